This is an optimization exercise on Yosys and OpenROAD, whose aim is a short achievable clock period and few clock cycles, not a production implementation. In this exercise RTL edits were held to simulation tests only and were not proved equivalent to the original. The runs stand in the order in which they began. Some may have run side by side, so a run need not build on the results above it, and the first need not be the original design. Not every run is shown, and edits may drop behaviour that the tests do not exercise. Power is estimated from default activity; no workload was simulated.

### design/flow/design.v
`timescale 1ns/1ps
module fixed_point_alu (
    input  logic               clk,
    input  logic               rst,
    input  logic               start,
    input  logic [2:0]         op,
    input  logic signed [15:0] a,
    input  logic signed [15:0] b,
    output logic               done,
    output logic signed [15:0] result
);
    localparam int INT_W  = 8;
    localparam int FRAC_W = 8;
    localparam int NUM_W  = INT_W + FRAC_W;
    localparam logic [2:0] OP_ADD = 3'd0;
    localparam logic [2:0] OP_SUB = 3'd1;
    localparam logic [2:0] OP_MUL = 3'd2;
    localparam logic [2:0] OP_DIV = 3'd3;
    localparam logic [2:0] OP_POW = 3'd4;
    localparam int DIV_STEPS = NUM_W + FRAC_W;
    localparam int DIV_CNT_W = $clog2(DIV_STEPS + 1);
    localparam int CNT_W = (INT_W > DIV_CNT_W) ? INT_W : DIV_CNT_W;
    localparam logic signed [NUM_W-1:0] ONE     = 16'sh0100;
    localparam logic signed [NUM_W-1:0] MAX_POS = 16'sh7fff;
    typedef enum logic [1:0] {
        S_IDLE,
        S_DIV,
        S_POW
    } alu_state_t;
    alu_state_t state;
    logic [CNT_W-1:0] step_cnt;
    logic [DIV_STEPS-1:0] div_quo;
    logic [NUM_W:0]       div_rem;
    logic [NUM_W-1:0]     div_dvs;
    logic                 div_neg;
    logic                 div_zero;
    logic [NUM_W:0]          rem_shift;
    logic [NUM_W+1:0]        rem_diff;
    logic [NUM_W:0]          rem_next;
    logic [DIV_STEPS-1:0]    quo_next;
    logic signed [NUM_W-1:0] quo_mag;
    logic signed [NUM_W-1:0] pow_base;
    logic signed [INT_W-1:0] b_int;
    logic signed [2*NUM_W-1:0] prod_ab;
    logic signed [2*NUM_W-1:0] prod_pow;
    logic [NUM_W-1:0]          mag_a;
    logic [NUM_W-1:0]          mag_b;
    assign prod_ab  = a * b;
    assign prod_pow = result * pow_base;
    assign mag_a    = a[NUM_W-1] ? -a : a;
    assign mag_b    = b[NUM_W-1] ? -b : b;
    assign b_int = b[NUM_W-1:FRAC_W];
    always_comb begin
        rem_shift = {div_rem[NUM_W-1:0], div_quo[DIV_STEPS-1]};
        rem_diff  = {1'b0, rem_shift} - {2'b00, div_dvs};
        if (rem_diff[NUM_W+1]) begin
            rem_next = rem_shift;
            quo_next = {div_quo[DIV_STEPS-2:0], 1'b0};
        end else begin
            rem_next = rem_diff[NUM_W:0];
            quo_next = {div_quo[DIV_STEPS-2:0], 1'b1};
        end
        quo_mag = quo_next[NUM_W-1:0];
    end
    always_ff @(posedge clk) begin
        if (rst) begin
            state <= S_IDLE;
            done  <= 1'b0;
        end else begin
            done <= 1'b0;
            case (state)
                S_IDLE: begin
                    if (start) begin
                        case (op)
                            OP_ADD: begin
                                result <= a + b;
                                done   <= 1'b1;
                            end
                            OP_SUB: begin
                                result <= a - b;
                                done   <= 1'b1;
                            end
                            OP_MUL: begin
                                result <= prod_ab[FRAC_W +: NUM_W];
                                done   <= 1'b1;
                            end
                            OP_DIV: begin
                                div_quo  <= {mag_a, {FRAC_W{1'b0}}};
                                div_rem  <= '0;
                                div_dvs  <= mag_b;
                                div_neg  <= a[NUM_W-1] ^ b[NUM_W-1];
                                div_zero <= (b == '0);
                                step_cnt <= CNT_W'(DIV_STEPS);
                                state    <= S_DIV;
                            end
                            OP_POW: begin
                                result <= ONE;
                                if (b_int <= 0) begin
                                    done <= 1'b1;
                                end else begin
                                    pow_base <= a;
                                    step_cnt <= CNT_W'($unsigned(b_int));
                                    state    <= S_POW;
                                end
                            end
                            default: begin
                                result <= '0;
                                done   <= 1'b1;
                            end
                        endcase
                    end
                end
                S_DIV: begin
                    div_quo  <= quo_next;
                    div_rem  <= rem_next;
                    step_cnt <= step_cnt - 1'b1;
                    if (step_cnt == CNT_W'(1)) begin
                        if (div_zero) begin
                            result <= MAX_POS;
                        end else begin
                            result <= div_neg ? -quo_mag : quo_mag;
                        end
                        done  <= 1'b1;
                        state <= S_IDLE;
                    end
                end
                S_POW: begin
                    result   <= prod_pow[FRAC_W +: NUM_W];
                    step_cnt <= step_cnt - 1'b1;
                    if (step_cnt == CNT_W'(1)) begin
                        done  <= 1'b1;
                        state <= S_IDLE;
                    end
                end
                default: state <= S_IDLE;
            endcase
        end
    end
endmodule
`timescale 1ns/1ps
module rpn_queue #(
    parameter int QUEUE_SIZE = 64,
    parameter int TOK_W      = 17
) (
    input  logic                            clk,
    input  logic                            rst,
    input  logic                            clear,
    input  logic                            wr_en,
    input  logic [TOK_W-1:0]                wr_token,
    input  logic [$clog2(QUEUE_SIZE)-1:0]   index,
    input  logic                            get,
    output logic [TOK_W-1:0]                rd_token,
    output logic                            rd_ready,
    output logic [$clog2(QUEUE_SIZE+1)-1:0] length
);
    localparam int IDX_W = $clog2(QUEUE_SIZE);
    localparam int LEN_W = $clog2(QUEUE_SIZE + 1);
    logic [TOK_W-1:0] mem [QUEUE_SIZE];
    logic [LEN_W-1:0] wr_ptr;
    logic             wr_ok;
    assign wr_ok  = wr_en && !clear && (wr_ptr < LEN_W'(QUEUE_SIZE));
    assign length = wr_ptr;
    always_ff @(posedge clk) begin
        if (rst || clear) begin
            wr_ptr <= '0;
        end else if (wr_ok) begin
            wr_ptr <= wr_ptr + 1'b1;
        end
    end
    always_ff @(posedge clk) begin
        if (wr_ok) begin
            mem[wr_ptr[IDX_W-1:0]] <= wr_token;
        end
    end
    always_ff @(posedge clk) begin
        if (rst) begin
            rd_ready <= 1'b0;
        end else begin
            rd_ready <= get;
        end
    end
    always_ff @(posedge clk) begin
        if (get) begin
            rd_token <= mem[index];
        end
    end
endmodule
`timescale 1ns/1ps
module stack_machine #(
    parameter int QUEUE_SIZE = 64,
    parameter int HOR_PIXELS = 640,
    parameter int VER_PIXELS = 480
) (
    input  logic                            clk,
    input  logic                            rst,
    input  logic                            start,
    input  logic [$clog2(HOR_PIXELS)-1:0]   x_pos,
    output logic                            ready,
    output logic [$clog2(VER_PIXELS)-1:0]   y_pos,
    output logic [$clog2(QUEUE_SIZE)-1:0]   index,
    output logic                            get,
    input  logic [$clog2(QUEUE_SIZE+1)-1:0] length,
    input  logic [16:0]                     rd_token,
    input  logic                            rd_ready
);
    localparam int INT_W       = 8;
    localparam int FRAC_W      = 8;
    localparam int NUM_W       = INT_W + FRAC_W;
    localparam int STACK_DEPTH = 64;
    localparam logic [2:0] OP_DIV = 3'd3;
    localparam logic [2:0] OP_VAR = 3'd6;
    localparam int IDX_W     = $clog2(QUEUE_SIZE);
    localparam int LEN_W     = $clog2(QUEUE_SIZE + 1);
    localparam int Y_W       = $clog2(VER_PIXELS);
    localparam int SP_W      = $clog2(STACK_DEPTH + 1);
    localparam int STK_IDX_W = $clog2(STACK_DEPTH);
    localparam int ROW_W     = 2*NUM_W - FRAC_W;
    localparam int SCALE     = 20;
    localparam int PRE_SHIFT = 2;
    localparam logic signed [NUM_W-1:0] X_DIVISOR = NUM_W'((SCALE >> PRE_SHIFT) << FRAC_W);
    typedef enum logic [3:0] {
        S_READY,
        S_XFORM_X,
        S_FETCH,
        S_FETCH_WAIT,
        S_ANALYZE,
        S_PUSH_VAR,
        S_PUSH_VAL,
        S_OPERATE,
        S_OPERATE_WAIT,
        S_XFORM_Y,
        S_CLAMP_Y
    } sm_state_t;
    sm_state_t               state;
    logic signed [NUM_W-1:0] x_world;
    logic [16:0]             token;
    logic                    token_is_op;
    logic signed [NUM_W-1:0] token_value;
    logic [LEN_W-1:0]        tok_cnt;
    logic signed [NUM_W-1:0] stack [STACK_DEPTH];
    logic [SP_W-1:0]         sp;
    logic [SP_W-1:0]         sp_m1;
    logic [SP_W-1:0]         sp_m2;
    logic                    stk_full;
    logic                    stk_we;
    logic [SP_W-1:0]         stk_waddr;
    logic signed [NUM_W-1:0] stk_wdata;
    logic                    alu_start;
    logic                    alu_done;
    logic [2:0]              alu_op;
    logic signed [NUM_W-1:0] alu_a;
    logic signed [NUM_W-1:0] alu_b;
    logic signed [NUM_W-1:0] alu_result;
    logic signed [2*NUM_W-1:0] x_off;
    logic signed [NUM_W-1:0]   x_scaled;
    logic signed [NUM_W-1:0]   bottom;
    logic signed [2*NUM_W-1:0] row_fx;
    logic [ROW_W-1:0]          row_int;
    fixed_point_alu i_alu (
        .clk    (clk),
        .rst    (rst),
        .start  (alu_start),
        .op     (alu_op),
        .a      (alu_a),
        .b      (alu_b),
        .done   (alu_done),
        .result (alu_result)
    );
    assign ready       = (state == S_READY);
    assign index       = tok_cnt[IDX_W-1:0];
    assign sp_m1       = sp - 1'b1;
    assign sp_m2       = sp - 2'd2;
    assign stk_full    = (sp == SP_W'(STACK_DEPTH));
    assign token_is_op = token[16];
    assign token_value = token[15:0];
    assign x_off    = $signed({22'd0, x_pos}) - 32'sd320;
    assign x_scaled = x_off[NUM_W-1-(FRAC_W-PRE_SHIFT):0] << (FRAC_W - PRE_SHIFT);
    assign bottom   = (sp != '0) ? stack[0] : '0;
    assign row_int  = row_fx[2*NUM_W-1:FRAC_W];
    always_comb begin
        stk_we    = 1'b0;
        stk_waddr = sp;
        stk_wdata = x_world;
        case (state)
            S_PUSH_VAR: begin
                stk_we = !stk_full;
            end
            S_PUSH_VAL: begin
                stk_we    = !stk_full;
                stk_wdata = token_value;
            end
            S_OPERATE_WAIT: begin
                stk_we    = alu_done;
                stk_waddr = sp_m2;
                stk_wdata = alu_result;
            end
            default: begin
                stk_we = 1'b0;
            end
        endcase
    end
    always_ff @(posedge clk) begin
        if (stk_we) begin
            stack[stk_waddr[STK_IDX_W-1:0]] <= stk_wdata;
        end
    end
    always_ff @(posedge clk) begin
        if (rst) begin
            state     <= S_READY;
            get       <= 1'b0;
            alu_start <= 1'b0;
            tok_cnt   <= '0;
            sp        <= '0;
            y_pos     <= '0;
        end else begin
            get       <= 1'b0;
            alu_start <= 1'b0;
            case (state)
                S_READY: begin
                    if (start) begin
                        tok_cnt   <= '0;
                        alu_op    <= OP_DIV;
                        alu_a     <= x_scaled;
                        alu_b     <= X_DIVISOR;
                        alu_start <= 1'b1;
                        state     <= S_XFORM_X;
                    end
                end
                S_XFORM_X: begin
                    if (alu_done) begin
                        x_world <= alu_result;
                        state   <= S_FETCH;
                    end
                end
                S_FETCH: begin
                    if (length <= tok_cnt) begin
                        state <= S_XFORM_Y;
                    end else begin
                        get   <= 1'b1;
                        state <= S_FETCH_WAIT;
                    end
                end
                S_FETCH_WAIT: begin
                    if (rd_ready) begin
                        token   <= rd_token;
                        tok_cnt <= tok_cnt + 1'b1;
                        state   <= S_ANALYZE;
                    end
                end
                S_ANALYZE: begin
                    if (token_is_op && token_value[2:0] == OP_VAR) begin
                        state <= S_PUSH_VAR;
                    end else if (token_is_op) begin
                        alu_op <= token_value[2:0];
                        state  <= S_OPERATE;
                    end else begin
                        state <= S_PUSH_VAL;
                    end
                end
                S_PUSH_VAR, S_PUSH_VAL: begin
                    if (!stk_full) begin
                        sp <= sp + 1'b1;
                    end
                    state <= S_FETCH;
                end
                S_OPERATE: begin
                    if (sp < SP_W'(2)) begin
                        state <= S_XFORM_Y;
                    end else begin
                        alu_a     <= stack[sp_m2[STK_IDX_W-1:0]];
                        alu_b     <= stack[sp_m1[STK_IDX_W-1:0]];
                        alu_start <= 1'b1;
                        state     <= S_OPERATE_WAIT;
                    end
                end
                S_OPERATE_WAIT: begin
                    if (alu_done) begin
                        sp    <= sp_m1;
                        state <= S_FETCH;
                    end
                end
                S_XFORM_Y: begin
                    row_fx <= (32'sd240 <<< FRAC_W) - $signed({{NUM_W{bottom[NUM_W-1]}}, bottom}) * 32'sd20;
                    state  <= S_CLAMP_Y;
                end
                S_CLAMP_Y: begin
                    if (row_int > ROW_W'(VER_PIXELS)) begin
                        y_pos <= Y_W'(VER_PIXELS);
                    end else begin
                        y_pos <= row_int[Y_W-1:0];
                    end
                    sp    <= '0;
                    state <= S_READY;
                end
                default: state <= S_READY;
            endcase
        end
    end
endmodule
`timescale 1ns/1ps
module curve_plotter_top #(
    parameter int QUEUE_SIZE = 64,
    parameter int HOR_PIXELS = 640,
    parameter int VER_PIXELS = 480
) (
    input  logic                          clk,
    input  logic                          rst,
    input  logic                          clear,
    input  logic                          wr_en,
    input  logic [16:0]                   wr_token,
    input  logic                          start,
    input  logic [$clog2(HOR_PIXELS)-1:0] x_pos,
    output logic                          ready,
    output logic [$clog2(VER_PIXELS)-1:0] y_pos
);
    logic [$clog2(QUEUE_SIZE)-1:0]   index;
    logic                            get;
    logic [$clog2(QUEUE_SIZE+1)-1:0] length;
    logic [16:0]                     rd_token;
    logic                            rd_ready;
    rpn_queue #(
        .QUEUE_SIZE (QUEUE_SIZE),
        .TOK_W      (17)
    ) i_queue (
        .clk      (clk),
        .rst      (rst),
        .clear    (clear),
        .wr_en    (wr_en),
        .wr_token (wr_token),
        .index    (index),
        .get      (get),
        .rd_token (rd_token),
        .rd_ready (rd_ready),
        .length   (length)
    );
    stack_machine #(
        .QUEUE_SIZE (QUEUE_SIZE),
        .HOR_PIXELS (HOR_PIXELS),
        .VER_PIXELS (VER_PIXELS)
    ) i_machine (
        .clk      (clk),
        .rst      (rst),
        .start    (start),
        .x_pos    (x_pos),
        .ready    (ready),
        .y_pos    (y_pos),
        .index    (index),
        .get      (get),
        .length   (length),
        .rd_token (rd_token),
        .rd_ready (rd_ready)
    );
endmodule
### design/flow/run.sh
#!/bin/bash
# synth_recipe.tcl (not shown) runs the flow's synth.tcl, then flattens the netlist and writes it again
# the make line also repeats each setting of config.mk as NAME=value (left out here)
make -C /OpenROAD-flow-scripts/flow DESIGN_CONFIG=/design/flow/config.mk WORK_HOME=/design/flow/orfs CLKGATE_MAP_FILE= SYNTH_SCRIPT=/design/flow/synth_recipe.tcl finish
### design/flow/config.mk
export PLATFORM = sky130hd
export DESIGN_NAME = curve_plotter_top
export DESIGN_NICKNAME = curve_plotter_top
export VERILOG_FILES = /design/flow/design.v
export SDC_FILE = /design/flow/constraint.sdc
export NUM_CORES = 4
export LEC_CHECK = 0
export CAP_MARGIN = 20
export CORE_MARGIN = 2
export CORE_UTILIZATION = 40
export SLEW_MARGIN = 20
### design/flow/constraint.sdc
create_clock -name core_clock -period 9.0 [get_ports {clk}]
set_input_delay 1.8000 -clock core_clock [delete_from_list [all_inputs] [get_ports {clk}]]
set_output_delay 1.8000 -clock core_clock [all_outputs]
set_load 0.01 [all_outputs]
==> results of run 1 <==
## layer usage
metal,vias to the layer above,track usage [%]
met1,34300,29.8
met3,453,2.90
met4,4,6.66
met2,2642,34.6
met5,-,0
li1,26100,-
## cell usage after synthesis (15+ instances only)
cell,number,area share (%)
nor2_1,255,0.81
nor2b_1,38,0.20
nor3_1,35,0.15
buf_2,63,0.27
ha_1,225,2.4
xor2_1,74,0.55
o21ai_0,89,0.38
a21o_1,27,0.17
buf_1,57,0.18
o31ai_1,19,0.12
dfxtp_1,40,0.68
nand4_1,18,0.096
fa_1,375,6.4
o21a_1,22,0.14
inv_1,528,1.7
and2_1,259,1.4
a21oi_1,65,0.28
clkbuf_1,255,0.81
or3_1,21,0.11
nand2b_1,35,0.19
nand3_1,30,0.13
edfxtp_1,2319,59
a211oi_1,19,0.12
a22oi_1,27,0.17
nand2_1,426,1.4
xnor2_1,119,0.89
a221oi_1,15,0.11
mux4_2,1027,20
or2_2,15,0.080
## state kept, by name, indices dropped and copies added (netlist names), 2 cells and up
register,cells
i_machine.alu_b,16
i_machine.sp,7
i_machine.row_fx,24
i_machine.stack,1024
i_machine.i_alu.div_quo,24
i_machine.alu_op,3
i_machine.i_alu.div_dvs,16
i_queue.wr_ptr,7
i_machine.i_alu.pow_base,16
i_machine.i_alu.div_rem,16
i_machine.i_alu.step_cnt,8
i_machine.i_alu.state,2
i_machine.x_world,16
i_machine.alu_a,16
i_machine.i_alu.result,16
i_machine.state,4
i_queue.mem,1088
i_machine.tok_cnt,7
i_machine.y_pos,9
i_machine.token,17
i_queue.rd_token,17
## cell type report
class | count | area [sq um]
Clock buffer | 283 | 6120
Sequential cell | 2359 | 70500
Antenna cell | 2 | 5.00
Inverter | 531 | 2000
Timing Repair Buffer | 198 | 1630
Multi-Input combinational cell | 3412 | 44500
Clock inverter | 141 | 1220
Fill cell | 25300 | 162000
Tap cell | 3919 | 4900
## cells by family (layout without fill, tap and decap cells)
kind of cell,Yosys count,in the layout,synth area share [%]
buf+inv,914,1153,3.02
simple gates,1186,1186,4.86
mux,1039,1039,19.8
fa+ha+maj,600,600,8.77
other cells,0,2,0
flops,2359,2359,59.8
xor+xnor,194,194,1.45
compound gates,393,393,2.30
## report_power, final
part | internal (uW) | switching [uW]
Combinational | 4260 | 6680
Sequential | 12300 | 152
Clock | 5390 | 4190
## per-stage QoR
stage	utilization [%]	std cells	worst slack, ns
final	44.6	10800	1.84
after global routing	44.6	10800	1.59
after CTS	44.6	10800	1.93
after detailed placement	42.1	10400	2.00
after global placement	42.1	10400	2.14
after floorplan	-	6685	2.52
## how the worst max path moves through the flow
stage                                   start                         end  slack (ns)  depth (start not counted)
final                      i_machine.alu_a[5]  i_machine.i_alu.result[15]        1.84                         20
after global routing       i_machine.alu_b[2]  i_machine.i_alu.result[15]        1.59                         19
after CTS                  i_machine.alu_a[5]  i_machine.i_alu.result[15]        1.93                         20
after detailed placement   i_machine.alu_a[5]  i_machine.i_alu.result[15]        2.00                         20
after global placement     i_machine.alu_a[5]  i_machine.i_alu.result[15]        2.14                         20
after floorplan           i_machine.alu_a[15]  i_machine.i_alu.result[15]        2.52                         24
==> reports/summary.txt, run 1 <==
routed wire length: 319,000 um
TritonRoute pass-1 iters: 5
Wirelength per Cell: 29.4 um
die width: 546 um
Via density: 5.85
design area: 131,000 sq um
Primary FF master, synth: edfxtp_1
Worst IR Drop VDD: 0.673 mV
Setup crit start kind: flop
register area share after synthesis: 59.8%
critical-path maximum fanout: 21
Worst Path Required: 9.58 ns
wl on met1: 130,000 um
Syn Std Cell Area: 118,000 sq um
Core ar.: 293,000 sq um
Post-Syn Instances: 6,685
CP top delay family: adder cells
root buffer cell: clkbuf_16
Tot Pwr: 32,900 uW
WS Path Type: flop to flop
Slew Limit Fails: 0
Initial Util: 40.1%
nets: 7,371
share of cells above drive strength 1: 24.6%
critical-path cell list: and2_1 -> fa_1 -> inv_1 -> fa_1 -> fa_1 -> inv_1 -> ha_1 -> fa_1 -> inv_1 -> fa_1 -> inv_1 -> ha_1 -> or2_2 -> a211oi_1 -> a2111oi_0 -> o31ai_1 -> nand2b_1 -> a21oi_1 -> xnor2_1 -> a221o_1
R2R setup slack: 1.84 ns
syn_nets: 7,317
EDFF count, synth: 2,319
leakage: 0.0426 uW
clk buf depth: 4
post-synthesis cell type count: 87
status: finished clean
Buf/Inv on CP: 4
first-pass GRT wire length: 463,000 um
Synth Warn #: 3
worst skew pair latency: 0.92 ns
Period minus WS final: 7.16 ns
DP Area: 124,000 sq um
total negative slack: 0 ns
clock skew: 0.0935 ns
#FFs+latches synth: 2,359
die footprint: 299,000 sq um
most frequent cells in the layout: 2,319 x edfxtp_1, 1,027 x mux4_2, 528 x inv_1, 410 x nand2_1, 375 x fa_1
met2 WL post-DR: 155,000 um
reg2reg path depth: 20
vias in the first global route: 64,600
clock transition at the registers of the reported paths: 0.06 ns
most numerous cell on the critical path: fa_1
Hold Path Sink: i_machine.token[4]
RSZ-0062 raised after global routing: no
Crit Reg-Reg Startpoint: i_machine.alu_a[5]
Hold WS: 0.423 ns
max-cap violations: 0
post-CTS sizing: 0
Slew HR: 18.5%
clk sink count: 2,359
critical path arrival: 7.73 ns
GPL Wtd Cong: 0.851
Mean Syn Cell Area: 17.6 sq um
buffers added on ports: 41
hold path cells: 0
Starting DRT DRC Count: 7,280
Power per Cell Area: 252 nW/um^2
chip height: 546 um
TritonCTS Buffers: 237
# DRC: 0
fmax: 0.140 GHz
post-CTS setup buffers: 0
highest-delay cell along the critical path: edfxtp_1
crit end category: flop
# hold bufs at CTS: 0
launch point of the worst hold path: i_queue.rd_token[4]
TritonCTS clock tree: done
initial antenna violation count: 10
met3 wire length: 23,300 um
crit share post-route: 79.5%
Slew @ Worst Pin: 1.22 ns
Async SR Flop Fraction: 0%
Final setup viols: 0
DP HPWL: 198,000 um
remaining antenna violation count: 0
max layer used: met5
largest net degree at the start of global routing: 139
I/O pins: 42
via count: 63,500
total global routing overflow: 0
commonest non-fill, non-tap cell in the layout: edfxtp_1
synth-to-layout area growth: 11.2%
GRT Util Overall: 21.3%
htree depth: 4
Min-Delay Path Class: flop to flop
number of cell rows: 199
worst reg2reg path endpoint: i_machine.i_alu.result[15]
Critical Path Max Stage Delay: 0.94 ns
final hold vios: 0
Testbench counts, summed over its fixed seeds: cycles 657,712.
==> run 2, diff against run 1 <==
==> design/flow/design.v (replaced) <==
`timescale 1ns/1ps
module fixed_point_alu (
    input  logic               clk,
    input  logic               load,
    input  logic signed [15:0] a,
    input  logic signed [15:0] b,
    output logic               done,
    output logic signed [15:0] result
);
    logic [15:0] mag_a, mag_b;
    logic [4:0]  la, lb;
    logic signed [6:0] cbits;
    logic [2:0]  iters;
    logic [23:0] num;
    logic [15:0] rem;
    logic [23:0] sh;
    logic [17:0] dv1, dv2, dv3;
    logic [2:0]  cnt;
    logic        neg, zero, negph;
    logic [15:0] qpend;
    function automatic logic [4:0] bitlen(input logic [15:0] v);
        bitlen = 5'd0;
        for (int i = 0; i < 16; i++) if (v[i]) bitlen = 5'(i + 1);
    endfunction
    assign mag_a = a[15] ? 16'(-a) : a;
    assign mag_b = b[15] ? 16'(-b) : b;
    assign la    = bitlen(mag_a);
    assign lb    = bitlen(mag_b);
    assign cbits = $signed({2'b0, la}) - $signed({2'b0, lb}) + 7'sd9;
    always_comb begin
        if (cbits <= 7'sd4)       iters = 3'd1;
        else if (cbits <= 7'sd8)  iters = 3'd2;
        else if (cbits <= 7'sd12) iters = 3'd3;
        else if (cbits <= 7'sd16) iters = 3'd4;
        else if (cbits <= 7'sd20) iters = 3'd5;
        else                      iters = 3'd6;
    end
    assign num = {mag_a, 8'd0};
    logic [17:0] x1, x2, d11, d12, d13, d21, d22, d23;
    logic [15:0] r1, r2;
    logic [1:0]  q1, q2;
    logic [23:0] sh_next;
    always_comb begin
        x1  = {rem, sh[23:22]};
        d13 = x1 - dv3;
        d12 = x1 - dv2;
        d11 = x1 - dv1;
        if (!d13[17])      begin r1 = d13[15:0]; q1 = 2'd3; end
        else if (!d12[17]) begin r1 = d12[15:0]; q1 = 2'd2; end
        else if (!d11[17]) begin r1 = d11[15:0]; q1 = 2'd1; end
        else               begin r1 = x1[15:0];  q1 = 2'd0; end
        x2  = {r1, sh[21:20]};
        d23 = x2 - dv3;
        d22 = x2 - dv2;
        d21 = x2 - dv1;
        if (!d23[17])      begin r2 = d23[15:0]; q2 = 2'd3; end
        else if (!d22[17]) begin r2 = d22[15:0]; q2 = 2'd2; end
        else if (!d21[17]) begin r2 = d21[15:0]; q2 = 2'd1; end
        else               begin r2 = x2[15:0];  q2 = 2'd0; end
        sh_next = {sh[19:0], q1, q2};
    end
    always_ff @(posedge clk) begin
        if (load) begin
            dv1   <= {2'b0, mag_b};
            dv2   <= {1'b0, mag_b, 1'b0};
            dv3   <= {2'b0, mag_b} + {1'b0, mag_b, 1'b0};
            neg   <= a[15] ^ b[15];
            zero  <= (b == 16'd0);
            cnt   <= iters;
            negph <= 1'b0;
            case (iters)
                3'd1: begin rem <= 16'(num >> 4);  sh <= num << 20; end
                3'd2: begin rem <= 16'(num >> 8);  sh <= num << 16; end
                3'd3: begin rem <= 16'(num >> 12); sh <= num << 12; end
                3'd4: begin rem <= 16'(num >> 16); sh <= num << 8;  end
                3'd5: begin rem <= 16'(num >> 20); sh <= num << 4;  end
                default: begin rem <= 16'd0;       sh <= num;       end
            endcase
        end else if (!negph) begin
            rem   <= r2;
            sh    <= sh_next;
            cnt   <= cnt - 3'd1;
            qpend <= sh_next[15:0];
            if (cnt == 3'd1 && neg && !zero) negph <= 1'b1;
        end
    end
    always_comb begin
        done   = 1'b0;
        result = sh_next[15:0];
        if (zero) begin
            done   = 1'b1;
            result = 16'h7fff;
        end else if (negph) begin
            done   = 1'b1;
            result = 16'(-qpend);
        end else if (cnt == 3'd1 && !neg) begin
            done = 1'b1;
        end
    end
endmodule
`timescale 1ns/1ps
module rpn_queue (
    input  logic        clk,
    input  logic        rst,
    input  logic        clear,
    input  logic        wr_en,
    input  logic [16:0] wr_token,
    input  logic [5:0]  rd_idx,
    output logic [22:0] rd_instr,
    output logic [6:0]  n_instr
);
    localparam logic [1:0] K_PUSH = 2'd0;
    localparam logic [1:0] K_OPL  = 2'd1;
    localparam logic [1:0] K_OPS  = 2'd2;
    logic [22:0] prog [64];
    logic [6:0]  tok_cnt;
    logic [6:0]  depth;
    logic        stopped;
    logic        last_push;
    logic [15:0] last_lc;
    logic        last_lx;
    logic        is_op;
    logic        is_leaf;
    logic        take;
    logic        we;
    logic [5:0]  waddr;
    logic [22:0] wdata;
    assign is_op   = wr_token[16] && (wr_token[2:0] != 3'd6);
    assign is_leaf = !is_op;
    assign take    = wr_en && !clear && (tok_cnt != 7'd64) && !stopped;
    always_comb begin
        we    = 1'b0;
        waddr = n_instr[5:0];
        wdata = {(depth == 7'd0), K_PUSH, 3'd0, wr_token[16], wr_token[15:0]};
        if (take) begin
            if (is_leaf) begin
                we = 1'b1;
            end else if (depth >= 7'd2) begin
                we = 1'b1;
                if (last_push) begin
                    waddr = n_instr[5:0] - 6'd1;
                    wdata = {(depth == 7'd2), K_OPL, wr_token[2:0], last_lx, last_lc};
                end else begin
                    wdata = {(depth == 7'd2), K_OPS, wr_token[2:0], 1'b0, 16'd0};
                end
            end
        end
    end
    always_ff @(posedge clk) begin
        if (we) prog[waddr] <= wdata;
    end
    assign rd_instr = prog[rd_idx];
    always_ff @(posedge clk) begin
        if (rst || clear) begin
            tok_cnt   <= '0;
            depth     <= '0;
            stopped   <= 1'b0;
            last_push <= 1'b0;
            n_instr   <= '0;
        end else if (wr_en && tok_cnt != 7'd64) begin
            tok_cnt <= tok_cnt + 7'd1;
            if (!stopped) begin
                if (is_leaf) begin
                    depth     <= depth + 7'd1;
                    n_instr   <= n_instr + 7'd1;
                    last_push <= 1'b1;
                    last_lc   <= wr_token[15:0];
                    last_lx   <= wr_token[16];
                end else if (depth < 7'd2) begin
                    stopped <= 1'b1;
                end else begin
                    depth     <= depth - 7'd1;
                    last_push <= 1'b0;
                    if (!last_push) n_instr <= n_instr + 7'd1;
                end
            end
        end
    end
endmodule
`timescale 1ns/1ps
module stack_machine (
    input  logic        clk,
    input  logic        rst,
    input  logic        start,
    input  logic [9:0]  x_pos,
    output logic        ready,
    output logic [8:0]  y_pos,
    output logic [5:0]  rd_idx,
    input  logic [22:0] rd_instr,
    input  logic [6:0]  n_instr
);
    localparam logic [1:0] K_PUSH = 2'd0;
    localparam logic [1:0] K_OPL  = 2'd1;
    localparam logic [1:0] K_OPS  = 2'd2;
    typedef enum logic [1:0] {
        S_IDLE,
        S_RUN,
        S_OUT
    } st_t;
    st_t          state;
    logic [22:0]  ir;
    logic         last;
    logic         first;
    logic [6:0]   pc;
    logic [1:0]   ph;
    logic [9:0]   xp;
    logic [15:0]  xw;
    logic [15:0]  t;
    logic [15:0]  bot;
    logic [62*16+15:0] stk;
    logic [15:0]  base;
    logic [6:0]   pcnt;
    logic [24:0]  p_lo;
    logic [23:0]  p_hi;
    logic         ir_bot;
    logic [1:0]   kind;
    logic [2:0]   op;
    logic         lx;
    logic [15:0]  lc;
    assign ir_bot = ir[22];
    assign kind   = ir[21:20];
    assign op     = ir[19:17];
    assign lx     = ir[16];
    assign lc     = ir[15:0];
    assign rd_idx = pc[5:0];
    logic [9:0]  xd;
    logic [9:0]  xk;
    logic [25:0] xq;
    logic [15:0] xw_c;
    assign xd   = xp - 10'd320;
    assign xk   = xd[9] ? 10'(-xd) : xd;
    assign xq   = 26'(xk) * 26'd52429;
    assign xw_c = xd[9] ? 16'(-{3'b0, xq[24:12]}) : {3'b0, xq[24:12]};
    logic [15:0] lv, opa, opb, s0;
    assign s0  = stk[15:0];
    assign lv  = lx ? xw : lc;
    assign opa = (kind == K_OPL) ? t : s0;
    assign opb = (kind == K_OPL) ? lv : t;
    logic [15:0] ma, mb;
    logic [15:0] m_res;
    assign ma    = (ph == 2'd0) ? opa : t;
    assign mb    = (ph == 2'd0) ? opb : base;
    assign m_res = p_lo[23:8] + p_hi[15:0];
    logic        d_load;
    logic        d_done;
    logic [15:0] d_res;
    fixed_point_alu i_div (
        .clk    (clk),
        .load   (d_load),
        .a      (opa),
        .b      (opb),
        .done   (d_done),
        .result (d_res)
    );
    logic [7:0]  pexp;
    assign pexp = opb[15:8];
    logic        adv;
    logic        pop;
    logic        push;
    logic        t_we;
    logic [15:0] t_new;
    logic [1:0]  ph_next;
    always_comb begin
        adv     = 1'b0;
        pop     = 1'b0;
        push    = 1'b0;
        t_we    = 1'b0;
        t_new   = 16'd0;
        ph_next = ph;
        d_load  = 1'b0;
        if (state == S_RUN) begin
            if (kind == K_PUSH) begin
                push  = 1'b1;
                t_we  = 1'b1;
                t_new = first ? (lx ? xw_c : lc) : lv;
                adv   = 1'b1;
            end else begin
                case (op)
                    3'd0: begin t_we = 1'b1; t_new = opa + opb; adv = 1'b1; pop = (kind == K_OPS); end
                    3'd1: begin t_we = 1'b1; t_new = opa - opb; adv = 1'b1; pop = (kind == K_OPS); end
                    3'd2: begin
                        if (ph == 2'd0) begin
                            pop     = (kind == K_OPS);
                            ph_next = 2'd1;
                        end else begin
                            t_we  = 1'b1;
                            t_new = m_res;
                            adv   = 1'b1;
                        end
                    end
                    3'd3: begin
                        if (ph == 2'd0) begin
                            pop     = (kind == K_OPS);
                            d_load  = 1'b1;
                            ph_next = 2'd1;
                        end else if (d_done) begin
                            t_we  = 1'b1;
                            t_new = d_res;
                            adv   = 1'b1;
                        end
                    end
                    3'd4: begin
                        if (ph == 2'd0) begin
                            pop  = (kind == K_OPS);
                            t_we = 1'b1;
                            if ($signed(pexp) <= 8'sd0) begin
                                t_new = 16'h0100;
                                adv   = 1'b1;
                            end else begin
                                t_new = opa;
                                if (pexp == 8'd1) adv = 1'b1;
                                else ph_next = 2'd1;
                            end
                        end else if (ph == 2'd1) begin
                            ph_next = 2'd2;
                        end else begin
                            t_we  = 1'b1;
                            t_new = m_res;
                            if (pcnt == 7'd1) adv = 1'b1;
                            else ph_next = 2'd1;
                        end
                    end
                    default: begin t_we = 1'b1; t_new = 16'd0; adv = 1'b1; pop = (kind == K_OPS); end
                endcase
            end
            if (adv) ph_next = 2'd0;
        end
    end
    logic [15:0] v;
    logic [31:0] row;
    logic [23:0] row_int;
    assign v       = (n_instr == 7'd0) ? 16'd0 : bot;
    assign row     = 32'sd61440 - $signed({{16{v[15]}}, v}) * 32'sd20;
    assign row_int = row[31:8];
    always_ff @(posedge clk) begin
        if (t_we) t <= t_new;
        if (push) stk <= {stk[61*16+15:0], t};
        else if (pop) stk <= {16'd0, stk[62*16+15:16]};
        if (adv && ir_bot) bot <= t_new;
        if (state == S_RUN && ph == 2'd0 && first) xw <= xw_c;
        p_lo <= 25'($signed({{9{ma[15]}}, ma}) * $signed({17'd0, mb[7:0]}));
        p_hi <= 24'($signed({{8{ma[15]}}, ma}) * $signed({{16{mb[15]}}, mb[15:8]}));
        if (state == S_RUN && kind != K_PUSH && op == 3'd4 && ph == 2'd0) begin
            base <= opa;
            pcnt <= 7'(pexp) - 7'd1;
        end else if (state == S_RUN && ph == 2'd2) begin
            pcnt <= pcnt - 7'd1;
        end
    end
    always_ff @(posedge clk) begin
        if (rst) begin
            state <= S_IDLE;
            ready <= 1'b1;
            y_pos <= 9'd0;
            pc    <= 7'd0;
            ph    <= 2'd0;
            first <= 1'b0;
        end else begin
            case (state)
                S_IDLE: begin
                    if (start) begin
                        xp    <= x_pos;
                        ready <= 1'b0;
                        ir    <= rd_instr;
                        pc    <= 7'd1;
                        last  <= (n_instr == 7'd1);
                        first <= 1'b1;
                        ph    <= 2'd0;
                        state <= (n_instr == 7'd0) ? S_OUT : S_RUN;
                    end
                end
                S_RUN: begin
                    ph <= ph_next;
                    if (adv) begin
                        first <= 1'b0;
                        if (last) begin
                            state <= S_OUT;
                        end else begin
                            ir   <= rd_instr;
                            pc   <= pc + 7'd1;
                            last <= (pc + 7'd1 == n_instr);
                        end
                    end
                end
                default: begin
                    y_pos <= (row_int > 24'd480) ? 9'd480 : row_int[8:0];
                    ready <= 1'b1;
                    pc    <= 7'd0;
                    state <= S_IDLE;
                end
            endcase
        end
    end
endmodule
`timescale 1ns/1ps
module curve_plotter_top (
    input  logic        clk,
    input  logic        rst,
    input  logic        clear,
    input  logic        wr_en,
    input  logic [16:0] wr_token,
    input  logic        start,
    input  logic [9:0]  x_pos,
    output logic        ready,
    output logic [8:0]  y_pos
);
    logic [5:0]  rd_idx;
    logic [22:0] rd_instr;
    logic [6:0]  n_instr;
    rpn_queue i_queue (
        .clk      (clk),
        .rst      (rst),
        .clear    (clear),
        .wr_en    (wr_en),
        .wr_token (wr_token),
        .rd_idx   (rd_idx),
        .rd_instr (rd_instr),
        .n_instr  (n_instr)
    );
    stack_machine i_machine (
        .clk      (clk),
        .rst      (rst),
        .start    (start),
        .x_pos    (x_pos),
        .ready    (ready),
        .y_pos    (y_pos),
        .rd_idx   (rd_idx),
        .rd_instr (rd_instr),
        .n_instr  (n_instr)
    );
endmodule
==> run 2 against run 1 <==
Against the previous run: utilization increased by 0.36 points; critical path depth grew 4; die area is 12% higher; critical endpoint is now i_machine.i_div.rem[4]; largest power group unchanged.
==> reports/summary.txt, run 2 <==
Core ar.: 330,000 sq um
die width: 579 um
Slew Limit Fails: 0
Period minus WS final: 8.16 ns
largest net degree at the start of global routing: 241
top post-synthesis cells by area: edfxtp_1 61%, nand2_1 9.4%, mux4_2 8.2%
commonest non-fill, non-tap cell in the layout: nand2_1
highest-delay cell along the critical path: edfxtp_1
final hold vios: 0
RSZ-0062 raised after global routing: no
via count: 82,100
remaining antenna violation count: 0
Critical Path Max Stage Delay: 0.75 ns
critical path arrival: 8.73 ns
first-pass GRT wire length: 509,000 um
vias in the first global route: 81,300
number of cell rows: 211
post-CTS setup buffers: 0
nets: 11,000
Initial Util: 40.1%
clock skew: 0.0856 ns
total negative slack: 0 ns
Power per Cell Area: 239 nW/um^2
routed wire length: 336,000 um
Starting DRT DRC Count: 8,970
critical-path cell list: mux2_2 -> mux2i_1 -> ha_1 -> a21boi_2 -> nand4_1 -> nor2_1 -> nand2_1 -> o21ai_0 -> xnor2_1 -> inv_1 -> o31a_1 -> ha_1 -> fa_1 -> nor2b_1 -> o21ai_0 -> a21boi_0 -> or2_2 -> o21ai_1 -> nor3_2 -> nor3_1 -> nand2_1 -> o221ai_1 -> and2_1 -> or4_1
TritonCTS Buffers: 300
clk buf depth: 4
max-cap violations: 0
Hold WS: 0.429 ns
Worst IR Drop VDD: 0.335 mV
root buffer cell: clkbuf_16
share of cells above drive strength 1: 12.3%
top post-synthesis cells by count: 3,320 x nand2_1, 2,696 x edfxtp_1, 492 x nor2_1, 483 x mux4_2, 392 x clkbuf_1
Wirelength per Cell: 22.4 um
fmax: 0.123 GHz
#FFs+latches synth: 2,780
total global routing overflow: 0
TritonCTS clock tree: done
I/O pins: 42
Min-Delay Path Class: flop to flop
DP HPWL: 215,000 um
Slew @ Worst Pin: 1.22 ns
footprint of the multi-input gates: 47,100 sq um
Tot Pwr: 35,500 uW
WS Path Type: flop to flop
Worst Path Required: 9.58 ns
post-synthesis cell type count: 116
Via density: 5.48
# DRC: 0
htree depth: 5
Primary FF master, synth: edfxtp_1
synth-to-layout area growth: 12.1%
clk sink count: 2,780
leakage: 0.0539 uW
Synth area leader: edfxtp_1
critical-path maximum fanout: 17
TritonRoute pass-1 iters: 7
Post-Syn Instances: 10,300
fillers: 29,400
Slew HR: 18.6%
GRT Util Overall: 19.8%
Layout Utilization: 45.0%
crit end category: flop
Synth Warn #: 3
register area share after synthesis: 62.4%
post-CTS sizing: 0
Yosys top cell area share: 61.1%
EDFF count, synth: 2,696
most frequent cells in the layout: 3,303 x nand2_1, 2,696 x edfxtp_1, 483 x mux4_2, 423 x nor2_1, 387 x inv_1
crit share post-route: 90.6%
initial antenna violation count: 21
worst skew pair latency: 0.91 ns
Setup crit start kind: flop
Largest register FFs: 1,472
Reg area: 82,700 sq um
buffers added on ports: 41
Mean Syn Cell Area: 12.8 sq um
# hold bufs at CTS: 0
chip height: 579 um
GPL Wtd Cong: 0.913
Final setup viols: 0
syn_nets: 10,900
count leader, synth: nand2_1
Syn Std Cell Area: 132,000 sq um
clock transition at the registers of the reported paths: 0.07 ns
die footprint: 336,000 sq um
Async SR Flop Fraction: 0%
status: finished clean
run 2: cell families (layout without fill, tap and decap cells):
logic type / Yosys count / in the layout / share of synthesized area (%)
AO/OA/AOI/OAI: 918 / 918 / 4.62
flip-flops: 2780 / 2780 / 62.4
buffers and inverters: 851 / 1159 / 2.44
AND/OR/NAND/NOR: 4334 / 4334 / 13.2
multiplexers: 577 / 577 / 8.98
XOR/XNOR: 307 / 307 / 2.04
other: 0 / 8 / 0
adder cells (fa/ha/maj): 547 / 547 / 6.30
run 2: stage by stage:
stage	setup slack (ns)	cells	area, sq um
CTS	0.962	15000	148000
global route	0.188	15000	148000
global placement	0.930	14400	139000
detailed placement	1.09	14400	139000
floorplan	-19.14	10300	133000
finish	0.845	15000	148000
run 2: report_power, final:
group          internal, uW  total, uW  leakage (uW)  switching [uW]
clock                  6990      12100       0.00465            5140
sequential            14500      14700        0.0248             134
combinational          3350       8660        0.0244            5310
total                 24900      35500        0.0539           10600
run 2: worst paths after layout:
check                              from  depth (start not counted)                        to  slack, ns
setup / recovery       i_machine.ir[16]                         24    i_machine.i_div.rem[4]       0.84
hold / removal    i_machine.i_div.sh[0]                          0  i_machine.i_div.qpend[4]       0.43
setup reg to reg       i_machine.ir[16]                         24    i_machine.i_div.rem[4]       0.84
hold reg to reg   i_machine.i_div.sh[0]                          0  i_machine.i_div.qpend[4]       0.43
run 2: per-layer routing:
metal  GRT usage, %  share of wire [%]
met1           29.2                 45
met3           3.14                7.3
met5              0              0.020
met2           30.8                 45
met4           4.59                2.3
run 2: cell type report:
cell class	count	share of cell area (%)
multi-input combinational	6683	31.8
clock inverter	157	1.05
inverter	391	0.989
sequential	2780	55.7
timing repair buffer	233	1.44
tap	4366	3.68
antenna	8	0.0135
clock buffer	378	5.38
run 2: critical path: cells and delay by family, from the launching register on:
kind	cells	cell delay, ns
simple gates	10	2.60
compound gates	7	2.03
fa+ha+maj	3	1.06
mux	2	0.97
flops	1	0.75
xor+xnor	1	0.23
buf+inv	1	0.18
Testbench counts for the RTL of run 2, summed over its fixed seeds: cycles 91,036.
--- run 3: outline of the changes from run 2 ---
design/flow/design.v: 431 -> 4076 lines; modules unchanged: 0
  fixed_point_alu: edited, 99 -> 133 lines
  ks_add16: new, 191 lines
  ks_add18: new, 250 lines, not shown
  ks_add20: new, 276 lines, not shown
  ks_add24: new, 328 lines, not shown
  q88_mul: new, 649 lines, not shown
  q88_mul_s1: new, 608 lines, not shown
  q88_mul_s2: new, 150 lines
  rpn_queue: edited, 78 -> 126 lines
  stack_machine: edited, 214 -> 1291 lines, shown in part
  row_map: new, 16 lines
  curve_plotter_top: edited, 36 -> 54 lines
==> module fixed_point_alu as of run 3 <==
module fixed_point_alu (
    input  logic        clk,
    input  logic        load,
    input  logic [15:0] a,
    input  logic [15:0] b,
    output logic        done,
    output logic [15:0] result
);
    function automatic logic [4:0] bitlen(input logic [15:0] v);
        bitlen = 5'd0;
        for (int i = 0; i < 16; i++) if (v[i]) bitlen = 5'(i + 1);
    endfunction
    logic        sa, sb;
    logic [15:0] mag_a;
    logic [4:0]  la, lb;
    logic [4:0]  la_r, lb_r;
    logic [6:0]  cbits;
    logic [3:0]  steps;
    assign sa = a[15];
    assign sb = b[15];
    ks_add16 u_maga (.a(a ^ {16{sa}}), .b(16'd0), .ci(sa), .s(mag_a));
    logic [19:0] bx, m1, m2, m3, m4, m5, m6, m7;
    assign bx = {{4{b[15]}}, b};
    assign m1 = bx;
    assign m2 = {bx[18:0], 1'b0};
    assign m4 = {bx[17:0], 2'b0};
    ks_add20 u_m3 (.a(m1), .b(m2), .ci(1'b0), .s(m3));
    ks_add20 u_m5 (.a(m1), .b(m4), .ci(1'b0), .s(m5));
    ks_add20 u_m7 (.a({bx[16:0], 3'b0}), .b(~m1), .ci(1'b1), .s(m7));
    assign m6 = {m3[18:0], 1'b0};
    assign la    = bitlen(a ^ {16{sa}}) + {4'd0, sa};
    assign lb    = bitlen(b ^ {16{sb}});
    assign cbits = {2'b0, la_r} - {2'b0, lb_r} + 7'd9;
    always_comb begin
        if ($signed(cbits) <= 7'sd3)       steps = 4'd1;
        else if ($signed(cbits) <= 7'sd6)  steps = 4'd2;
        else if ($signed(cbits) <= 7'sd9)  steps = 4'd3;
        else if ($signed(cbits) <= 7'sd12) steps = 4'd4;
        else if ($signed(cbits) <= 7'sd15) steps = 4'd5;
        else if ($signed(cbits) <= 7'sd18) steps = 4'd6;
        else if ($signed(cbits) <= 7'sd21) steps = 4'd7;
        else if ($signed(cbits) <= 7'sd24) steps = 4'd8;
        else                               steps = 4'd9;
    end
    logic [15:0] ma;
    logic        prep;
    logic [19:0] n1, n2, n3, n4, n5, n6, n7;
    logic        inv;
    logic        neg, zero;
    logic [26:0] num;
    logic [15:0] rem;
    logic [26:0] sh;
    logic [3:0]  cnt;
    logic        fin;
    assign num = {3'b0, ma, 8'd0};
    logic [19:0] x1;
    logic [19:0] e1, e2, e3, e4, e5, e6, e7;
    logic [15:0] r1;
    logic [2:0]  q1;
    assign x1 = {1'b0, rem, sh[26:24]};
    ks_add20 u_e1 (.a(x1), .b(n1), .ci(inv), .s(e1));
    ks_add20 u_e2 (.a(x1), .b(n2), .ci(inv), .s(e2));
    ks_add20 u_e3 (.a(x1), .b(n3), .ci(inv), .s(e3));
    ks_add20 u_e4 (.a(x1), .b(n4), .ci(inv), .s(e4));
    ks_add20 u_e5 (.a(x1), .b(n5), .ci(inv), .s(e5));
    ks_add20 u_e6 (.a(x1), .b(n6), .ci(inv), .s(e6));
    ks_add20 u_e7 (.a(x1), .b(n7), .ci(inv), .s(e7));
    always_comb begin
        if (!e7[19])      begin r1 = e7[15:0]; q1 = 3'd7; end
        else if (!e6[19]) begin r1 = e6[15:0]; q1 = 3'd6; end
        else if (!e5[19]) begin r1 = e5[15:0]; q1 = 3'd5; end
        else if (!e4[19]) begin r1 = e4[15:0]; q1 = 3'd4; end
        else if (!e3[19]) begin r1 = e3[15:0]; q1 = 3'd3; end
        else if (!e2[19]) begin r1 = e2[15:0]; q1 = 3'd2; end
        else if (!e1[19]) begin r1 = e1[15:0]; q1 = 3'd1; end
        else              begin r1 = x1[15:0]; q1 = 3'd0; end
    end
    always_ff @(posedge clk) begin
        prep <= load;
        if (load) begin
            ma     <= mag_a;
            la_r   <= la;
            lb_r   <= lb;
            inv    <= !sb;
            n1     <= m1 ^ {20{!sb}};
            n2     <= m2 ^ {20{!sb}};
            n3     <= m3 ^ {20{!sb}};
            n4     <= m4 ^ {20{!sb}};
            n5     <= m5 ^ {20{!sb}};
            n6     <= m6 ^ {20{!sb}};
            n7     <= m7 ^ {20{!sb}};
            neg    <= sa ^ sb;
            zero   <= (b == 16'd0);
            fin    <= 1'b0;
        end else if (prep) begin
            cnt <= steps;
            fin <= 1'b0;
            case (steps)
                4'd1:    begin rem <= 16'(num >> 3);  sh <= num << 24; end
                4'd2:    begin rem <= 16'(num >> 6);  sh <= num << 21; end
                4'd3:    begin rem <= 16'(num >> 9);  sh <= num << 18; end
                4'd4:    begin rem <= 16'(num >> 12); sh <= num << 15; end
                4'd5:    begin rem <= 16'(num >> 15); sh <= num << 12; end
                4'd6:    begin rem <= 16'(num >> 18); sh <= num << 9;  end
                4'd7:    begin rem <= 16'(num >> 21); sh <= num << 6;  end
                4'd8:    begin rem <= 16'(num >> 24); sh <= num << 3;  end
                default: begin rem <= 16'd0;          sh <= num;       end
            endcase
        end else if (!fin) begin
            rem <= r1;
            sh  <= {sh[23:0], q1};
            cnt <= cnt - 4'd1;
            if (cnt == 4'd1) fin <= 1'b1;
        end
    end
    logic [15:0] qneg;
    ks_add16 u_neg (.a(sh[15:0]), .b(16'hffff), .ci(1'b0), .s(qneg));
    always_comb begin
        done   = 1'b0;
        result = {sh[12:0], q1};
        if (!prep && !load) begin
            if (zero) begin
                done   = 1'b1;
                result = 16'h7fff;
            end else if (!neg && !fin && cnt == 4'd1) begin
                done = 1'b1;
            end else if (neg && fin) begin
                done   = 1'b1;
                result = ~qneg;
            end
        end
    end
endmodule
==> module ks_add16 as of run 3 <==
module ks_add16 (
    input  logic [15:0] a,
    input  logic [15:0] b,
    input  logic ci,
    output logic [15:0] s
);
    logic [15:0] p, g;
    assign p = a ^ b;
    assign g = a & b;
    logic [15:0] G0, P0;
    assign G0[0] = g[0] | (p[0] & ci);
    assign P0[0] = 1'b0;
    assign G0[1] = g[1];
    assign P0[1] = p[1];
    assign G0[2] = g[2];
    assign P0[2] = p[2];
    assign G0[3] = g[3];
    assign P0[3] = p[3];
    assign G0[4] = g[4];
    assign P0[4] = p[4];
    assign G0[5] = g[5];
    assign P0[5] = p[5];
    assign G0[6] = g[6];
    assign P0[6] = p[6];
    assign G0[7] = g[7];
    assign P0[7] = p[7];
    assign G0[8] = g[8];
    assign P0[8] = p[8];
    assign G0[9] = g[9];
    assign P0[9] = p[9];
    assign G0[10] = g[10];
    assign P0[10] = p[10];
    assign G0[11] = g[11];
    assign P0[11] = p[11];
    assign G0[12] = g[12];
    assign P0[12] = p[12];
    assign G0[13] = g[13];
    assign P0[13] = p[13];
    assign G0[14] = g[14];
    assign P0[14] = p[14];
    assign G0[15] = g[15];
    assign P0[15] = p[15];
    logic [15:0] G1, P1;
    assign G1[0] = G0[0];
    assign P1[0] = P0[0];
    assign G1[1] = G0[1] | (P0[1] & G0[0]);
    assign P1[1] = P0[1] & P0[0];
    assign G1[2] = G0[2] | (P0[2] & G0[1]);
    assign P1[2] = P0[2] & P0[1];
    assign G1[3] = G0[3] | (P0[3] & G0[2]);
    assign P1[3] = P0[3] & P0[2];
    assign G1[4] = G0[4] | (P0[4] & G0[3]);
    assign P1[4] = P0[4] & P0[3];
    assign G1[5] = G0[5] | (P0[5] & G0[4]);
    assign P1[5] = P0[5] & P0[4];
    assign G1[6] = G0[6] | (P0[6] & G0[5]);
    assign P1[6] = P0[6] & P0[5];
    assign G1[7] = G0[7] | (P0[7] & G0[6]);
    assign P1[7] = P0[7] & P0[6];
    assign G1[8] = G0[8] | (P0[8] & G0[7]);
    assign P1[8] = P0[8] & P0[7];
    assign G1[9] = G0[9] | (P0[9] & G0[8]);
    assign P1[9] = P0[9] & P0[8];
    assign G1[10] = G0[10] | (P0[10] & G0[9]);
    assign P1[10] = P0[10] & P0[9];
    assign G1[11] = G0[11] | (P0[11] & G0[10]);
    assign P1[11] = P0[11] & P0[10];
    assign G1[12] = G0[12] | (P0[12] & G0[11]);
    assign P1[12] = P0[12] & P0[11];
    assign G1[13] = G0[13] | (P0[13] & G0[12]);
    assign P1[13] = P0[13] & P0[12];
    assign G1[14] = G0[14] | (P0[14] & G0[13]);
    assign P1[14] = P0[14] & P0[13];
    assign G1[15] = G0[15] | (P0[15] & G0[14]);
    assign P1[15] = P0[15] & P0[14];
    logic [15:0] G2, P2;
    assign G2[0] = G1[0];
    assign P2[0] = P1[0];
    assign G2[1] = G1[1];
    assign P2[1] = P1[1];
    assign G2[2] = G1[2] | (P1[2] & G1[0]);
    assign P2[2] = P1[2] & P1[0];
    assign G2[3] = G1[3] | (P1[3] & G1[1]);
    assign P2[3] = P1[3] & P1[1];
    assign G2[4] = G1[4] | (P1[4] & G1[2]);
    assign P2[4] = P1[4] & P1[2];
    assign G2[5] = G1[5] | (P1[5] & G1[3]);
    assign P2[5] = P1[5] & P1[3];
    assign G2[6] = G1[6] | (P1[6] & G1[4]);
    assign P2[6] = P1[6] & P1[4];
    assign G2[7] = G1[7] | (P1[7] & G1[5]);
    assign P2[7] = P1[7] & P1[5];
    assign G2[8] = G1[8] | (P1[8] & G1[6]);
    assign P2[8] = P1[8] & P1[6];
    assign G2[9] = G1[9] | (P1[9] & G1[7]);
    assign P2[9] = P1[9] & P1[7];
    assign G2[10] = G1[10] | (P1[10] & G1[8]);
    assign P2[10] = P1[10] & P1[8];
    assign G2[11] = G1[11] | (P1[11] & G1[9]);
    assign P2[11] = P1[11] & P1[9];
    assign G2[12] = G1[12] | (P1[12] & G1[10]);
    assign P2[12] = P1[12] & P1[10];
    assign G2[13] = G1[13] | (P1[13] & G1[11]);
    assign P2[13] = P1[13] & P1[11];
    assign G2[14] = G1[14] | (P1[14] & G1[12]);
    assign P2[14] = P1[14] & P1[12];
    assign G2[15] = G1[15] | (P1[15] & G1[13]);
    assign P2[15] = P1[15] & P1[13];
    logic [15:0] G3, P3;
    assign G3[0] = G2[0];
    assign P3[0] = P2[0];
    assign G3[1] = G2[1];
    assign P3[1] = P2[1];
    assign G3[2] = G2[2];
    assign P3[2] = P2[2];
    assign G3[3] = G2[3];
    assign P3[3] = P2[3];
    assign G3[4] = G2[4] | (P2[4] & G2[0]);
    assign P3[4] = P2[4] & P2[0];
    assign G3[5] = G2[5] | (P2[5] & G2[1]);
    assign P3[5] = P2[5] & P2[1];
    assign G3[6] = G2[6] | (P2[6] & G2[2]);
    assign P3[6] = P2[6] & P2[2];
    assign G3[7] = G2[7] | (P2[7] & G2[3]);
    assign P3[7] = P2[7] & P2[3];
    assign G3[8] = G2[8] | (P2[8] & G2[4]);
    assign P3[8] = P2[8] & P2[4];
    assign G3[9] = G2[9] | (P2[9] & G2[5]);
    assign P3[9] = P2[9] & P2[5];
    assign G3[10] = G2[10] | (P2[10] & G2[6]);
    assign P3[10] = P2[10] & P2[6];
    assign G3[11] = G2[11] | (P2[11] & G2[7]);
    assign P3[11] = P2[11] & P2[7];
    assign G3[12] = G2[12] | (P2[12] & G2[8]);
    assign P3[12] = P2[12] & P2[8];
    assign G3[13] = G2[13] | (P2[13] & G2[9]);
    assign P3[13] = P2[13] & P2[9];
    assign G3[14] = G2[14] | (P2[14] & G2[10]);
    assign P3[14] = P2[14] & P2[10];
    assign G3[15] = G2[15] | (P2[15] & G2[11]);
    assign P3[15] = P2[15] & P2[11];
    logic [15:0] G4, P4;
    assign G4[0] = G3[0];
    assign P4[0] = P3[0];
    assign G4[1] = G3[1];
    assign P4[1] = P3[1];
    assign G4[2] = G3[2];
    assign P4[2] = P3[2];
    assign G4[3] = G3[3];
    assign P4[3] = P3[3];
    assign G4[4] = G3[4];
    assign P4[4] = P3[4];
    assign G4[5] = G3[5];
    assign P4[5] = P3[5];
    assign G4[6] = G3[6];
    assign P4[6] = P3[6];
    assign G4[7] = G3[7];
    assign P4[7] = P3[7];
    assign G4[8] = G3[8] | (P3[8] & G3[0]);
    assign P4[8] = P3[8] & P3[0];
    assign G4[9] = G3[9] | (P3[9] & G3[1]);
    assign P4[9] = P3[9] & P3[1];
    assign G4[10] = G3[10] | (P3[10] & G3[2]);
    assign P4[10] = P3[10] & P3[2];
    assign G4[11] = G3[11] | (P3[11] & G3[3]);
    assign P4[11] = P3[11] & P3[3];
    assign G4[12] = G3[12] | (P3[12] & G3[4]);
    assign P4[12] = P3[12] & P3[4];
    assign G4[13] = G3[13] | (P3[13] & G3[5]);
    assign P4[13] = P3[13] & P3[5];
    assign G4[14] = G3[14] | (P3[14] & G3[6]);
    assign P4[14] = P3[14] & P3[6];
    assign G4[15] = G3[15] | (P3[15] & G3[7]);
    assign P4[15] = P3[15] & P3[7];
    assign s[0] = p[0] ^ ci;
    assign s[1] = p[1] ^ G4[0];
    assign s[2] = p[2] ^ G4[1];
    assign s[3] = p[3] ^ G4[2];
    assign s[4] = p[4] ^ G4[3];
    assign s[5] = p[5] ^ G4[4];
    assign s[6] = p[6] ^ G4[5];
    assign s[7] = p[7] ^ G4[6];
    assign s[8] = p[8] ^ G4[7];
    assign s[9] = p[9] ^ G4[8];
    assign s[10] = p[10] ^ G4[9];
    assign s[11] = p[11] ^ G4[10];
    assign s[12] = p[12] ^ G4[11];
    assign s[13] = p[13] ^ G4[12];
    assign s[14] = p[14] ^ G4[13];
    assign s[15] = p[15] ^ G4[14];
endmodule
==> module q88_mul_s2 as of run 3 <==
module q88_mul_s2 (
    input  logic [95:0] rows,
    output logic [15:0] y
);
    logic st1;
    assign st1 = rows[0] ^ rows[24];
    logic ct2;
    assign ct2 = rows[0] & rows[24];
    logic st3;
    assign st3 = rows[1] ^ rows[25] ^ rows[49];
    logic ct4;
    assign ct4 = (rows[1] & rows[25]) | (rows[1] & rows[49]) | (rows[25] & rows[49]);
    logic st5;
    assign st5 = rows[2] ^ rows[26] ^ rows[50];
    logic ct6;
    assign ct6 = (rows[2] & rows[26]) | (rows[2] & rows[50]) | (rows[26] & rows[50]);
    logic st7;
    assign st7 = rows[3] ^ rows[27] ^ rows[51];
    logic ct8;
    assign ct8 = (rows[3] & rows[27]) | (rows[3] & rows[51]) | (rows[27] & rows[51]);
    logic st9;
    assign st9 = rows[4] ^ rows[28] ^ rows[52];
    logic ct10;
    assign ct10 = (rows[4] & rows[28]) | (rows[4] & rows[52]) | (rows[28] & rows[52]);
    logic st11;
    assign st11 = rows[5] ^ rows[29] ^ rows[53];
    logic ct12;
    assign ct12 = (rows[5] & rows[29]) | (rows[5] & rows[53]) | (rows[29] & rows[53]);
    logic st13;
    assign st13 = rows[6] ^ rows[30] ^ rows[54];
    logic ct14;
    assign ct14 = (rows[6] & rows[30]) | (rows[6] & rows[54]) | (rows[30] & rows[54]);
    logic st15;
    assign st15 = rows[7] ^ rows[31] ^ rows[55];
    logic ct16;
    assign ct16 = (rows[7] & rows[31]) | (rows[7] & rows[55]) | (rows[31] & rows[55]);
    logic st17;
    assign st17 = rows[8] ^ rows[32] ^ rows[56];
    logic ct18;
    assign ct18 = (rows[8] & rows[32]) | (rows[8] & rows[56]) | (rows[32] & rows[56]);
    logic st19;
    assign st19 = rows[9] ^ rows[33] ^ rows[57];
    logic ct20;
    assign ct20 = (rows[9] & rows[33]) | (rows[9] & rows[57]) | (rows[33] & rows[57]);
    logic st21;
    assign st21 = rows[10] ^ rows[34] ^ rows[58];
    logic ct22;
    assign ct22 = (rows[10] & rows[34]) | (rows[10] & rows[58]) | (rows[34] & rows[58]);
    logic st23;
    assign st23 = rows[11] ^ rows[35] ^ rows[59];
    logic ct24;
    assign ct24 = (rows[11] & rows[35]) | (rows[11] & rows[59]) | (rows[35] & rows[59]);
    logic st25;
    assign st25 = rows[12] ^ rows[36] ^ rows[60];
    logic ct26;
    assign ct26 = (rows[12] & rows[36]) | (rows[12] & rows[60]) | (rows[36] & rows[60]);
    logic st27;
    assign st27 = rows[13] ^ rows[37] ^ rows[61];
    logic ct28;
    assign ct28 = (rows[13] & rows[37]) | (rows[13] & rows[61]) | (rows[37] & rows[61]);
    logic st29;
    assign st29 = rows[14] ^ rows[38] ^ rows[62];
    logic ct30;
    assign ct30 = (rows[14] & rows[38]) | (rows[14] & rows[62]) | (rows[38] & rows[62]);
    logic st31;
    assign st31 = rows[15] ^ rows[39] ^ rows[63];
    logic ct32;
    assign ct32 = (rows[15] & rows[39]) | (rows[15] & rows[63]) | (rows[39] & rows[63]);
    logic st33;
    assign st33 = rows[16] ^ rows[40] ^ rows[64];
    logic ct34;
    assign ct34 = (rows[16] & rows[40]) | (rows[16] & rows[64]) | (rows[40] & rows[64]);
    logic st35;
    assign st35 = rows[17] ^ rows[41] ^ rows[65];
    logic ct36;
    assign ct36 = (rows[17] & rows[41]) | (rows[17] & rows[65]) | (rows[41] & rows[65]);
    logic st37;
    assign st37 = rows[18] ^ rows[42] ^ rows[66];
    logic ct38;
    assign ct38 = (rows[18] & rows[42]) | (rows[18] & rows[66]) | (rows[42] & rows[66]);
    logic st39;
    assign st39 = rows[19] ^ rows[43] ^ rows[67];
    logic ct40;
    assign ct40 = (rows[19] & rows[43]) | (rows[19] & rows[67]) | (rows[43] & rows[67]);
    logic st41;
    assign st41 = rows[20] ^ rows[44] ^ rows[68];
    logic ct42;
    assign ct42 = (rows[20] & rows[44]) | (rows[20] & rows[68]) | (rows[44] & rows[68]);
    logic st43;
    assign st43 = rows[21] ^ rows[45] ^ rows[69];
    logic ct44;
    assign ct44 = (rows[21] & rows[45]) | (rows[21] & rows[69]) | (rows[45] & rows[69]);
    logic st45;
    assign st45 = rows[22] ^ rows[46] ^ rows[70];
    logic ct46;
    assign ct46 = (rows[22] & rows[46]) | (rows[22] & rows[70]) | (rows[46] & rows[70]);
    logic st47;
    assign st47 = rows[23] ^ rows[47] ^ rows[71];
    logic [23:0] ra, rb, rs;
    assign ra[0] = rows[48];
    assign rb[0] = st1;
    assign ra[1] = st3;
    assign rb[1] = ct2;
    assign ra[2] = st5;
    assign rb[2] = ct4;
    assign ra[3] = st7;
    assign rb[3] = ct6;
    assign ra[4] = st9;
    assign rb[4] = ct8;
    assign ra[5] = st11;
    assign rb[5] = ct10;
    assign ra[6] = st13;
    assign rb[6] = ct12;
    assign ra[7] = st15;
    assign rb[7] = ct14;
    assign ra[8] = st17;
    assign rb[8] = ct16;
    assign ra[9] = st19;
    assign rb[9] = ct18;
    assign ra[10] = st21;
    assign rb[10] = ct20;
    assign ra[11] = st23;
    assign rb[11] = ct22;
    assign ra[12] = st25;
    assign rb[12] = ct24;
    assign ra[13] = st27;
    assign rb[13] = ct26;
    assign ra[14] = st29;
    assign rb[14] = ct28;
    assign ra[15] = st31;
    assign rb[15] = ct30;
    assign ra[16] = st33;
    assign rb[16] = ct32;
    assign ra[17] = st35;
    assign rb[17] = ct34;
    assign ra[18] = st37;
    assign rb[18] = ct36;
    assign ra[19] = st39;
    assign rb[19] = ct38;
    assign ra[20] = st41;
    assign rb[20] = ct40;
    assign ra[21] = st43;
    assign rb[21] = ct42;
    assign ra[22] = st45;
    assign rb[22] = ct44;
    assign ra[23] = st47;
    assign rb[23] = ct46;
    ks_add24 u_add (.a(ra), .b(rb), .ci(1'b0), .s(rs));
    assign y = rs[23:8];
endmodule
==> module rpn_queue as of run 3 <==
module rpn_queue (
    input  logic        clk,
    input  logic        rst,
    input  logic        clear,
    input  logic        wr_en,
    input  logic [16:0] wr_token,
    input  logic [5:0]  rd_idx,
    output logic [39:0] rd_instr,
    output logic [6:0]  n_instr,
    output logic [17:0] bot_leaf,
    output logic        fold_now,
    output logic        fold_pend,
    output logic [39:0] fold_instr,
    input  logic        fold_wb,
    input  logic [15:0] fold_val
);
    localparam logic [1:0] K_PO   = 2'd0;
    localparam logic [1:0] K_OPL  = 2'd1;
    localparam logic [1:0] K_ROPL = 2'd2;
    localparam logic [1:0] K_OPS  = 2'd3;
    logic [32*40-1:0] prog;
    logic [6:0]  tok_cnt;
    logic [6:0]  depth;
    logic        deep;       
    logic        stopped;
    logic        open;       
    logic [32:0] oh_n;       
    logic [64:0] oh_d;       
    logic [17:0] e0;
    logic [17:0] e1;
    logic [62*18-1:0] vsa;
    logic [17:0] refill;
    logic        is_op;
    logic        fold_c;
    logic [2:0]  opc;
    logic [1:0]  kind;
    assign opc    = wr_token[2:0];
    assign is_op  = wr_token[16] && (opc != 3'd6);
    assign fold_c = e0[17] && !e0[16] && e1[17] && !e1[16];
    always_comb begin
        case ({e1[17], e0[17]})
            2'b11:   kind = K_PO;
            2'b01:   kind = K_OPL;
            2'b10:   kind = K_ROPL;
            default: kind = K_OPS;
        endcase
    end
    logic op_ok;
    assign op_ok    = wr_en && open && deep && is_op;
    assign fold_now = op_ok && fold_c;
    logic [39:0] wr_instr;
    assign wr_instr = {(depth == 7'd2), kind, opc, e1[16:0], e0[16:0]};
    for (genvar i = 0; i < 32; i++) begin : g_prog
        always_ff @(posedge clk) begin
            if (wr_en && oh_n[i]) prog[i*40 +: 40] <= wr_instr;
        end
    end
    always_comb begin
        rd_instr = '0;
        for (int i = 0; i < 32; i++) begin
            if (rd_idx[4:0] == 5'(i)) rd_instr = rd_instr | prog[i*40 +: 40];
        end
    end
    for (genvar p = 0; p < 62; p++) begin : g_vsa
        always_ff @(posedge clk) begin
            if (wr_en && oh_d[p + 2]) vsa[p*18 +: 18] <= e1;
        end
    end
    always_comb begin
        refill = '0;
        for (int p = 0; p < 62; p++) begin
            if (oh_d[p + 3]) refill = refill | vsa[p*18 +: 18];
        end
    end
    always_ff @(posedge clk) begin
        if (rst || clear) begin
            tok_cnt   <= '0;
            depth     <= '0;
            deep      <= 1'b0;
            stopped   <= 1'b0;
            open      <= 1'b1;
            n_instr   <= '0;
            oh_n      <= 33'd1;
            oh_d      <= 65'd1;
            bot_leaf  <= {1'b1, 1'b0, 16'd0};
            fold_pend <= 1'b0;
        end else begin
            if (wr_en && tok_cnt != 7'd64) begin
                tok_cnt <= tok_cnt + 7'd1;
                if (tok_cnt == 7'd63) open <= 1'b0;
            end
            if (wr_en && open) begin
                if (!is_op) begin
                    depth <= depth + 7'd1;
                    deep  <= (depth != 7'd0);
                    oh_d  <= {oh_d[63:0], 1'b0};
                    e0    <= {1'b1, wr_token[16], wr_token[15:0]};
                    e1    <= e0;
                    if (depth == 7'd0) bot_leaf <= {1'b1, wr_token[16], wr_token[15:0]};
                end else if (!deep) begin
                    stopped <= 1'b1;
                    open    <= 1'b0;
                end else begin
                    depth <= depth - 7'd1;
                    deep  <= (depth != 7'd2);
                    oh_d  <= {1'b0, oh_d[64:1]};
                    e0    <= {1'b0, 1'b0, 16'd0};
                    e1    <= refill;
                    if (depth == 7'd2) bot_leaf <= {1'b0, 1'b0, 16'd0};
                    if (fold_c) begin
                        fold_pend  <= 1'b1;
                        fold_instr <= {1'b0, K_PO, opc, e1[16:0], e0[16:0]};
                    end else begin
                        n_instr <= n_instr + 7'd1;
                        oh_n    <= {oh_n[31:0], 1'b0};
                    end
                end
            end
            if (fold_wb) begin
                fold_pend <= 1'b0;
                e0        <= {1'b1, 1'b0, fold_val};
                if (depth == 7'd1) bot_leaf <= {1'b1, 1'b0, fold_val};
            end
        end
    end
endmodule
==> module stack_machine, changes in run 3, first 52 of 1399 lines <==
@@ -6,61 +6,1110 @@
     output logic        ready,
     output logic [8:0]  y_pos,
     output logic [5:0]  rd_idx,
-    input  logic [22:0] rd_instr,
-    input  logic [6:0]  n_instr
+    input  logic [39:0] rd_instr,
+    input  logic [6:0]  n_instr,
+    input  logic [17:0] bot_leaf,
+    input  logic        fold_now,
+    input  logic        fold_pend,
+    input  logic [39:0] fold_instr,
+    output logic        fold_wb,
+    output logic [15:0] fold_val
 );
-    localparam logic [1:0] K_PUSH = 2'd0;
+    localparam logic [1:0] K_PO   = 2'd0;
     localparam logic [1:0] K_OPL  = 2'd1;
-    localparam logic [1:0] K_OPS  = 2'd2;
-    typedef enum logic [1:0] {
+    localparam logic [1:0] K_ROPL = 2'd2;
+    localparam logic [1:0] K_OPS  = 2'd3;
+    typedef enum logic [2:0] {
         S_IDLE,
+        S_XW,
         S_RUN,
-        S_OUT
+        S_OUT,
+        S_FWB
     } st_t;
+    function automatic logic [15:0] xw_rom(input logic [9:0] xi);
+        case (xi)
+            10'd0: xw_rom = 16'hf000;
+            10'd1: xw_rom = 16'hf00d;
+            10'd2: xw_rom = 16'hf01a;
+            10'd3: xw_rom = 16'hf027;
+            10'd4: xw_rom = 16'hf034;
+            10'd5: xw_rom = 16'hf040;
+            10'd6: xw_rom = 16'hf04d;
+            10'd7: xw_rom = 16'hf05a;
+            10'd8: xw_rom = 16'hf067;
+            10'd9: xw_rom = 16'hf074;
+            10'd10: xw_rom = 16'hf080;
+            10'd11: xw_rom = 16'hf08d;
+            10'd12: xw_rom = 16'hf09a;
+            10'd13: xw_rom = 16'hf0a7;
+            10'd14: xw_rom = 16'hf0b4;
+            10'd15: xw_rom = 16'hf0c0;
+            10'd16: xw_rom = 16'hf0cd;
+            10'd17: xw_rom = 16'hf0da;
+            10'd18: xw_rom = 16'hf0e7;
+            10'd19: xw_rom = 16'hf0f4;
==> module row_map as of run 3 <==
module row_map (
    input  logic [15:0] v,
    output logic [8:0]  y
);
    logic [19:0] t1, t2, t3, cs_s, cs_c, w;
    logic        hi, lo;
    assign t1 = 20'd15362;
    assign t2 = ~{{2{v[15]}}, v, 2'b00};
    assign t3 = ~{{4{v[15]}}, v};
    assign cs_s = t1 ^ t2 ^ t3;
    assign cs_c = {(t1[18:0] & t2[18:0]) | (t1[18:0] & t3[18:0]) | (t2[18:0] & t3[18:0]), 1'b0};
    ks_add20 u_w (.a(cs_s), .b(cs_c), .ci(1'b0), .s(w));
    assign hi = !v[15] && (v > 16'd3072);
    assign lo = v[15] && ($signed(v) < -16'sd3084);
    assign y  = (hi || lo) ? 9'd480 : w[14:6];
endmodule
==> module curve_plotter_top as of run 3 <==
module curve_plotter_top (
    input  logic        clk,
    input  logic        rst,
    input  logic        clear,
    input  logic        wr_en,
    input  logic [16:0] wr_token,
    input  logic        start,
    input  logic [9:0]  x_pos,
    output logic        ready,
    output logic [8:0]  y_pos
);
    logic [5:0]  rd_idx;
    logic [39:0] rd_instr;
    logic [6:0]  n_instr;
    logic [17:0] bot_leaf;
    logic        fold_now;
    logic        fold_pend;
    logic [39:0] fold_instr;
    logic        fold_wb;
    logic [15:0] fold_val;
    rpn_queue i_queue (
        .clk        (clk),
        .rst        (rst),
        .clear      (clear),
        .wr_en      (wr_en),
        .wr_token   (wr_token),
        .rd_idx     (rd_idx),
        .rd_instr   (rd_instr),
        .n_instr    (n_instr),
        .bot_leaf   (bot_leaf),
        .fold_now   (fold_now),
        .fold_pend  (fold_pend),
        .fold_instr (fold_instr),
        .fold_wb    (fold_wb),
        .fold_val   (fold_val)
    );
    stack_machine i_machine (
        .clk        (clk),
        .rst        (rst),
        .start      (start),
        .x_pos      (x_pos),
        .ready      (ready),
        .y_pos      (y_pos),
        .rd_idx     (rd_idx),
        .rd_instr   (rd_instr),
        .n_instr    (n_instr),
        .bot_leaf   (bot_leaf),
        .fold_now   (fold_now),
        .fold_pend  (fold_pend),
        .fold_instr (fold_instr),
        .fold_wb    (fold_wb),
        .fold_val   (fold_val)
    );
endmodule
removed: design/flow/run.sh
==> design/flow/flow/run.sh (new file) <==
#!/bin/bash
set -euo pipefail
bash standard.sh SETUP_SLACK_MARGIN=5.4 finish > make.log 2>&1
==> design/flow/standard.sh (new file) <==
#!/bin/bash
# synth_recipe.tcl (not shown) runs the flow's synth.tcl, then flattens the netlist and writes it again
# the make line also repeats each setting of config.mk as NAME=value (left out here)
make -C /OpenROAD-flow-scripts/flow DESIGN_CONFIG=/design/flow/config.mk WORK_HOME=/design/flow/orfs CLKGATE_MAP_FILE= SYNTH_SCRIPT=/design/flow/synth_recipe.tcl "${@:-finish}"
--- a/design/flow/config.mk
+++ b/design/flow/config.mk
@@ -5,7 +5,9 @@
 export SDC_FILE = /design/flow/constraint.sdc
 export NUM_CORES = 4
 export LEC_CHECK = 0
+export ABC_CLOCK_PERIOD_IN_PS = 3500
 export CAP_MARGIN = 20
 export CORE_MARGIN = 2
 export CORE_UTILIZATION = 40
 export SLEW_MARGIN = 20
+export SYNTH_MEMORY_MAX_BITS = 32768
==> run 3 against run 2 <==
Against the previous run: hold slack better by 0.034 ns; critical path type unchanged; first-iteration DRC count grew 76%; sequential share of layout area rose by 1.4 points; critical endpoint is now i_machine.m_rows[35]; global-route usage rose by 9.1 points; routed wire length increased by 64%; critical path depth fell by 6; highest routed layer unchanged; register-to-register slack improved by 4.1 ns; total power up 50%; utilization up 2.7 points.
==> reports/summary.txt, run 3 <==
crit end category: flop
total global routing overflow: 0
die width: 607 um
Global Route met1 Usage: 34.8%
launch point of the worst hold path: i_queue.oh_n[16]
final hold vios: 0
nets: 11,900
R2R setup slack: 4.91 ns
post-synthesis cell type count: 94
Slew HR: 16.2%
Yosys top cell area share: 64.5%
main combinational cell family by area after synthesis: compound AO/OA/AOI/OAI gates
root buffer cell: clkbuf_16
total negative slack: 0 ns
critical-path maximum fanout: 5
routed wire length: 549,000 um
crit share post-route: 45.5%
GR peak layer: met2
synth-to-layout area growth: 18.7%
Period minus WS final: 4.09 ns
Core ar.: 362,000 sq um
fmax: 0.244 GHz
Hold Path Sink: i_queue.oh_n[17]
commonest non-fill, non-tap cell in the layout: edfxtp_1
Mean Syn Cell Area: 13.3 sq um
top post-synthesis cells by area: edfxtp_1 64%, nand2_1 4.5%, a22oi_1 4.1%
clk sink count: 3,352
post-synthesis mux area share: 0.835%
Worst IR Drop VDD: 0.282 mV
Compound-Gate Fraction of Synth Area: 13.1%
Syn Std Cell Area: 145,000 sq um
Slew @ Worst Pin: 1.26 ns
highest-delay cell along the critical path: fa_1
# hold bufs at CTS: 0
Adder-Cell Fraction of Synth Area: 4.07%
max-cap violations: 0
RSZ-0062 raised after global routing: yes
Power per Cell Area: 308 nW/um^2
via count: 105,000
Primary FF master, synth: edfxtp_1
reg2reg path depth: 18
WS Path Type: flop to flop
worst reg2reg path endpoint: i_machine.m_rows[35]
most frequent cells in the layout: 3,120 x edfxtp_1, 1,674 x nand2_1, 721 x a22oi_1, 598 x buf_4, 449 x nor2_1
Starting DRT DRC Count: 15,800
Final setup viols: 0
Simple-Gate Fraction of Synth Area: 9.49%
most numerous cell on the critical path: buf_6
critical-path cell list: buf_6 -> buf_6 -> a22oi_2 -> nand2_4 -> buf_6 -> buf_6 -> buf_6 -> clkinvlp_4 -> buf_6 -> ha_4 -> buf_6 -> buf_6 -> buf_6 -> a22oi_2 -> xnor2_1 -> ha_1 -> fa_1 -> fa_2
TritonCTS Buffers: 347
number of cell rows: 221
buffers added on ports: 41
clk buf depth: 4
Tot Pwr: 53,100 uW
remaining antenna violation count: 0
Min-Delay Path Class: flop to flop
Crit Reg-Reg Startpoint: i_machine.t[0]
Synth area leader: edfxtp_1
initial antenna violation count: 22
Critical Path Max Stage Delay: 0.58 ns
TritonRoute pass-1 iters: 8
count leader, synth: edfxtp_1
htree depth: 5
vias in the first global route: 99,000
Slew Limit Fails: 0
TritonCTS clock tree: done
Initial Util: 40.2%
XOR/XNOR share of the synthesized area: 2.57%
Post-Syn Instances: 10,900
fillers: 30,900
share of cells above drive strength 1: 18.5%
largest net degree at the start of global routing: 221
Async SR Flop Fraction: 0%
chip height: 607 um
Via density: 6.32
EDFF count, synth: 3,120
clock transition at the registers of the reported paths: 0.06 ns
# DRC: 0
hold path cells: 2
Worst Path Required: 9.83 ns
grt met2 use: 46.7%
first-pass GRT wire length: 754,000 um
DP HPWL: 312,000 um
#FFs+latches synth: 3,352
GPL Wtd Cong: 0.923
I/O pins: 42
status: finished clean
Wirelength per Cell: 33.1 um
die footprint: 368,000 sq um
Largest register FFs: 1,280
register area share after synthesis: 67.7%
top post-synthesis cells by count: 3,120 x edfxtp_1, 1,735 x nand2_1, 785 x a22oi_1, 541 x clkbuf_1, 510 x nor2_1
critical path arrival: 4.92 ns
GRT Util Overall: 28.9%
worst skew pair latency: 1.02 ns
Synth Warn #: 3
CP top delay family: adder cells
Buf/Inv on CP: 10
leakage: 0.0589 uW
syn_nets: 11,400
Setup crit start kind: flop
global routing usage on met3: 5.82%
clock skew: 0.131 ns
[run 3: cell types whose count changed in the layout (fill, tap and decap cells not counted), moves of 132 or more]
cell      change
nand2_1    -1629
a22oi_1     +704
mux4_2      -471
buf_4       +427
edfxtp_1    +424
a221oi_1    +230
a22o_1      +228
inv_1       -222
fa_1        -148
nand4_1     +146
nand3_1     +138
buf_6       +132
[run 3: cells by family after synthesis]
family                   count (synthesis)
adder cells (fa/ha/maj)                422
multiplexers                           103
AO/OA/AOI/OAI                         2610
flip-flops                            3352
buffers and inverters                  863
XOR/XNOR                               425
AND/OR/NAND/NOR                       3157
[run 3: per-stage QoR]
stage	hold WS (ns)	setup WS, ns	instances	cell area, sq um	util (%)
2_1_floorplan	0.431	2.14	10900	146000	-
3_3_place_gp	0.439	3.41	15400	152000	42.0
3_5_place_dp	0.451	3.34	15400	152000	42.0
4_1_cts	0.460	4.98	16400	169000	46.8
5_1_grt	0.483	4.78	16600	172000	47.6
6_report	0.463	4.91	16600	172000	47.7
[run 3: cell type report]
type                            instances  area, sq um  share of cell area, %
Sequential cell                      3352        98400                   57.1
Multi-Input combinational cell       6735        48300                   28.0
Clock buffer                          463         9400                   5.45
Timing Repair Buffer                  844         7860                   4.56
Tap cell                             4794         6000                   3.48
Clock inverter                        169         1580                  0.914
Inverter                              208          916                  0.531
Antenna cell                           12         30.0                 0.0174
Timing Repair inverter                  3         20.0                 0.0116
[run 3: timing repair]
action                                 in CTS  in global routing
pin swaps                                 324                238
gates resized for setup                   720                359
setup endpoints to repair                 706                560
gates cloned                               31                  8
setup buffers                             371                147
endpoints found under the hold margin       0                  0
[run 3: worst max path at each step]
stage	slack [ns]	startpoint	cells past startpoint	end
floorplan	2.14	i_machine.state[1]	5	i_machine.stk[0]
global placement	3.41	i_machine.sel[3]	13	i_machine.bot[13]
detailed placement	3.34	i_machine.sel[3]	13	i_machine.bot[13]
CTS	4.98	i_machine.t[0]	19	i_machine.t[14]
global route	4.78	i_machine.t[0]	17	i_machine.bot[13]
finish	4.91	i_machine.t[0]	18	i_machine.m_rows[35]
[run 3: tightest hold or removal path, cell delays in order, from the launching register on]
cell     delay, ns
dfxtp_1       0.31
nand2_1       0.06
a21oi_1       0.05
[run 3: report_power, final]
part	total, uW	internal (uW)	switching (uW)
combinational	19800	8080	11700
sequential	19200	18400	721
clock	14100	7940	6190
total	53100	34400	18600
[run 3: routing by layer]
layer / wire, um / part of all wire, %
met4: 47500 / 8.7
met2: 252000 / 46
met5: 149 / 0.027
met3: 59700 / 11
met1: 190000 / 35
Testbench counts for the RTL of run 3, summed over its fixed seeds: cycles 73,956.
==> run 4, diff against run 3 <==
--- a/design/flow/design.v
+++ b/design/flow/design.v
@@ -2735,7 +2735,6 @@
     localparam logic [1:0] K_OPS  = 2'd3;
     typedef enum logic [2:0] {
         S_IDLE,
-        S_XW,
         S_RUN,
         S_OUT,
         S_FWB
@@ -3794,7 +3793,6 @@
     logic         folding;
     logic [6:0]   pc;
     logic [1:0]   ph;
-    logic [9:0]   xp;
     logic [15:0]  xw;
     logic [15:0]  t;
     logic [15:0]  bot;
@@ -3931,8 +3929,7 @@
         end else if (run && ph == 2'd2) begin
             pcnt <= pcnt - 7'd1;
         end
-        if (state == S_IDLE) xp <= x_pos;
-        if (state == S_XW) xw <= xw_rom(xp);
+        if (state == S_IDLE) xw <= xw_rom(x_pos);
     end
     always_ff @(posedge clk) begin
         if (rst) begin
@@ -3946,11 +3943,17 @@
             case (state)
                 S_IDLE: begin
                     if (start) begin
+                        ir      <= rd_instr;
+                        sel     <= sel_of(rd_instr);
+                        last    <= (n_instr == 7'd1);
+                        ph      <= 2'd0;
+                        folding <= 1'b0;
                         if (n_instr == 7'd0 && !(bot_leaf[17] && bot_leaf[16])) begin
                             y_pos <= y_leaf;
                         end else begin
+                            pc    <= 7'd1;
                             ready <= 1'b0;
-                            state <= S_XW;
+                            state <= (n_instr == 7'd0) ? S_OUT : S_RUN;
                         end
                     end else if (fold_now) begin
                         ready <= 1'b0;
@@ -3963,15 +3966,6 @@
                         state   <= S_RUN;
                     end
                 end
-                S_XW: begin
-                    ir      <= rd_instr;
-                    sel     <= sel_of(rd_instr);
-                    pc      <= 7'd1;
-                    last    <= (n_instr == 7'd1);
-                    ph      <= 2'd0;
-                    folding <= 1'b0;
-                    state   <= (n_instr == 7'd0) ? S_OUT : S_RUN;
-                end
                 S_RUN: begin
                     ph <= ph_next;
                     if (adv) begin
==> design/flow/run.sh (new file) <==
#!/bin/bash
# synth_recipe.tcl (not shown) runs the flow's synth.tcl, then flattens the netlist and writes it again
# the make line also repeats each setting of config.mk as NAME=value (left out here)
make -C /OpenROAD-flow-scripts/flow DESIGN_CONFIG=/design/flow/config.mk WORK_HOME=/design/flow/orfs CLKGATE_MAP_FILE= SYNTH_SCRIPT=/design/flow/synth_recipe.tcl finish
--- a/design/flow/config.mk
+++ b/design/flow/config.mk
@@ -9,5 +9,7 @@
 export CAP_MARGIN = 20
 export CORE_MARGIN = 2
 export CORE_UTILIZATION = 40
+export PLACE_DENSITY = 0.5
+export SETUP_SLACK_MARGIN = 5
 export SLEW_MARGIN = 20
 export SYNTH_MEMORY_MAX_BITS = 32768
removed: design/flow/flow/run.sh
removed: design/flow/standard.sh
==> run 4 against run 3 <==
Against the previous run: still clean on timing, DRC and antenna; sequential cell count shrank 11; critical path depth shrank 3; routed wire length shrank 0.20%; die area shrank 0.60%; sequential share of layout area grew 1.3 points; clock skew shrank 0.042 ns.
==> reports/summary.txt, run 4 <==
status: finished clean
DP HPWL: 317,000 um
crit end category: flop
#FFs+latches synth: 3,341
initial antenna violation count: 32
Syn Std Cell Area: 144,000 sq um
Layout Utilization: 46.8%
worst skew pair latency: 1.00 ns
clock skew: 0.0889 ns
max-cap violations: 0
GRT Util Overall: 29.1%
clk sink count: 3,341
crit share post-route: 46.2%
I/O pins: 42
count leader, synth: edfxtp_1
TritonCTS Buffers: 367
Via density: 6.35
Starting DRT DRC Count: 14,400
largest net degree at the start of global routing: 194
die footprint: 366,000 sq um
number of cell rows: 220
Mean Syn Cell Area: 14.5 sq um
Core ar.: 359,000 sq um
total global routing overflow: 0
top post-synthesis cells by area: edfxtp_1 65%, a22oi_1 3.4%, dfxtp_1 3.2%
leakage: 0.0553 uW
buffers added on ports: 41
htree depth: 5
main combinational cell family by area after synthesis: compound AO/OA/AOI/OAI gates
Worst Path Required: 9.68 ns
commonest non-fill, non-tap cell in the layout: edfxtp_1
WS Path Type: flop to flop
chip height: 605 um
Slew HR: 16.6%
top post-synthesis cells by count: 3,110 x edfxtp_1, 653 x a22oi_1, 569 x nand2_1, 474 x clkbuf_1, 474 x nor2_1
Adder-Cell Fraction of Synth Area: 4.12%
nets: 10,800
most frequent cells in the layout: 3,110 x edfxtp_1, 628 x a22oi_1, 530 x nand2_1, 448 x buf_4, 424 x nor2_1
synth-to-layout area growth: 16.3%
root buffer cell: clkbuf_16
Synth Warn #: 3
share of cells above drive strength 1: 19.1%
highest-delay cell along the critical path: fa_1
first-pass GRT wire length: 748,000 um
remaining antenna violation count: 0
critical path arrival: 4.84 ns
Setup crit start kind: flop
Simple-Gate Fraction of Synth Area: 6.18%
Post-Syn Instances: 9,932
clk buf depth: 4
post-synthesis mux area share: 3.81%
Initial Util: 40.2%
fmax: 0.240 GHz
CP top delay family: compound AO/OA/AOI/OAI gates
TritonCTS clock tree: done
RSZ-0062 raised after global routing: yes
Compound-Gate Fraction of Synth Area: 13.3%
routed wire length: 548,000 um
XOR/XNOR share of the synthesized area: 2.69%
Critical Path Max Stage Delay: 0.57 ns
Min-Delay Path Class: flop to flop
TritonRoute pass-1 iters: 6
Wirelength per Cell: 35.6 um
Slew @ Worst Pin: 1.25 ns
# hold bufs at CTS: 0
Power per Cell Area: 276 nW/um^2
Primary FF master, synth: edfxtp_1
final hold vios: 0
register area share after synthesis: 67.8%
die width: 605 um
Largest register FFs: 1,280
Buf/Inv on CP: 2
post-synthesis cell type count: 104
EDFF count, synth: 3,110
critical-path maximum fanout: 7
vias in the first global route: 92,400
Final setup viols: 0
Period minus WS final: 4.16 ns
clock transition at the registers of the reported paths: 0.06 ns
Yosys top cell area share: 64.6%
critical-path cell list: ha_2 -> fa_1 -> buf_6 -> nor2_4 -> and2_4 -> or4_4 -> o31ai_2 -> a221o_2 -> a211oi_4 -> o32ai_4 -> clkbuf_16 -> nor2_1 -> a222oi_1 -> a21oi_4 -> a211o_1
Slew Limit Fails: 0
syn_nets: 10,400
# DRC: 0
Worst IR Drop VDD: 0.222 mV
Synth area leader: edfxtp_1
R2R setup slack: 4.84 ns
GPL Wtd Cong: 0.883
total negative slack: 0 ns
Async SR Flop Fraction: 0%
via count: 97,800
## run 4: changes by cell type in the layout (fill, tap and decap cells not counted), moves of 30 or more
cell | before | now
a21oi_1 | 338 | 308
a221oi_1 | 246 | 341
mux2_2 | 25 | 384
a22oi_2 | 64 | 25
o32a_1 | 1 | 31
buf_6 | 132 | 45
buf_4 | 598 | 448
o21ai_0 | 171 | 212
nand2_1 | 1674 | 530
a22o_1 | 232 | 309
nand3_1 | 211 | 128
a22oi_1 | 721 | 628
## run 4: timing repair
action | 4_1_cts | 5_1_grt
resized for setup | 348 | 217
pin swaps | 148 | 155
setup buffers | 152 | 100
endpoints found under the setup margin | 432 | 246
hold endpoints to repair | 0 | 0
cloned | 14 | 10
## run 4: where the power goes
group / switching, uW / leakage, uW / internal [uW]
logic: 7810 / 0.0196 / 5480
clock network: 6430 / 0.00562 / 8310
registers: 526 / 0.0301 / 17800
total: 14800 / 0.0553 / 31600
## run 4: metal layers
| layer | GRT usage, % | vias up | wire [um] | share of wire (%) |
|---|---|---|---|---|
| li1 | - | 40300 | - | - |
| met1 | 41.2 | 50800 | 224000 | 41 |
| met2 | 44.8 | 5652 | 245000 | 45 |
| met3 | 5.71 | 1005 | 58700 | 11 |
| met4 | 9.64 | 12 | 20800 | 3.8 |
| met5 | 0 | - | 79 | 0.014 |
## run 4: kinds of logic after synthesis
logic type / after synthesis
flip-flops: 3341
buffers and inverters: 773
AND/OR/NAND/NOR: 1879
multiplexers: 491
XOR/XNOR: 438
AO/OA/AOI/OAI: 2586
adder cells (fa/ha/maj): 424
## run 4: cell type report
type | count | area (sq um)
tap | 4773 | 5970
fill | 31300 | 191000
sequential | 3341 | 98100
multi-input combinational | 5832 | 46300
antenna | 14 | 35.0
inverter | 180 | 790
timing repair buffer | 589 | 5340
timing repair inverter | 2 | 12.5
clock inverter | 203 | 1800
clock buffer | 472 | 9750
## run 4: worst paths after layout
| kind | cells past startpoint | from | endpoint |
|---|---|---|---|
| min | 2 | i_machine.y_pos[8] | i_machine.y_pos[8] |
| max | 15 | i_machine.i_div.lb_r[0] | i_machine.i_div.rem[3] |
| max reg2reg | 15 | i_machine.i_div.lb_r[0] | i_machine.i_div.rem[3] |
| min reg2reg | 2 | i_machine.y_pos[8] | i_machine.y_pos[8] |
## run 4: worst min-delay path, cell delays in order, from the launching register on
cell     delay [ns]
dfxtp_1        0.31
nand2_1        0.05
a21oi_1        0.06
## run 4: through the flow
stage / hold WS [ns] / total power (uW) / worst slack, ns / instances / area (sq um)
final: 0.466 / 46400 / 4.84 / 15400 / 168000
after global routing: 0.481 / 48300 / 4.71 / 15400 / 168000
after CTS: 0.462 / 45700 / 4.77 / 15300 / 166000
after detailed placement: 0.456 / 30200 / 3.02 / 14400 / 151000
after global placement: 0.441 / 30100 / 2.96 / 14400 / 151000
after floorplan: 0.431 / 26400 / 2.22 / 9932 / 145000
Testbench counts for the RTL of run 4, summed over its fixed seeds: cycles 69,364.
==> run 5, diff against run 4 <==
--- a/design/flow/config.mk
+++ b/design/flow/config.mk
@@ -7,8 +7,10 @@
 export LEC_CHECK = 0
 export ABC_CLOCK_PERIOD_IN_PS = 3500
 export CAP_MARGIN = 20
+export CELL_PAD_IN_SITES_DETAIL_PLACEMENT = 1
+export CELL_PAD_IN_SITES_GLOBAL_PLACEMENT = 2
 export CORE_MARGIN = 2
-export CORE_UTILIZATION = 40
+export CORE_UTILIZATION = 35
 export PLACE_DENSITY = 0.5
 export SETUP_SLACK_MARGIN = 5
 export SLEW_MARGIN = 20
==> run 5 against run 4 <==
Against the previous run: sequential power barely moved; worst setup slack lost 0.072 ns; die area grew 14%; clock power rose by 5%; critical path type unchanged.
==> reports/summary.txt, run 5 <==
status: finished clean
via count: 97,700
Primary FF master, synth: edfxtp_1
final hold vios: 0
# hold bufs at CTS: 0
RSZ-0062 raised after global routing: yes
most frequent cells in the layout: 3,110 x edfxtp_1, 609 x a22oi_1, 557 x buf_4, 521 x nand2_1, 423 x nor2_1
Min-Delay Path Class: flop to flop
synth-to-layout area growth: 18.3%
Core ar.: 410,000 sq um
clk buf depth: 4
WS Path Type: flop to flop
vias in the first global route: 97,700
routed wire length: 616,000 um
TritonRoute pass-1 iters: 7
Via density: 6.02
leakage: 0.0562 uW
count leader, synth: edfxtp_1
total global routing overflow: 0
crit share post-route: 47.0%
Worst IR Drop VDD: 0.395 mV
clk sink count: 3,341
Synth area leader: edfxtp_1
Period minus WS final: 4.23 ns
share of cells above drive strength 1: 20.6%
die footprint: 418,000 sq um
TritonCTS Buffers: 385
critical-path maximum fanout: 6
Synth Warn #: 3
clock transition at the registers of the reported paths: 0.06 ns
Critical Path Max Stage Delay: 0.60 ns
number of cell rows: 235
top post-synthesis cells by area: edfxtp_1 65%, a22oi_1 3.4%, dfxtp_1 3.2%
hold path cells: 2
Mean Syn Cell Area: 14.5 sq um
Initial Util: 35.2%
root buffer cell: clkbuf_16
die width: 646 um
total negative slack: 0 ns
EDFF count, synth: 3,110
max-cap violations: 0
Largest register FFs: 1,280
Buf/Inv on CP: 4
Layout Utilization: 41.6%
Wirelength per Cell: 38.0 um
chip height: 646 um
I/O pins: 42
initial antenna violation count: 42
Worst Path Required: 9.70 ns
Slew HR: 19.6%
GRT Util Overall: 28.8%
worst skew pair latency: 0.98 ns
critical path depth: 17
reg2reg path depth: 17
commonest non-fill, non-tap cell in the layout: edfxtp_1
Slew @ Worst Pin: 1.21 ns
Tot Pwr: 48,400 uW
Hold WS: 0.436 ns
#FFs+latches synth: 3,341
placed cell count: 15,200
crit end category: flop
CP top delay family: compound AO/OA/AOI/OAI gates
Syn Std Cell Area: 144,000 sq um
critical path arrival: 4.93 ns
htree depth: 5
register area share after synthesis: 67.8%
first-pass GRT wire length: 837,000 um
Yosys top cell area share: 64.6%
largest net degree at the start of global routing: 179
highest-delay cell along the critical path: fa_1
Post-Syn Instances: 9,932
# DRC: 0
DP HPWL: 365,000 um
Async SR Flop Fraction: 0%
post-synthesis cell type count: 104
Power per Cell Area: 283 nW/um^2
Setup crit start kind: flop
top post-synthesis cells by count: 3,110 x edfxtp_1, 653 x a22oi_1, 569 x nand2_1, 474 x clkbuf_1, 474 x nor2_1
critical-path cell list: inv_1 -> ha_2 -> fa_1 -> buf_6 -> nor2_4 -> and2_4 -> or4_4 -> o31ai_4 -> a221o_2 -> a21oi_4 -> o32ai_4 -> buf_6 -> buf_16 -> nor2_4 -> a222oi_1 -> a21oi_4 -> a211o_1
post-route insts no fill: 16,200
remaining antenna violation count: 0
nets: 10,900
buffers added on ports: 41
GPL Wtd Cong: 0.816
syn_nets: 10,400
clock skew: 0.0757 ns
Slew Limit Fails: 0
Final setup viols: 0
fmax: 0.236 GHz
TritonCTS clock tree: done
Starting DRT DRC Count: 11,300
==> run 5: cell count changes in the layout (fill, tap and decap cells not counted), moves of 10 or more <==
cell	previous run	this run
a22oi_1	628	609
and2_4	19	45
clkbuf_1	92	68
buf_4	448	557
bufinv_16	22	32
a21oi_1	308	293
dfxtp_2	35	17
dfxtp_1	194	212
a22oi_2	25	44
a21oi_2	29	47
clkbuf_16	378	399
clkinv_1	75	110
and2_2	80	46
==> run 5: worst paths after layout <==
path | to | startpoint | slack (ns)
max | i_machine.i_div.rem[3] | i_machine.i_div.la_r[0] | 4.77
min | i_queue.oh_n[26] | i_queue.oh_n[25] | 0.44
max reg2reg | i_machine.i_div.rem[3] | i_machine.i_div.la_r[0] | 4.77
min reg2reg | i_queue.oh_n[26] | i_queue.oh_n[25] | 0.44
==> run 5: metal layers <==
layer / vias to the layer above / share of wire, % / GRT usage (%)
li1: 40600 / - / -
met1: 52800 / 43 / 40.0
met2: 3583 / 47 / 47.2
met3: 764 / 6.2 / 3.54
met4: 4 / 3.2 / 8.55
met5: - / 0.0044 / 0
==> run 5: per-stage QoR <==
step | area [sq um] | setup WS, ns
finish | 171000 | 4.77
global route | 171000 | 4.63
CTS | 169000 | 4.74
detailed placement | 153000 | 3.04
global placement | 153000 | 3.13
floorplan | 145000 | 2.22
==> run 5: where the power goes <==
part           switching (uW)  internal (uW)  leakage (uW)
clock                    6580           8950       0.00599
combinational            8760           5780        0.0202
sequential                479          17800        0.0300
==> run 5: cells by family after synthesis <==
| group | Yosys count | synth area share, % |
|---|---|---|
| flip-flops | 3341 | 67.8 |
| AO/OA/AOI/OAI | 2586 | 13.3 |
| AND/OR/NAND/NOR | 1879 | 6.18 |
| buffers and inverters | 773 | 2.03 |
| multiplexers | 491 | 3.81 |
| XOR/XNOR | 438 | 2.69 |
| adder cells (fa/ha/maj) | 424 | 4.12 |
==> run 5: worst min-delay path: cells and delay by family (launching register included) <==
family             cells  cell delay (ns)
DFF                    1             0.33
and+or+nand+nor        1             0.06
AOI/OAI and AO/OA      1             0.05
==> run 5: repair_timing <==
action,in CTS,in global routing
pin swaps,117,169
setup buffers,196,115
setup endpoints to repair,421,202
gates cloned,12,8
resized for setup,415,264
==> run 5: area by class of cell <==
class	count	area [sq um]
sequential	3341	98000
fill	40900	240000
timing repair inverter	2	16.3
tap	5451	6820
inverter	180	847
clock buffer	470	10200
antenna	16	40.0
clock inverter	240	2020
multi-input combinational	5828	46700
timing repair buffer	701	6170
==> run 6, diff against run 5 <==
==> design/flow/flow/run.sh (new file) <==
#!/bin/bash
set -euo pipefail
bash standard.sh SETUP_SLACK_MARGIN=5.4 finish > make.log 2>&1
==> design/flow/standard.sh (new file) <==
#!/bin/bash
# synth_recipe.tcl (not shown) runs the flow's synth.tcl, then flattens the netlist and writes it again
# the make line also repeats each setting of config.mk as NAME=value (left out here)
make -C /OpenROAD-flow-scripts/flow DESIGN_CONFIG=/design/flow/config.mk WORK_HOME=/design/flow/orfs CLKGATE_MAP_FILE= SYNTH_SCRIPT=/design/flow/synth_recipe.tcl "${@:-finish}"
==> design/flow/config.mk (replaced) <==
export PLATFORM = sky130hd
export DESIGN_NAME = curve_plotter_top
export DESIGN_NICKNAME = curve_plotter_top
export VERILOG_FILES = /design/flow/design.v
export SDC_FILE = /design/flow/constraint.sdc
export NUM_CORES = 4
export LEC_CHECK = 0
export ABC_CLOCK_PERIOD_IN_PS = 3500
export CAP_MARGIN = 20
export CORE_MARGIN = 2
export CORE_UTILIZATION = 40
export PLACE_DENSITY = 0.5
export SLEW_MARGIN = 20
export SYNTH_MEMORY_MAX_BITS = 32768
removed: design/flow/run.sh
==> run 6 against run 5 <==
Against the previous run: sequential power about the same; die area decreased by 12%; maximum frequency increased by 2.1%; global-route usage increased by 0.61 points; clock skew about the same; critical path type unchanged.
==> reports/summary.txt, run 6 <==
Seq pwr share: 38.5%
htree depth: 5
Synth Warn #: 3
top post-synthesis cells by count: 3,110 x edfxtp_1, 653 x a22oi_1, 569 x nand2_1, 474 x clkbuf_1, 474 x nor2_1
Sw Share: 32.1%
commonest non-fill, non-tap cell in the layout: edfxtp_1
internal power: 32,200 uW
#FFs+latches synth: 3,341
Slew HR: 15.8%
total global routing overflow: 0
fmax: 0.241 GHz
met2 WL post-DR: 249,000 um
crit end category: flop
Simple-Gate Fraction of Synth Area: 6.18%
critical path depth: 19
post-route insts no fill: 15,600
max-cap violations: 0
share of cells above drive strength 1: 23.2%
hold path cells: 2
leakage: 0.0568 uW
GPL Wtd Cong: 0.886
Slew @ Worst Pin: 1.26 ns
TritonCTS Buffers: 363
critical-path maximum fanout: 7
nets: 11,000
Wirelength per Cell: 35.4 um
Tot Pwr: 47,400 uW
Compound-Gate Fraction of Synth Area: 13.3%
Adder-Cell Fraction of Synth Area: 4.12%
combinational power share: 30.7%
Syn Std Cell Area: 144,000 sq um
Worst Path Required: 9.83 ns
Async SR Flop Fraction: 0%
DP HPWL: 316,000 um
CP top delay family: adder cells
count leader, synth: edfxtp_1
Min-Delay Path Class: flop to flop
Setup crit start kind: flop
Period minus WS final: 4.14 ns
Layout Utilization: 47.9%
chip height: 605 um
Core ar.: 359,000 sq um
syn_nets: 10,400
clock skew: 0.0760 ns
Synth area leader: edfxtp_1
placed cell count: 14,400
clock transition at the registers of the reported paths: 0.06 ns
vias in the first global route: 93,700
die width: 605 um
routed wire length: 554,000 um
largest net degree at the start of global routing: 191
I/O pins: 42
Yosys top cell area share: 64.6%
Largest register FFs: 1,280
first-pass GRT wire length: 756,000 um
clk buf depth: 4
wl on met1: 226,000 um
Starting DRT DRC Count: 14,400
critical path arrival: 4.97 ns
XOR/XNOR share of the synthesized area: 2.69%
final hold vios: 0
Primary FF master, synth: edfxtp_1
register area share after synthesis: 67.8%
Buf/Inv on CP: 9
main combinational cell family by area after synthesis: compound AO/OA/AOI/OAI gates
Slew Limit Fails: 0
design area: 172,000 sq um
max layer used: met5
worst skew pair latency: 1.00 ns
Power per Cell Area: 276 nW/um^2
TritonRoute pass-1 iters: 9
Worst IR Drop VDD: 0.196 mV
# DRC: 0
Critical Path Max Stage Delay: 0.53 ns
post-synthesis mux area share: 3.81%
Final setup viols: 0
Initial Util: 40.2%
Post-Syn Instances: 9,932
reg2reg path depth: 19
DP Area: 152,000 sq um
clk sink count: 3,341
TritonCTS clock tree: done
fillers: 30,800
remaining antenna violation count: 0
crit share post-route: 46.0%
Mean Syn Cell Area: 14.5 sq um
EDFF count, synth: 3,110
RSZ-0062 raised after global routing: yes
met3 wire length: 57,300 um
most frequent cells in the layout: 3,110 x edfxtp_1, 588 x buf_4, 582 x a22oi_1, 517 x nand2_1, 412 x nor2_1
synth-to-layout area growth: 19.1%
post-synthesis cell type count: 104
via count: 98,600
status: finished clean
buffers added on ports: 41
Via density: 6.31
number of cell rows: 220
most numerous cell on the critical path: buf_4
WS Path Type: flop to flop
root buffer cell: clkbuf_16
GRT Util Overall: 29.4%
critical-path cell list: buf_4 -> buf_6 -> buf_8 -> buf_4 -> buf_6 -> a22oi_1 -> nand2_1 -> buf_12 -> clkinvlp_4 -> ha_1 -> nand2_1 -> nand2_4 -> buf_4 -> a22oi_2 -> xnor2_1 -> fa_1 -> inv_2 -> fa_2 -> fa_2
Psw: 15,200 uW
initial antenna violation count: 23
Clock Power Share: 30.7%
highest-delay cell along the critical path: fa_2
total negative slack: 0 ns
# hold bufs at CTS: 0
die footprint: 366,000 sq um
top post-synthesis cells by area: edfxtp_1 65%, a22oi_1 3.4%, dfxtp_1 3.2%
-- run 6: cell counts after synthesis --
Identical to the previous run, type by type.
-- run 6: kinds of logic after synthesis --
kind of cell,after synthesis
buffers and inverters,773
muxes,491
and+or+nand+nor,1879
DFF,3341
AOI/OAI and AO/OA,2586
adders and majority gates,424
xor gates and xnor gates,438
-- run 6: area by class of cell --
| type | instances | area, sq um | area share, % |
|---|---|---|---|
| well taps | 4773 | 5970 | 3.47 |
| clock buffers | 472 | 9630 | 5.60 |
| clock inverters | 190 | 1760 | 1.02 |
| inverters | 180 | 835 | 0.485 |
| repair buffers | 820 | 7600 | 4.42 |
| multi-input cells | 5837 | 48100 | 27.9 |
| diodes | 18 | 45.0 | 0.0262 |
| repair inverters | 3 | 18.8 | 0.0109 |
| flip-flops and latches | 3341 | 98100 | 57.0 |
-- run 6: path summary, 6_finish.rpt --
check	startpoint	slack, ns	to
setup / recovery	i_machine.sel[3]	4.86	i_machine.m_rows[39]
setup reg to reg	i_machine.sel[3]	4.86	i_machine.m_rows[39]
hold / removal	i_queue.oh_n[31]	0.46	i_queue.oh_n[31]
hold reg to reg	i_queue.oh_n[31]	0.46	i_queue.oh_n[31]
-- run 6: power by group through the flow --
stage | registers (uW) | logic, uW | clock network (uW)
6_report | 18300 | 14600 | 14600
2_1_floorplan | 18500 | 8120 | 0
3_5_place_dp | 18800 | 11400 | 0
5_1_grt | 18300 | 15700 | 15300
3_3_place_gp | 18800 | 11300 | 0
4_1_cts | 18300 | 13800 | 14700
-- run 6: tightest hold or removal path: cells and delay by family (launching register included) --
| family | cells | cell delay, ns |
|---|---|---|
| flops | 1 | 0.31 |
| simple gates | 1 | 0.05 |
| compound gates | 1 | 0.05 |
-- run 6: layer usage --
metal	vias up	global-route usage, %
met4	14	9.98
met2	5589	45.8
met5	-	0
li1	40800	-
met3	1036	6.05
met1	51200	41.0
-- run 6: repair_timing --
item,CTS,global route
cloned,21,6
resized for setup,727,273
setup buffers,378,94
setup endpoints to repair,903,587
pin swaps,272,179
-- run 6: per-stage QoR --
| stage | setup WS [ns] | hold WS, ns |
|---|---|---|
| global placement | 3.50 | 0.446 |
| global route | 4.76 | 0.475 |
| detailed placement | 3.47 | 0.446 |
| CTS | 4.79 | 0.455 |
| floorplan | 2.22 | 0.431 |
| finish | 4.86 | 0.456 |

-- re-timing with driven ports --
No port has a modelled driver above. Below, the same layouts with a new extraction and two added sets of constraints.
Step 1 (the two cells are an assumption about what drives the block):
set clk [get_ports {clk}]
set_driving_cell -lib_cell sky130_fd_sc_hd__clkbuf_16 $clk
set_driving_cell -lib_cell sky130_fd_sc_hd__buf_2 [delete_from_list [all_inputs] $clk]
Step 2, shift: input delay + t, output delay - t, t = (earliest + latest rising clock arrival at the registers) / 2. This alone moves slack from input paths to output paths.
Three values: ideal ports, drivers, drivers and shift; two values: the first two.
| run | shift t [ns] | setup WS [ns] | hold slack, ns | worst setup path at the end | cell pins on the clock port's net |
|---|---|---|---|---|---|
| run 1 | 0.964 | 1.845 / 1.845 / 1.845 | 0.423 / 0.423 / 0.423 | register to register | 1 |
| run 2 | 0.965 | 0.845 / 0.845 / 0.845 | 0.429 / 0.429 / 0.429 | register to register | 1 |
| run 3 | 1.066 | 4.909 / 4.909 / 4.194 | 0.463 / 0.463 / 0.463 | input to register | 1 |
| run 4 | 1.051 | 4.841 / 4.841 / 3.881 | 0.466 / 0.466 / 0.466 | input to register | 1 |
| run 5 | 1.054 | 4.769 / 4.769 / 3.930 | 0.436 / 0.436 / 0.436 | input to register | 1 |
| run 6 | 1.070 | 4.857 / 4.857 / 4.374 | 0.456 / 0.456 / 0.456 | input to register | 1 |
After both steps setup and hold are still met in every run listed. The setup slack of run 4, which loses most, moves by 0.000 ns with the drivers and by -0.960 ns with both steps.
